Context: an optimization exercise on an open-source flow, tuned for small area, a short achievable clock period and few clock cycles per item. The choices shown serve that exercise and are no tape-out recipe. Function was checked by simulation only, so behaviour that the tests miss may differ from the original. The runs stand in the order in which they began. Some may have run side by side, so a run need not build on the results above it, and the first need not be the original design. Not every run is shown, and edits may drop behaviour that the tests do not exercise. Power figures rest on the tool's default switching activity, not on a simulated workload.

===== design.v =====
`default_nettype none
module newton_sqrt (
	input  wire logic        clk,
	input  wire logic        rst_n,
	input  wire logic        in_valid,
	output logic             in_ready,
	input  wire logic [31:0] in_a,
	input  wire logic [31:0] in_x0,
	output logic             out_valid,
	input  wire logic        out_ready,
	output logic [31:0]      out_root
);
	typedef enum logic [2:0] {
		S_IDLE,
		S_INIT,
		S_MUL,
		S_SUBA,
		S_ABS,
		S_DIV,
		S_UPD,
		S_OUT
	} state_t;
	state_t      state;
	logic [1:0]  step;	 
	logic [5:0]  cnt;	 
	logic [2:0]  dig;	 
	logic        ge;	 
	logic [31:0] a;
	logic [31:0] x;
	logic [63:0] w;	 
	logic [16:0] e;	 
	assign in_ready = (state == S_IDLE);
	assign out_valid = (state == S_OUT);
	assign out_root = x;
	logic [5:0]  xlen;
	logic [31:0] xsm;	 
	always_comb begin
		xlen = 6'd0;
		for (int i = 0; i < 32; i++) if (x[i]) xlen = 6'(i + 1);
		xsm[31] = x[31];
		for (int i = 30; i >= 0; i--) xsm[i] = xsm[i+1] | x[i];
	end
	function automatic logic [2:0] booth_bits(input logic [31:0] v, input logic [4:0] j);
		logic [34:0] ext;
		ext = {2'b00, v, 1'b0};	 
		booth_bits = 3'b000;
		for (int k = 0; k <= 16; k++) if (j == 5'(k)) booth_bits = ext[2*k +: 3];
	endfunction
	logic        b_neg;
	logic [33:0] b_mag;
	logic [63:0] m_a;
	logic [63:0] m_b;
	logic        m_cin;
	logic [64:0] m_s;
	always_comb begin
		b_neg = dig[2] & ~(dig[1] & dig[0]);
		case (dig)
			3'b001, 3'b010, 3'b101, 3'b110: b_mag = {2'b00, x};
			3'b011, 3'b100:                 b_mag = {1'b0, x, 1'b0};
			default:                        b_mag = '0;
		endcase
		m_a = {w[61:0], 2'b00};
		m_b = {{30{b_neg}}, b_mag ^ {34{b_neg}}};
		m_cin = b_neg;
		case (state)
			S_SUBA: begin
				m_a = w;
				m_b = {16'hFFFF, ~a, 16'hFFFF};
				m_cin = 1'b1;
			end
			S_ABS: begin
				m_a = {~w[63:33], ~e, 16'hFFFF};
				m_b = '0;
				m_cin = 1'b1;
			end
			default: ;
		endcase
		m_s = {1'b0, m_a} + {1'b0, m_b} + 65'(m_cin);
	end
	logic        r_neg;
	logic        inbit;
	logic [33:0] d_a;
	logic [33:0] d_b;
	logic        d_cin;
	logic [33:0] d_s;
	logic [31:0] q;
	logic [31:0] x_new;
	assign q = {w[47:33], e};
	assign r_neg = w[32];
	assign inbit = (cnt >= 6'd15) ? w[63] : 1'b0;
	always_comb begin
		if (state == S_UPD) begin
			d_a = {2'b00, q};
			d_b = {2'b00, x ^ {32{ge}}};
			d_cin = 1'b0;
		end else begin
			d_a = {w[32:0], inbit};
			d_b = {2'b00, x} ^ {34{~r_neg}};
			d_cin = ~r_neg;
		end
		d_s = d_a + d_b + 34'(d_cin);
		if (d_s[32]) x_new = ge ? 32'd0 : 32'hFFFF_FFFF;
		else x_new = ge ? ~d_s[31:0] : d_s[31:0];
	end
	logic        can16;
	logic        can4;
	logic [15:0] in16;
	logic [3:0]  in4;
	always_comb begin
		logic bad16, bad4;
		bad16 = 1'b0;
		bad4 = 1'b0;
		for (int i = 0; i <= 32; i++) begin
			if (w[i] && !((i + 17 <= 31) ? xsm[i+17] : 1'b0)) bad16 = 1'b1;
			if (w[i] && !((i + 5 <= 31) ? xsm[i+5] : 1'b0)) bad4 = 1'b1;
		end
		can16 = !bad16 && xsm[16] && (cnt >= 6'd16);
		can4 = !bad4 && xsm[4] && (cnt >= 6'd4);
		for (int k = 0; k < 16; k++) in16[15-k] = w[63-k] & (cnt >= 6'(15 + k));
		for (int k = 0; k < 4; k++) in4[3-k] = w[63-k] & (cnt >= 6'(15 + k));
	end
	always_ff @(posedge clk or negedge rst_n) begin
		if (!rst_n) begin
			state <= S_IDLE;
		end else begin
			case (state)
				S_IDLE: if (in_valid) state <= S_INIT;
				S_INIT: state <= (x == '0) ? S_OUT : S_MUL;
				S_MUL:  if (cnt == '0) state <= S_SUBA;
				S_SUBA: state <= m_s[64] ? S_DIV : S_ABS;
				S_ABS:  state <= S_DIV;
				S_DIV:  if (cnt == '0 && !can16 && !can4) state <= S_UPD;
				S_UPD:  state <= (step == 2'd3) ? S_OUT : S_INIT;
				S_OUT:  if (out_ready) state <= S_IDLE;
				default: state <= S_IDLE;
			endcase
		end
	end
	always_ff @(posedge clk) begin
		case (state)
			S_IDLE: begin
				a <= in_a;
				x <= in_x0;
				step <= 2'd0;
			end
			S_INIT: begin
				w <= '0;
				cnt <= {1'b0, xlen[5:1]};
				dig <= booth_bits(x, xlen[5:1]);
			end
			S_MUL: begin
				w <= m_s[63:0];
				cnt <= cnt - 1'b1;
				dig <= booth_bits(x, 5'(cnt - 1'b1));
			end
			S_SUBA: begin
				ge <= m_s[64];
				w <= {m_s[63:33], 33'd0};
				e <= m_s[32:16];
				cnt <= 6'd62;
			end
			S_ABS: begin
				w[63:33] <= m_s[63:33];
				e <= m_s[32:16];
			end
			S_DIV: begin
				if (can16) begin
					w <= {w[47:33], e[16:1], w[16:0], in16};
					e <= {e[0], 16'd0};
					cnt <= cnt - 6'd16;
				end else if (can4) begin
					w <= {w[59:33], e[16:13], w[28:0], in4};
					e <= {e[12:0], 4'd0};
					cnt <= cnt - 6'd4;
				end else begin
					w <= {w[62:33], e[16], d_s[32:0]};
					e <= {e[15:0], ~d_s[32]};
					cnt <= cnt - 1'b1;
				end
			end
			S_UPD: begin
				x <= x_new;
				step <= step + 1'b1;
			end
			default: ;
		endcase
	end
endmodule
`default_nettype wire

===== run.sh =====
#!/bin/bash
# synth_recipe.tcl (not shown) runs the flow's synth.tcl, then flattens the netlist and writes it again
# the make line also repeats each setting of config.mk as NAME=value (left out here)
make -C /OpenROAD-flow-scripts/flow DESIGN_CONFIG=/design/flow/config.mk WORK_HOME=/design/flow/orfs CLKGATE_MAP_FILE= SYNTH_SCRIPT=/design/flow/synth_recipe.tcl finish

===== config.mk =====
export PLATFORM = sky130hd
export DESIGN_NAME = newton_sqrt
export DESIGN_NICKNAME = newton_sqrt
export VERILOG_FILES = /design/flow/design.v
export SDC_FILE = /design/flow/constraint.sdc
export NUM_CORES = 4
export LEC_CHECK = 0
export CAP_MARGIN = 20
export CORE_MARGIN = 5
export CORE_UTILIZATION = 40
export SLEW_MARGIN = 20

===== constraint.sdc =====
create_clock -name core_clock -period 8.0 [get_ports {clk}]
set_input_delay 1.6000 -clock core_clock [delete_from_list [all_inputs] [get_ports {clk}]]
set_output_delay 1.6000 -clock core_clock [all_outputs]
set_load 0.01 [all_outputs]

==> results.toml, run 1 <==
[run_status]
status = "no timing/DRC/antenna violations"

[logic_synthesis]
synth-async-reset-ratio_pct = 1.88
synth_area_um2 = 18500
ys_ff_latch = 160
synth_area_per_cell_um2 = 7.49
synth_top_area_share_pct = 25.5
synth-edff-count = 157
ys_seq_area_share_pct = 25.9
yosysWarnings = 1
synth_cells = 2472
netlist_top_cells_area = "edfxtp_1 (25%), nand2_1 (8.2%), ha_1 (7.4%)"
synth_ff_type = "edfxtp_1"
ys_types = 92
yosys.area.top_type = "edfxtp_1"
syn-num-nets = 2654

[placed_design]
post-place-cells = 2997
io_buffers = 101
dpl.hpwl_mm = 56.3
gp_congestion = 0.992

[finish]
layout_commonest_cell = "nand2_1"
final_layout_size_suffix_gt1_share_pct = 5.19
fin_cells = 3029
final_cell_mix = "nand2_1 (402), a21oi_1 (257), nor2_1 (208)"
num-fill-cells = 4622
n_antenna_cell = 0
area_growth_syn_to_layout_pct = 9.74
utilization_pct = 44.6
fin_nets = 2598

[worst_setup_path]
crit_family = "compound AO/OA/AOI/OAI gates"
crit_slowest_cell = "inv_2"
required_ns = 8.24
critPathKind = "flip-flop to flip-flop"
crit_start = "state[1]"
r2r_start = "state[1]"
start_kind = "flip-flop"
cp.arrival_ns = 6.43
crit_chain = "buf_4, nor2b_1, nand2_4, inv_2, buf_4, buf_4, nand2_1, and3_1, a21oi_1, ha_1, a21oi_1, o21bai_1, a21oi_1, o21ai_0, a21boi_0, o21bai_1, a21oi_1, o21ai_1, a221oi_2, mux2_2, o21ai_1, o21ai_0"
cp-end-kind = "flip-flop"
cp.buffers_inverters = 4
cpMostUsedCell = "a21oi_1"
crit_fanout = 40
slowest_delay_ns = 0.60

[clock_network]
clock_sinks = 160
htreeDepth = 4
cts_resized = 0
clkLatencyLatePin_ns = 0.51
cts_max_path_buffers = 2
cts_tree = "built"
cts.hold.buffers_added = 0
post-cts-setup-buffer-count = 0
clock-root-buffer = "clkbuf_16"
cts_made_buffers = 17
path_clk_slew_ns = 0.07

[sta]
rsz0062_at_grt = "false"
worst_pin_slew_ns = 1.08
finalCritPeriodShare_pct = 77.4
setup_tns_ns = 0
slew_headroom_pct = 27.8
hold_viol_final = 0
maxSlewViolCount = 0
max_freq_ghz = 0.161
setup_viol = 0
period_minus_slack_ns = 6.19
skew_ns = 0.0178

[detailed_routing]
viasPerCell = 6.39
drc = 0
firstDrtPassIters = 6
drt_iter0_drc = 2467
wl_per_cell_um = 24.8
route.vias.total = 19300
ant_nets = 0
wl_mm = 75.2

[die]
rows = 78
die_area_um2 = 50700
start_util_pct = 40.6
io_pins = 102
core_um2 = 45600
die_x_um = 225
die_h_um = 225

[global_route]
grt_max_degree = 87
antenna_found_initial = 0
grt_pass1_vias = 17900
grt_pass1_wl_mm = 112
grt_overflow_total = 0
grtUsageTotal_pct = 28.7

[flow_run]
cap_violations = 0

[worst_hold_path]
min_from = "step[0]"
hold_class = "flip-flop to flip-flop"
==> per-stage QoR <==
stage	area (um2)	worst slack (ns)	hold slack [ns]
after floorplan	18500	3.09	0.538
after global placement	19700	2.06	0.553
after detailed placement	19800	1.92	0.565
after CTS	20300	1.88	0.575
after global routing	20300	1.44	0.585
final	20300	1.81	0.575
==> area by class of cell <==
class	instances	area [um2]	area share (%)
Tap cell	600	751	3.69
Multi-Input combinational cell	2050	12800	62.8
Timing Repair Buffer	128	1230	6.07
Clock buffer	18	429	2.11
Clock inverter	14	140	0.689
Sequential cell	160	4790	23.6
Inverter	59	221	1.09
==> routing by layer <==
metal,part of all wire [%],vias up,routed length (um),track usage [%]
met5,0,-,0,0
met4,4.5,0,3420,12.2
met3,10,197,7730,5.86
met2,43,1122,32500,43.7
met1,42,9171,31600,39.7
li1,-,8855,-,-
==> final timing paths <==
path                            slack [ns]  endpoint  depth (start not counted)
worst max-delay path                  1.81     w[58]                         22
worst min-delay path                  0.58   step[0]                          1
worst max register to register        1.81     w[58]                         22
worst min register to register        0.58   step[0]                          1
max in group asynchronous             6.56  state[1]                          1
min in group asynchronous             1.28  state[0]                          1
==> cell families (layout without fill, tap and decap cells) <==
family | after synthesis | count (layout) | share of synthesized area [%]
AND/OR/NAND/NOR | 868 | 868 | 20.6
AO/OA/AOI/OAI | 842 | 842 | 28.8
buffers and inverters | 262 | 219 | 5.75
XOR/XNOR | 187 | 187 | 8.94
flip-flops | 160 | 160 | 25.9
adder cells (fa/ha/maj) | 114 | 114 | 7.86
multiplexers | 39 | 39 | 2.20
==> registers in the layout, indices dropped and copies added, names as in the netlist <==
| register | flops |
|---|---|
| a | 32 |
| e | 17 |
| ge | 1 |
| step | 2 |
| state | 3 |
| x | 32 |
| w | 64 |
| cnt | 6 |
| dig | 3 |
==> cells in the mapped netlist, drive strengths merged (16+ instances only) <==
master and n:
ha 110, xnor2 111, nor3 40, mux2i 26
o21ai 201, o21a 19, a22oi 38, o211ai 18
xor2 76, a21o 53, nor2 213, a21oi 261
buf 42, edfxtp 157, a211oi 49, nand4 20
nor2b 16, clkbuf 161, nand3 70, a31oi 26
inv 57, and3 28, nand2 404, o22ai 61
Testbench counts, summed over its fixed seeds: cycles 158,739, items 1,024.
Power of run 1 is not shown: default switching activity piles up to over one toggle a cycle in this logic, so the estimate is an artifact.
==> inputs of run 2 (changes only) <==
==> design.v (replaced) <==
`default_nettype none
module newton_sqrt (
	input  wire logic        clk,
	input  wire logic        rst_n,
	input  wire logic        in_valid,
	output logic             in_ready,
	input  wire logic [31:0] in_a,
	input  wire logic [31:0] in_x0,
	output logic             out_valid,
	input  wire logic        out_ready,
	output logic [31:0]      out_root
);
	logic st_idle, st_init, st_mul, st_suba, st_abs, st_div, st_upd, st_out;
	logic [1:0]  step;	 
	logic [5:0]  cnt;	 
	logic [2:0]  dig;	 
	logic        ge;	 
	logic [31:0] a;
	logic [31:0] x;
	logic [63:0] w;	 
	logic [16:0] e;	 
	assign in_ready = st_idle;
	assign out_valid = st_out;
	assign out_root = x;
	logic [5:0]  xlen;
	logic [31:0] xsm;	 
	always_comb begin
		xlen = 6'd0;
		for (int i = 0; i < 32; i++) if (x[i]) xlen = 6'(i + 1);
		xsm[31] = x[31];
		for (int i = 30; i >= 0; i--) xsm[i] = xsm[i+1] | x[i];
	end
	function automatic logic [2:0] booth_bits(input logic [31:0] v, input logic [4:0] j);
		logic [34:0] ext;
		ext = {2'b00, v, 1'b0};	 
		booth_bits = 3'b000;
		for (int k = 0; k <= 16; k++) if (j == 5'(k)) booth_bits = ext[2*k +: 3];
	endfunction
	logic        b_neg;
	logic [33:0] b_mag;
	logic [63:0] m_a;
	logic [63:0] m_b;
	logic        m_cin;
	logic [64:0] m_s;
	always_comb begin
		b_neg = dig[2] & ~(dig[1] & dig[0]);
		case (dig)
			3'b001, 3'b010, 3'b101, 3'b110: b_mag = {2'b00, x};
			3'b011, 3'b100:                 b_mag = {1'b0, x, 1'b0};
			default:                        b_mag = '0;
		endcase
		if (st_suba) begin
			m_a = w;
			m_b = {16'hFFFF, ~a, 16'hFFFF};
			m_cin = 1'b1;
		end else if (st_abs) begin
			m_a = {~w[63:33], ~e, 16'hFFFF};
			m_b = '0;
			m_cin = 1'b1;
		end else begin
			m_a = {w[61:0], 2'b00};
			m_b = {{30{b_neg}}, b_mag ^ {34{b_neg}}};
			m_cin = b_neg;
		end
		m_s = {1'b0, m_a} + {1'b0, m_b} + 65'(m_cin);
	end
	logic        ok;	 
	logic        b1, b2;
	logic [33:0] s1_a, s1_b, s1;
	logic        s1_cin;
	logic [33:0] s2_a, s2_b, s2;
	logic        s2_cin;
	logic [31:0] q;
	logic [31:0] x_new;
	assign q = {w[48:33], e[16:1]};
	assign ok = (cnt >= 6'd17);
	assign b1 = w[63] & ok;
	assign b2 = w[62] & ok;
	always_comb begin
		if (st_upd) begin
			s1_a = {2'b00, q};
			s1_b = {2'b00, x ^ {32{ge}}};
			s1_cin = 1'b0;
		end else begin
			s1_a = {w[32:0], b1};
			s1_b = {2'b00, x} ^ {34{~w[32]}};
			s1_cin = ~w[32];
		end
		s1 = s1_a + s1_b + 34'(s1_cin);
		s2_a = {s1[32:0], b2};
		s2_b = {2'b00, x} ^ {34{~s1[32]}};
		s2_cin = ~s1[32];
		s2 = s2_a + s2_b + 34'(s2_cin);
		if (s1[32]) x_new = ge ? 32'd0 : 32'hFFFF_FFFF;
		else x_new = ge ? ~s1[31:0] : s1[31:0];
	end
	logic        can16;
	logic        can4;
	logic [15:0] in16;
	logic [3:0]  in4;
	logic [32:0] r16;
	logic [32:0] r4;
	always_comb begin
		logic bad16, bad4;
		for (int k = 0; k < 16; k++) in16[15-k] = w[63-k] & (cnt >= 6'(16 + k));
		for (int k = 0; k < 4; k++) in4[3-k] = w[63-k] & (cnt >= 6'(16 + k));
		r16 = {w[16:0], in16};
		r4 = {w[28:0], in4};
		bad16 = |w[32:17];
		bad4 = |w[32:29];
		for (int i = 0; i <= 32; i++) begin
			if (r16[i] && !((i + 1 <= 31) ? xsm[i+1] : 1'b0)) bad16 = 1'b1;
			if (r4[i] && !((i + 1 <= 31) ? xsm[i+1] : 1'b0)) bad4 = 1'b1;
		end
		can16 = !bad16 && (cnt >= 6'd17);
		can4 = !bad4 && (cnt >= 6'd5);
	end
	logic mul_last, div_last, x_zero, last_step;
	assign mul_last = (cnt[4:0] == 5'd0);
	assign div_last = (cnt[5:1] == 5'd0);
	assign x_zero = ~xsm[0];
	assign last_step = (step == 2'd3);
	always_ff @(posedge clk or negedge rst_n) begin
		if (!rst_n) begin
			st_idle <= 1'b1;
			st_init <= 1'b0;
			st_mul <= 1'b0;
			st_suba <= 1'b0;
			st_abs <= 1'b0;
			st_div <= 1'b0;
			st_upd <= 1'b0;
			st_out <= 1'b0;
		end else begin
			st_idle <= (st_idle & ~in_valid) | (st_out & out_ready);
			st_init <= (st_idle & in_valid) | (st_upd & ~last_step);
			st_mul <= (st_init & ~x_zero) | (st_mul & ~mul_last);
			st_suba <= st_mul & mul_last;
			st_abs <= st_suba & ~m_s[64];
			st_div <= (st_suba & m_s[64]) | st_abs | (st_div & ~div_last);
			st_upd <= st_div & div_last;
			st_out <= (st_init & x_zero) | (st_upd & last_step) | (st_out & ~out_ready);
		end
	end
	always_ff @(posedge clk) begin
		if (st_idle) begin
			a <= in_a;
			x <= in_x0;
			step <= 2'd0;
		end
		if (st_upd) begin
			x <= x_new;
			step <= step + 1'b1;
		end
		if (st_init) begin
			cnt <= {1'b0, xlen[5:1]};
			dig <= booth_bits(x, xlen[5:1]);
		end
		if (st_mul) begin
			cnt <= cnt - 1'b1;
			dig <= booth_bits(x, 5'(cnt - 1'b1));
		end
		if (st_suba) begin
			ge <= m_s[64];
			cnt <= 6'd63;
		end
		if (st_init) begin
			w <= '0;
		end
		if (st_mul) begin
			w <= m_s[63:0];
		end
		if (st_suba) begin
			w <= {m_s[63:33], 33'd0};
			e <= m_s[32:16];
		end
		if (st_abs) begin
			w[63:33] <= m_s[63:33];
			e <= m_s[32:16];
		end
		if (st_div) begin
			if (can16) begin
				w <= {w[47:33], e[16:1], r16};
				e <= {e[0], 16'd0};
				cnt <= cnt - 6'd16;
			end else if (can4) begin
				w <= {w[59:33], e[16:13], r4};
				e <= {e[12:0], 4'd0};
				cnt <= cnt - 6'd4;
			end else begin
				w <= {w[61:33], e[16:15], s2[32:0]};
				e <= {e[14:0], ~s1[32], ~s2[32]};
				cnt <= cnt - 6'd2;
			end
		end
	end
endmodule
`default_nettype wire
==> run 2 against run 1 <==
Fmax down 18%. Sequential cell count up 5. Largest cell class unchanged. Synthesized cell count grew 1.4%.
==> results.toml, run 2 <==
[sta]
hold_viol_final = 0
max_freq_ghz = 0.132
layout_setup_ws_ns = 0.406
skew_ns = 0.0153
maxSlewViolCount = 0
slew_headroom_pct = 30.3
finalCritPeriodShare_pct = 94.9
worst_pin_slew_ns = 1.04
setup_viol = 0
period_minus_slack_ns = 7.59

[logic_synthesis]
synth_area_per_cell_um2 = 8.06
ys_ff_latch = 165
yosysMostFrequentCell = "a21oi_1"
ys_types = 90
synth_common_cells = "a21oi_1 (241), nand2_1 (226), o21ai_0 (205)"
yosysWarnings = 1
synth_cells = 2506
ys_seq_area_share_pct = 24.3
syn-num-nets = 2724
synth_ff_type = "edfxtp_1"
yosys.area.top_type = "edfxtp_1"
synth-edff-count = 157
synth_area_um2 = 20200
synth-async-reset-ratio_pct = 4.85
netlist_top_cells_area = "edfxtp_1 (23%), ha_1 (9.0%), xnor2_1 (7.4%)"
synth_top_area_share_pct = 23.3

[finish]
n_antenna_cell = 0
area_growth_syn_to_layout_pct = 11.7
reg_top3 = "w (64), a (32), x (32)"
final_layout_size_suffix_gt1_share_pct = 8.95
num-fill-cells = 5084
fin_nets = 2753
largest_reg_flops = 64
final_cell_mix = "a21oi_1 (241), nand2_1 (226), o21ai_0 (204)"
largest_register = "w"
layout_commonest_cell = "a21oi_1"

[die]
start_util_pct = 40.4
die_area_um2 = 55100
rows = 82
core_um2 = 50100
io_pins = 102
die_x_um = 235
die_h_um = 235

[clock_network]
clkLatencyLatePin_ns = 0.51
clock-root-buffer = "clkbuf_16"
clock_sinks = 165
htreeDepth = 4
cts_tree = "built"
path_clk_slew_ns = 0.07
cts_made_buffers = 17
cts_max_path_buffers = 2

[worst_setup_path]
r2r.worst_path.cells = 31
slowest_delay_ns = 0.49
critPathKind = "flip-flop to flip-flop"
crit_fanout = 19
r2r_start = "cnt[0]"
crit_slowest_cell = "fa_1"
start_kind = "flip-flop"
r2r_setup_slack_ns = 0.41
cp-end-kind = "flip-flop"
cp.arrival_ns = 7.85
r2r-end = "w[32]"
required_ns = 8.25
cpMostUsedCell = "a21oi_2"

[worst_hold_path]
min_to = "st_idle"
holdPathStages = 2
hold_class = "flip-flop to flip-flop"
min_from = "st_out"

[detailed_routing]
wl_per_cell_um = 27.2
firstDrtPassIters = 5
ant_nets = 0
route.vias.total = 20600
drt_iter0_drc = 2645
wl_mm = 87.6
drc = 0
viasPerCell = 6.39

[flow_run]
cap_violations = 0

[placed_design]
io_buffers = 101
post-place-ws_ns = 0.109
dpl.hpwl_mm = 66.7
gp_congestion = 1.04

[global_route]
grtUsageTotal_pct = 30.3
antenna_found_initial = 0
grt_pass1_wl_mm = 128
grt_overflow_total = 0
grt_max_degree = 59
grt_pass1_vias = 19700

[run_status]
status = "no timing/DRC/antenna violations"
[run 2: cell count changes after synthesis, sizes merged, moves of 16 or more]
cell,change
xnor2,+60
mux2i,+24
o221ai,+22
o21ai,+16
nor2b,+19
clkbuf,-50
nand3,-33
nand2,-176
inv,+21
mux2,+63
ha,+35
a211oi,-17
[run 2: stage by stage]
| stage | setup TNS [ns] | hold slack, ns | util (%) | cells | instance area (um2) |
|---|---|---|---|---|---|
| after floorplan | 0 | 0.492 | - | 2506 | 20200 |
| after global placement | 0 | 0.509 | 43.9 | 3185 | 22000 |
| after detailed placement | 0 | 0.517 | 43.9 | 3186 | 22000 |
| after CTS | 0 | 0.542 | 45.0 | 3217 | 22500 |
| after global routing | -0.0196 | 0.585 | 45.1 | 3219 | 22600 |
| final | 0 | 0.530 | 45.1 | 3219 | 22600 |
[run 2: worst max-delay path by stage]
stage / from / endpoint / slack, ns / depth (start not counted)
2_1_floorplan: cnt[1] / w[32] / 0.47 / 33
3_3_place_gp: cnt[1] / w[32] / 0.19 / 31
3_5_place_dp: cnt[1] / w[32] / 0.11 / 31
4_1_cts: cnt[1] / w[32] / 0.06 / 31
5_1_grt: cnt[0] / w[32] / -0.02 / 31
6_report: cnt[0] / w[32] / 0.41 / 31
[run 2: worst max-delay path, delay by kind of cell, from the launching register on]
| kind | cells | cell delay, ns |
|---|---|---|
| AO/OA/AOI/OAI | 18 | 3.60 |
| adder cells (fa/ha/maj) | 4 | 1.45 |
| flip-flops | 1 | 0.45 |
| AND/OR/NAND/NOR | 4 | 0.72 |
| XOR/XNOR | 3 | 0.71 |
| buffers and inverters | 2 | 0.38 |
[run 2: final cells by class]
class	instances	area, um2	share of cell area, %
clock buffers	18	429	1.90
clock inverters	13	128	0.565
inverters	81	304	1.35
multi-input cells	2094	14400	63.6
flip-flops and latches	165	4920	21.8
well taps	672	841	3.73
repair buffers	176	1590	7.03
[run 2: cell families (layout without fill, tap and decap cells)]
| family | Yosys count | in the layout | share of synthesized area (%) |
|---|---|---|---|
| multiplexers | 126 | 126 | 6.71 |
| AO/OA/AOI/OAI | 891 | 891 | 28.2 |
| adder cells (fa/ha/maj) | 150 | 150 | 9.47 |
| buffers and inverters | 247 | 288 | 4.80 |
| XOR/XNOR | 243 | 243 | 10.6 |
| flip-flops | 165 | 165 | 24.3 |
| AND/OR/NAND/NOR | 684 | 684 | 15.9 |
[run 2: timing repair]
item	CTS	global route
endpoints found under the hold margin	0	0
endpoints found under the setup margin	0	4
hold buffers	0	0
resized for setup	0	6
setup buffers	0	2
[run 2: per-layer routing]
| layer | vias up | share of wire [%] | global-route usage, % |
|---|---|---|---|
| li1 | 9355 | - | - |
| met2 | 1071 | 45 | 48.2 |
| met3 | 245 | 9.1 | 7.19 |
| met4 | 0 | 5.6 | 14.2 |
| met5 | - | 0 | 0 |
| met1 | 9902 | 40 | 39.0 |
Testbench counts for the RTL of run 2, summed over its fixed seeds: cycles 110,644, items 1,024.
Power of run 2 is left out for the same reason.
==> inputs of run 3 (changes only) <==
--- a/config.mk
+++ b/config.mk
@@ -7,2 +7,3 @@
 export LEC_CHECK = 0
+export ABC_CLOCK_PERIOD_IN_PS = 3000
 export CAP_MARGIN = 20
@@ -10,2 +11,3 @@
 export CORE_UTILIZATION = 40
+export SETUP_SLACK_MARGIN = 4.5
 export SLEW_MARGIN = 20
==> run 3 against run 2 <==
Still clean on timing, DRC and antenna. Clock skew is 0.0063 ns higher. Non-clock buffer count grew 234. Clock-buffer cell count up 1. Sequential cell count did not move. Largest cell class unchanged.
==> results.toml, run 3 <==
[finish]
area_growth_syn_to_layout_pct = 36.6
final_cell_mix = "buf_4 (216), nand2_1 (205), a21oi_1 (191)"
fin_nets = 2991
final_cell_area_um2 = 27600
layout_commonest_cell = "buf_4"
largest_register = "w"
largest_reg_flops = 64
final_layout_size_suffix_gt1_share_pct = 28.7
reg_top3 = "w (64), a (32), x (32)"

[logic_synthesis]
synth_area_per_cell_um2 = 8.06
synth_area_um2 = 20200
synth_ff_type = "edfxtp_1"
yosysMostFrequentCell = "a21oi_1"
ys_ff_latch = 165
synth-async-reset-ratio_pct = 4.85
synth_cells = 2506
synth_common_cells = "a21oi_1 (241), nand2_1 (226), o21ai_0 (205)"
ys_seq_area_share_pct = 24.3
yosysWarnings = 1
netlist_top_cells_area = "edfxtp_1 (23%), ha_1 (9.0%), xnor2_1 (7.4%)"
syn-num-nets = 2724
synth-edff-count = 157
synth_top_area_share_pct = 23.3
ys_types = 90
yosys.area.top_type = "edfxtp_1"

[global_route]
antenna_found_initial = 2
grt_max_degree = 78
grt_pass1_vias = 21200
grtUsageTotal_pct = 32.8
grt_overflow_total = 0
grt_pass1_wl_mm = 139

[clock_network]
path_clk_slew_ns = 0.08
clock_sinks = 165
clkLatencyLatePin_ns = 0.52
clock-root-buffer = "clkbuf_16"
cts_tree = "built"
htreeDepth = 4
cts_max_path_buffers = 2
cts_made_buffers = 17
cts.hold.buffers_added = 0

[worst_hold_path]
hold_class = "flip-flop to flip-flop"

[sta]
worst_pin_slew_ns = 1.18
hold_viol_final = 0
maxSlewViolCount = 0
setup_viol = 0
slew_headroom_pct = 21.7
skew_ns = 0.0216
rsz0062_at_grt = "true"
period_minus_slack_ns = 6.91
max_freq_ghz = 0.145
finalCritPeriodShare_pct = 86.3
setup_tns_ns = 0

[detailed_routing]
drt_iter0_drc = 3375
wl_per_cell_um = 28.3
wl_mm = 97.8
viasPerCell = 6.60
drc = 0
ant_nets = 0
firstDrtPassIters = 6
route.vias.total = 22800

[worst_setup_path]
crit_slowest_cell = "a2111o_1"
cpMostUsedCell = "a21oi_2"
cp-end-kind = "flip-flop"
critPathKind = "flip-flop to flip-flop"
required_ns = 8.27
start_kind = "flip-flop"
cp.arrival_ns = 7.17
crit_fanout = 7
slowest_delay_ns = 0.48

[die]
die_x_um = 235
start_util_pct = 40.4
core_um2 = 50100
die_area_um2 = 55100
rows = 82
io_pins = 102
die_h_um = 235

[flow_run]
cap_violations = 0

[run_status]
status = "no timing/DRC/antenna violations"

[placed_design]
dpl.hpwl_mm = 66.0
place_area_um2 = 22200
gp_congestion = 1.01
io_buffers = 101
==> run 3: cell counts after synthesis <==
No cell type changed its count.
==> run 3: cells by family (layout without fill, tap and decap cells) <==
logic type               count (synthesis)  after routing  share of synthesized area (%)
AO/OA/AOI/OAI                          891            891                           28.2
XOR/XNOR                               243            244                           10.6
adder cells (fa/ha/maj)                150            150                           9.47
buffers and inverters                  247            523                           4.80
flip-flops                             165            165                           24.3
multiplexers                           126            127                           6.71
other                                    0              4                              0
AND/OR/NAND/NOR                        684            686                           15.9
==> run 3: area by class of cell <==
class	count	area [um2]
inverters	81	317
fillers	4529	22500
multi-input cells	2098	16800
well taps	672	841
repair buffers	410	4090
clock inverters	13	165
flip-flops and latches	165	4920
diodes	4	10.0
clock buffers	19	433
==> run 3: worst max-delay path, delay by kind of cell, from the launching register on <==
kind	cells	cell delay [ns]
flip-flops	1	0.43
buffers and inverters	1	0.14
XOR/XNOR	3	0.70
AO/OA/AOI/OAI	18	3.40
adder cells (fa/ha/maj)	4	1.29
AND/OR/NAND/NOR	4	0.65
==> run 3: per-layer routing <==
metal  vias to the layer above  GRT usage [%]  routed length [um]
li1                       9857              -                   -
met1                     11100           42.3               37600
met2                      1522           50.9               43100
met3                       372           7.76               10500
met4                         2           17.9                6670
met5                         -              0                   7
==> run 3: final timing paths <==
path	slack, ns	cells after the start	from	endpoint
worst min register to register	0.52	2	st_out	st_idle
worst max register to register	1.09	30	cnt[1]	w[32]
min in group asynchronous	1.53	1	rst_n	st_abs
worst max-delay path	1.09	30	cnt[1]	w[32]
worst min-delay path	0.52	2	st_out	st_idle
max in group asynchronous	5.89	1	rst_n	st_suba
==> run 3: timing repair <==
action                                  4_1_cts  5_1_grt
setup buffers                               154       82
pin swaps                                   194      163
gates cloned                                 10        6
endpoints found under the setup margin      128      120
hold endpoints to repair                      0        0
resized for setup                           344      188
==> run 3: per-stage QoR <==
step | hold WS [ns] | util [%] | std cells | setup slack [ns]
floorplan | 0.492 | - | 2506 | 1.33
global placement | 0.506 | 44.3 | 3174 | 0.419
detailed placement | 0.516 | 44.3 | 3174 | 0.328
CTS | 0.527 | 51.9 | 3370 | 1.34
global route | 0.569 | 55.1 | 3458 | 0.985
finish | 0.516 | 55.1 | 3462 | 1.09
Power of run 3 is left out for the same reason.
==> inputs of run 4 (changes only) <==
==> design.v (replaced) <==
`default_nettype none
module pp_add #(
	parameter int N = 32
) (
	input  wire logic [N-1:0] a,
	input  wire logic [N-1:0] b,
	input  wire logic         cin,
	output logic [N-1:0]      s,
	output logic              cout
);
	localparam int LV = $clog2(N);
	logic [N-1:0] p0;
	logic [N-1:0] g [0:LV];
	logic [N-1:0] p [0:LV];
	assign p0 = a ^ b;
	assign g[0] = a & b;
	assign p[0] = p0;
	for (genvar l = 0; l < LV; l++) begin : g_lvl
		for (genvar i = 0; i < N; i++) begin : g_bit
			if ((i >> l) & 1) begin : g_node
				localparam int J = ((i >> l) << l) - 1;
				assign g[l+1][i] = g[l][i] | (p[l][i] & g[l][J]);
				assign p[l+1][i] = p[l][i] & p[l][J];
			end else begin : g_pass
				assign g[l+1][i] = g[l][i];
				assign p[l+1][i] = p[l][i];
			end
		end
	end
	logic [N:0] c;
	assign c[0] = cin;
	for (genvar i = 0; i < N; i++) begin : g_c
		assign c[i+1] = g[LV][i] | (p[LV][i] & cin);
	end
	assign s = p0 ^ c[N-1:0];
	assign cout = c[N];
endmodule
`default_nettype wire
`default_nettype none
module newton_sqrt (
	input  wire logic        clk,
	input  wire logic        rst_n,
	input  wire logic        in_valid,
	output logic             in_ready,
	input  wire logic [31:0] in_a,
	input  wire logic [31:0] in_x0,
	output logic             out_valid,
	input  wire logic        out_ready,
	output logic [31:0]      out_root
);
	logic st_idle, st_init, st_mul, st_suba, st_abs, st_div, st_upd, st_out;
	logic [1:0]  step;	 
	logic [5:0]  cnt;	 
	logic        bs1, bs2, bneg;	 
	logic        ge;	 
	logic [31:0] a;
	logic [31:0] x;
	logic [33:0] x3;	 
	logic [63:0] w;	 
	logic [15:0] e;	 
	assign in_ready = st_idle;
	assign out_valid = st_out;
	assign out_root = x;
	logic [5:0]  xlen;
	logic [31:0] xsm;	 
	always_comb begin
		xlen = 6'd0;
		for (int i = 0; i < 32; i++) if (x[i]) xlen = 6'(i + 1);
		xsm[31] = x[31];
		for (int i = 30; i >= 0; i--) xsm[i] = xsm[i+1] | x[i];
	end
	function automatic logic [2:0] booth_dec(input logic [31:0] v, input logic [4:0] j);
		logic [34:0] ext;
		logic [2:0]  bb;
		ext = {2'b00, v, 1'b0};	 
		bb = 3'b000;
		for (int k = 0; k <= 16; k++) if (j == 5'(k)) bb = ext[2*k +: 3];
		booth_dec = {bb[1] ^ bb[0], (bb == 3'b011) || (bb == 3'b100), bb[2] & ~(bb[1] & bb[0])};
	endfunction
	logic        b_neg;
	logic [33:0] b_mag;
	logic [63:0] m_a;
	logic [63:0] m_b;
	logic        m_cin;
	logic [64:0] m_s;
	logic [31:0] q;
	logic [31:0] x_new;
	logic [63:0] m_sum;
	logic        m_cout;
	assign q = {w[48:32], e[15:1]};
	pp_add #(.N(64)) i_madd (.a(m_a), .b(m_b), .cin(m_cin), .s(m_sum), .cout(m_cout));
	always_comb begin
		b_neg = bneg;
		b_mag = ({2'b00, x} & {34{bs1}}) | ({1'b0, x, 1'b0} & {34{bs2}});
		m_a = {w[61:0], 2'b00};
		m_b = {{30{b_neg}}, b_mag ^ {34{b_neg}}};
		m_cin = b_neg;
		if (st_init) begin
			m_a = {31'd0, x, 1'b0};
			m_b = {32'd0, x};
			m_cin = 1'b0;
		end
		if (st_suba) begin
			m_a = w;
			m_b = {16'hFFFF, ~a, 16'hFFFF};
			m_cin = 1'b1;
		end
		if (st_abs) begin
			m_a = {~w[63:32], ~e, 16'hFFFF};
			m_b = '0;
			m_cin = 1'b1;
		end
		if (st_upd) begin
			m_a = {32'd0, q};
			m_b = {32'd0, x ^ {32{ge}}};
			m_cin = 1'b0;
		end
	end
	always_comb begin
		m_s = {m_cout, m_sum};
		if (m_s[32]) x_new = ge ? 32'd0 : 32'hFFFF_FFFF;
		else x_new = ge ? ~m_s[31:0] : m_s[31:0];
	end
	logic [33:0] r4;	 
	logic [34:0] t1, t2, t3;
	logic        f1, f2, f3;	 
	logic [1:0]  qd;
	logic [31:0] r_new;
	assign r4 = {w[31:0], w[63:62]};
	logic [33:0] t1s, t2s, t3s;
	pp_add #(.N(34)) i_d1 (.a(r4), .b(~{2'b00, x}), .cin(1'b1), .s(t1s), .cout(f1));
	pp_add #(.N(34)) i_d2 (.a(r4), .b(~{1'b0, x, 1'b0}), .cin(1'b1), .s(t2s), .cout(f2));
	pp_add #(.N(34)) i_d3 (.a(r4), .b(~x3), .cin(1'b1), .s(t3s), .cout(f3));
	always_comb begin
		t1 = {~f1, t1s};
		t2 = {~f2, t2s};
		t3 = {~f3, t3s};
		qd = {f2, f3 | (f1 & ~f2)};
		if (f3) r_new = t3[31:0];
		else if (f2) r_new = t2[31:0];
		else if (f1) r_new = t1[31:0];
		else r_new = r4[31:0];
	end
	logic        can16;
	logic        can4;
	logic [31:0] r16;
	logic [31:0] rs4;
	always_comb begin
		logic bad16, bad4;
		r16 = {w[15:0], w[63:48]};
		rs4 = {w[27:0], w[63:60]};
		bad16 = |w[31:16];
		bad4 = |w[31:28];
		for (int i = 0; i <= 31; i++) begin
			if (r16[i] && !((i + 1 <= 31) ? xsm[i+1] : 1'b0)) bad16 = 1'b1;
			if (rs4[i] && !((i + 1 <= 31) ? xsm[i+1] : 1'b0)) bad4 = 1'b1;
		end
		can16 = !bad16 && (cnt >= 6'd17);
		can4 = !bad4 && (cnt >= 6'd5);
	end
	logic mul_last, div_last, x_zero, last_step;
	assign mul_last = (cnt[4:0] == 5'd0);
	assign div_last = (cnt[5:1] == 5'd0);
	assign x_zero = ~xsm[0];
	assign last_step = (step == 2'd3);
	always_ff @(posedge clk or negedge rst_n) begin
		if (!rst_n) begin
			st_idle <= 1'b1;
			st_init <= 1'b0;
			st_mul <= 1'b0;
			st_suba <= 1'b0;
			st_abs <= 1'b0;
			st_div <= 1'b0;
			st_upd <= 1'b0;
			st_out <= 1'b0;
		end else begin
			st_idle <= (st_idle & ~in_valid) | (st_out & out_ready);
			st_init <= (st_idle & in_valid) | (st_upd & ~last_step);
			st_mul <= (st_init & ~x_zero) | (st_mul & ~mul_last);
			st_suba <= st_mul & mul_last;
			st_abs <= st_suba & ~m_s[64];
			st_div <= (st_suba & m_s[64]) | st_abs | (st_div & ~div_last);
			st_upd <= st_div & div_last;
			st_out <= (st_init & x_zero) | (st_upd & last_step) | (st_out & ~out_ready);
		end
	end
	always_ff @(posedge clk) begin
		if (st_idle) begin
			a <= in_a;
			x <= in_x0;
			step <= 2'd0;
		end
		if (st_upd) begin
			x <= x_new;
			step <= step + 1'b1;
		end
		if (st_init) begin
			cnt <= {1'b0, xlen[5:1]};
			{bs1, bs2, bneg} <= booth_dec(x, xlen[5:1]);
			x3 <= m_s[33:0];
			w <= '0;
		end
		if (st_mul) begin
			cnt <= cnt - 1'b1;
			{bs1, bs2, bneg} <= booth_dec(x, 5'(cnt - 1'b1));
			w <= m_s[63:0];
		end
		if (st_suba) begin
			ge <= m_s[64];
			cnt <= 6'd63;
			w <= {m_s[63:32], 32'd0};
			e <= m_s[31:16];
		end
		if (st_abs) begin
			w[63:32] <= m_s[63:32];
			e <= m_s[31:16];
		end
		if (st_div) begin
			if (can16) begin
				w <= {w[47:32], e, r16};
				e <= 16'd0;
				cnt <= cnt - 6'd16;
			end else if (can4) begin
				w <= {w[59:32], e[15:12], rs4};
				e <= {e[11:0], 4'd0};
				cnt <= cnt - 6'd4;
			end else begin
				w <= {w[61:32], e[15:14], r_new};
				e <= {e[13:0], qd};
				cnt <= cnt - 6'd2;
			end
		end
	end
endmodule
`default_nettype wire
--- a/config.mk
+++ b/config.mk
@@ -7,3 +7,2 @@
 export LEC_CHECK = 0
-export ABC_CLOCK_PERIOD_IN_PS = 3000
 export CAP_MARGIN = 20
@@ -11,3 +10,2 @@
 export CORE_UTILIZATION = 40
-export SETUP_SLACK_MARGIN = 4.5
 export SLEW_MARGIN = 20
==> run 4 against run 3 <==
Core utilization down 11 points. Highest routed layer unchanged. Routed wire length decreased by 4.6%. Largest cell class unchanged. Worst setup slack better by 0.61 ns. Cell count fell by 1.0%. Sequential cell count grew 33. Worst hold slack gained 0.0093 ns. Synthesized cell count grew 7.0%.
==> results.toml, run 4 <==
[run_status]
status = "no timing/DRC/antenna violations"

[logic_synthesis]
synth_common_cells = "nand2_1 (236), o21ai_0 (225), a21oi_1 (202)"
synth_cells = 2682
ys_ff_latch = 198
synth_area_um2 = 22300
synth-async-reset-ratio_pct = 4.04
yosysMostFrequentCell = "nand2_1"
netlist_top_cells_area = "edfxtp_1 (26%), ha_1 (10%), mux2i_1 (5.7%)"
yosysWarnings = 7
ys_types = 87
syn-num-nets = 2930
synth_ff_type = "edfxtp_1"
synth_area_per_cell_um2 = 8.30
yosys.area.top_type = "edfxtp_1"
ys_seq_area_share_pct = 26.5
synth-edff-count = 190
synth_top_area_share_pct = 25.6

[flow_run]
cap_violations = 0

[sta]
hold_viol_final = 0
setup_tns_ns = 0
skew_ns = 0.0267
worst_pin_slew_ns = 1.03
slew_headroom_pct = 31.1
setup_viol = 0
maxSlewViolCount = 0
rsz0062_at_grt = "false"
period_minus_slack_ns = 6.29
finalHoldWorstSlack_ns = 0.525
max_freq_ghz = 0.159
finalCritPeriodShare_pct = 78.6

[detailed_routing]
viasPerCell = 6.56
drt_iter0_drc = 2591
wl_per_cell_um = 27.2
firstDrtPassIters = 6
drc = 0
route.vias.total = 22500
ant_nets = 0
wl_mm = 93.3

[worst_setup_path]
cp.arrival_ns = 6.55
critPathKind = "flip-flop to flip-flop"
cp-end-kind = "flip-flop"
crit_fanout = 57
r2r.worst_path.cells = 19
start_kind = "flip-flop"
required_ns = 8.25

[clock_network]
cts_max_path_buffers = 2
clock_sinks = 198
path_clk_slew_ns = 0.07
cts_resized = 0
cts_tree = "built"
post-cts-setup-buffer-count = 0
htreeDepth = 4
cts.hold.buffers_added = 0
clkLatencyLatePin_ns = 0.52
cts_made_buffers = 17
clock-root-buffer = "clkbuf_16"

[worst_hold_path]
holdPathStages = 2
hold_class = "flip-flop to flip-flop"

[finish]
n_antenna_cell = 0
num-fill-cells = 5525
final_cell_area_um2 = 24500
reg_top3 = "w (64), x3 (34)"
largest_register = "w"
fin_nets = 2913
layout_commonest_cell = "nand2_1"
area_growth_syn_to_layout_pct = 9.90
largest_reg_flops = 64
final_layout_size_suffix_gt1_share_pct = 6.31
final_cell_mix = "nand2_1 (235), o21ai_0 (224), a21oi_1 (202)"

[die]
io_pins = 102
start_util_pct = 40.4
core_um2 = 55100
die_h_um = 246
rows = 86
die_area_um2 = 60500
die_x_um = 246

[global_route]
antenna_found_initial = 4
grtUsageTotal_pct = 29.7
grt_overflow_total = 0
grt_max_degree = 71
grt_pass1_vias = 21000
grt_pass1_wl_mm = 136

[placed_design]
place_area_um2 = 23900
io_buffers = 101
gp_congestion = 0.999
dpl.hpwl_mm = 68.4
==> run 4: area by class of cell <==
class	count	area, um2	area share [%]
Clock buffer	20	437	1.79
Clock inverter	12	165	0.675
Inverter	143	537	2.19
Multi-Input combinational cell	2158	15100	61.8
Sequential cell	198	5920	24.2
Tap cell	748	936	3.83
Timing Repair Buffer	147	1360	5.54
==> run 4: worst max-delay path, cell delays in order (launching register included) <==
cell and delay [ns]:
dfrtp_4 0.90, buf_4 0.74, mux2i_1 0.26, nor2_1 0.06
a21oi_1 0.14, nor2_1 0.05, a21oi_1 0.12, o21ai_0 0.09
ha_1 0.39, and4_1 0.28, o2111ai_1 0.18, a211oi_1 0.21
o21ai_1 0.24, a31oi_1 0.31, mux2_2 0.38, nor2_2 0.51
inv_1 0.48, nor2_1 0.26, xnor2_1 0.08, mux2_2 0.29
==> run 4: path summary, 6_finish.rpt <==
| path | end | slack, ns | startpoint |
|---|---|---|---|
| worst max-delay path | x[9] | 1.71 | st_init |
| worst min-delay path | st_idle | 0.53 | st_out |
| worst max register to register | x[9] | 1.71 | st_init |
| worst min register to register | st_idle | 0.53 | st_out |
| max in group asynchronous | st_suba | 6.07 | rst_n |
| min in group asynchronous | st_out | 1.48 | rst_n |
==> run 4: metal layers <==
layer / global-route usage [%] / part of all wire [%]
met5: 0 / 0.014
met3: 5.48 / 9.5
met2: 45.2 / 43
met1: 39.8 / 41
met4: 16.5 / 6.3
==> run 4: cell families after synthesis <==
| logic type | count (synthesis) | synth area share, % |
|---|---|---|
| multiplexers | 172 | 7.99 |
| AND/OR/NAND/NOR | 644 | 13.6 |
| flip-flops | 198 | 26.5 |
| AO/OA/AOI/OAI | 958 | 28.0 |
| adder cells (fa/ha/maj) | 180 | 10.2 |
| buffers and inverters | 326 | 5.71 |
| XOR/XNOR | 204 | 8.03 |
==> run 4: metrics by stage <==
stage	std cells	setup WS (ns)	utilization (%)
6_report	3426	1.71	44.4
3_3_place_gp	3394	1.92	43.3
3_5_place_dp	3394	1.86	43.3
5_1_grt	3426	1.40	44.4
2_1_floorplan	2682	2.45	-
4_1_cts	3426	1.84	44.4
Testbench counts for the RTL of run 4, summed over its fixed seeds: cycles 110,236, items 1,024.
Power of run 4 is not shown: the default activity estimate is doubtful for this run.
==> inputs of run 5 (changes only) <==
--- a/config.mk
+++ b/config.mk
@@ -10,2 +10,3 @@
 export CORE_UTILIZATION = 40
+export SETUP_SLACK_MARGIN = 4.2
 export SLEW_MARGIN = 20
==> run 5 against run 4 <==
Global-route usage is 4.5 points higher. Still clean. Die area is the same. Synthesized area unchanged. Highest routed layer unchanged. Register-to-register slack improved by 1.8 ns. Sequential share of layout area shrank 5.5 points. Cell count is 13% higher. Via count grew 15%. Non-clock buffer count is 437 higher.
==> results.toml, run 5 <==
[run_status]
status = "no timing/DRC/antenna violations"

[clock_network]
clkLatencyLatePin_ns = 0.52
clock-root-buffer = "clkbuf_16"
path_clk_slew_ns = 0.10
cts_max_path_buffers = 2
htreeDepth = 4
cts_tree = "built"
clock_sinks = 198
cts_made_buffers = 17

[global_route]
grt_pass1_wl_mm = 156
grt_pass1_vias = 23900
antenna_found_initial = 5
grt_max_degree = 50
grt_overflow_total = 0
grtUsageTotal_pct = 34.2

[die]
die_area_um2 = 60500
core_um2 = 55100
die_h_um = 246
rows = 86
die_x_um = 246
start_util_pct = 40.4
io_pins = 102

[worst_setup_path]
crit_fanout = 6
cp-end-kind = "flip-flop"
cp.arrival_ns = 4.77
r2r-end = "w[27]"
r2r_setup_slack_ns = 3.49
crit_start = "bs1"
start_kind = "flip-flop"
r2r_start = "bs1"
slowest_delay_ns = 0.48
r2r.worst_path.cells = 20
cpMostUsedCell = "buf_6"
crit_chain = "buf_6, buf_16, a221oi_2, a31oi_1, o21ai_1, nand2_1, o21ai_1, ha_2, buf_4, buf_6, a21oi_4, o211ai_1, o21ai_4, buf_6, nand3_4, a21boi_2, xor2_2, nor2_1, a211oi_2, o221ai_1"
crit_slowest_cell = "edfxtp_1"
critPathKind = "flip-flop to flip-flop"
required_ns = 8.25

[logic_synthesis]
ys_seq_area_share_pct = 26.5
ys_types = 87
synth-edff-count = 190
synth_ff_type = "edfxtp_1"
yosys.area.top_type = "edfxtp_1"
synth-async-reset-ratio_pct = 4.04
netlist_top_cells_area = "edfxtp_1 (26%), ha_1 (10%), mux2i_1 (5.7%)"
yosysMostFrequentCell = "nand2_1"
synth_common_cells = "nand2_1 (236), o21ai_0 (225), a21oi_1 (202)"
synth_cells = 2682
ys_ff_latch = 198
synth_top_area_share_pct = 25.6
synth_area_um2 = 22300
synth_area_per_cell_um2 = 8.30
yosysWarnings = 7
syn-num-nets = 2930

[worst_hold_path]
holdPathStages = 2
min_from = "st_out"
min_to = "st_idle"
hold_class = "flip-flop to flip-flop"

[sta]
slew_headroom_pct = 34.3
worst_pin_slew_ns = 0.982
maxSlewViolCount = 0
setup_tns_ns = 0
skew_ns = 0.0228
finalCritPeriodShare_pct = 56.4
max_freq_ghz = 0.222
hold_viol_final = 0
period_minus_slack_ns = 4.51
rsz0062_at_grt = "true"
setup_viol = 0

[placed_design]
gp_congestion = 1.02
dpl.hpwl_mm = 68.7
post-place-cells = 3394
io_buffers = 101
place_area_um2 = 24000

[finish]
final_cell_area_um2 = 31700
reg_top3 = "w (64), x3 (34)"
fin_cells = 3875
layout_commonest_cell = "buf_4"
fin_nets = 3358
final_layout_size_suffix_gt1_share_pct = 30.6
largest_reg_flops = 64
area_growth_syn_to_layout_pct = 42.5
largest_register = "w"
final_cell_mix = "buf_4 (343), nand2_1 (212), edfxtp_1 (190)"

[detailed_routing]
wl_mm = 113
ant_nets = 0
met1_length_mm = 40.3
wl_per_cell_um = 29.1
drt_iter0_drc = 3290
wl_met2_mm = 47.2
viasPerCell = 6.68
wl_met3_mm = 14.4
route.vias.total = 25900
topRoutingLayerUsed = "met5"
firstDrtPassIters = 7
drc = 0

[flow_run]
cap_violations = 0
## run 5: through the flow
| step | hold WS, ns | setup slack [ns] | utilization, % |
|---|---|---|---|
| global route | 0.607 | 3.30 | 57.6 |
| finish | 0.550 | 3.49 | 57.6 |
| CTS | 0.541 | 3.71 | 52.6 |
| floorplan | 0.449 | 3.78 | - |
| detailed placement | 0.520 | 1.97 | 43.6 |
| global placement | 0.506 | 2.02 | 43.5 |
## run 5: routing by layer
layer / global-route usage (%) / vias up
li1: - / 11000
met1: 41.9 / 12200
met2: 52.5 / 1994
met3: 10.3 / 681
met4: 22.1 / 2
met5: 0 / -
## run 5: how the worst max path moves through the flow
| stage | end | slack (ns) | depth (start not counted) |
|---|---|---|---|
| floorplan | x[23] | 3.78 | 19 |
| global placement | x[11] | 2.02 | 17 |
| detailed placement | x[2] | 1.97 | 17 |
| CTS | x[2] | 3.71 | 20 |
| global route | w[27] | 3.30 | 20 |
| finish | w[27] | 3.49 | 20 |
## run 5: what timing repair did
action	4_1_cts	5_1_grt
hold endpoints to repair	0	0
cloned	22	5
hold buffers	0	0
resized for setup	376	325
endpoints found under the setup margin	150	141
setup buffers	272	146
pin swaps	144	170
## run 5: area by class of cell
cell class	instances	area [um2]
fillers	4678	23400
multi-input cells	2165	17800
flip-flops and latches	198	5920
repair buffers	584	5910
well taps	748	936
inverters	143	591
clock buffers	18	429
clock inverters	14	161
diodes	4	10.0
repair inverters	1	7.51
## run 5: logic make-up after synthesis
family	count (synthesis)	synth area share (%)
adder cells (fa/ha/maj)	180	10.2
AO/OA/AOI/OAI	958	28.0
AND/OR/NAND/NOR	644	13.6
multiplexers	172	7.99
XOR/XNOR	204	8.03
buffers and inverters	326	5.71
flip-flops	198	26.5
## run 5: critical path, delay by kind of cell, from the launching register on
family                   cells  cell delay, ns
buffers and inverters        5            0.74
AND/OR/NAND/NOR              3            0.28
AO/OA/AOI/OAI               10            2.09
XOR/XNOR                     1            0.30
adder cells (fa/ha/maj)      1            0.34
flip-flops                   1            0.48
Power of run 5 is left out: the tool's default activity adds up to more than one toggle a clock period on the data nets, which glitch-free logic cannot reach.
==> inputs of run 6 (changes only) <==
--- a/design.v
+++ b/design.v
@@ -53,3 +53,4 @@
 	logic [5:0]  cnt;	 
-	logic        bs1, bs2, bneg;	 
+	logic [3:0]  bsel;	 
+	logic        bneg;	 
 	logic        ge;	 
@@ -63,7 +64,4 @@
 	assign out_root = x;
-	logic [5:0]  xlen;
 	logic [31:0] xsm;	 
 	always_comb begin
-		xlen = 6'd0;
-		for (int i = 0; i < 32; i++) if (x[i]) xlen = 6'(i + 1);
 		xsm[31] = x[31];
@@ -71,12 +69,24 @@
 	end
-	function automatic logic [2:0] booth_dec(input logic [31:0] v, input logic [4:0] j);
-		logic [34:0] ext;
-		logic [2:0]  bb;
-		ext = {2'b00, v, 1'b0};	 
-		bb = 3'b000;
-		for (int k = 0; k <= 16; k++) if (j == 5'(k)) bb = ext[2*k +: 3];
-		booth_dec = {bb[1] ^ bb[0], (bb == 3'b011) || (bb == 3'b100), bb[2] & ~(bb[1] & bb[0])};
-	endfunction
-	logic        b_neg;
-	logic [33:0] b_mag;
+	logic [10:0] jtop;
+	logic [10:0] dp;	 
+	logic [10:0] dsel;	 
+	logic [3:0]  bwin;
+	logic [3:0]  bsel_d;
+	logic        bneg_d;
+	always_comb begin
+		logic [35:0] ext;
+		logic [2:0]  m;
+		jtop[0] = ~xsm[2];
+		for (int j = 1; j <= 9; j++) jtop[j] = xsm[3*j-1] & ~xsm[3*j+2];
+		jtop[10] = xsm[29];
+		dsel = st_init ? jtop : (dp >> 1);
+		ext = {3'b000, x, 1'b0};	 
+		bwin = 4'b0000;
+		for (int k = 0; k <= 10; k++) bwin = bwin | (ext[3*k +: 4] & {4{dsel[k]}});
+		m = 3'({1'b0, bwin[2], 1'b0} + {2'b00, bwin[1]} + {2'b00, bwin[0]});
+		if (bwin[3]) m = 3'(3'd4 - m);
+		bneg_d = bwin[3];
+		bsel_d = {m == 3'd4, m == 3'd3, m == 3'd2, m == 3'd1};
+	end
+	logic [34:0] b_op;
 	logic [63:0] m_a;
@@ -84,19 +94,15 @@
 	logic        m_cin;
-	logic [64:0] m_s;
+	logic [63:0] m_sum;
+	logic        m_cout;
 	logic [31:0] q;
 	logic [31:0] x_new;
-	logic [63:0] m_sum;
-	logic        m_cout;
 	assign q = {w[48:32], e[15:1]};
-	pp_add #(.N(64)) i_madd (.a(m_a), .b(m_b), .cin(m_cin), .s(m_sum), .cout(m_cout));
-	always_comb begin
-		b_neg = bneg;
-		b_mag = ({2'b00, x} & {34{bs1}}) | ({1'b0, x, 1'b0} & {34{bs2}});
-		m_a = {w[61:0], 2'b00};
-		m_b = {{30{b_neg}}, b_mag ^ {34{b_neg}}};
-		m_cin = b_neg;
+	always_comb begin
+		b_op = ({3'b000, x} & {35{bsel[0]}}) | ({2'b00, x, 1'b0} & {35{bsel[1]}})
+			| ({1'b0, x3} & {35{bsel[2]}}) | ({1'b0, x, 2'b00} & {35{bsel[3]}});
+		m_a = {w[60:0], 3'b000};
+		m_b = {{29{bneg}}, b_op ^ {35{bneg}}};
+		m_cin = bneg;
 		if (st_init) begin
-			m_a = {31'd0, x, 1'b0};
-			m_b = {32'd0, x};
-			m_cin = 1'b0;
+			m_a = {32'd0, x};
 		end
@@ -113,14 +119,11 @@
 		if (st_upd) begin
-			m_a = {32'd0, q};
-			m_b = {32'd0, x ^ {32{ge}}};
-			m_cin = 1'b0;
-		end
-	end
-	always_comb begin
-		m_s = {m_cout, m_sum};
-		if (m_s[32]) x_new = ge ? 32'd0 : 32'hFFFF_FFFF;
-		else x_new = ge ? ~m_s[31:0] : m_s[31:0];
-	end
+			m_a = {32'd0, x};
+			m_b = {32'd0, q ^ {32{ge}}};
+			m_cin = ge;
+		end
+	end
+	pp_add #(.N(64)) i_madd (.a(m_a), .b(m_b), .cin(m_cin), .s(m_sum), .cout(m_cout));
+	assign x_new = ge ? (m_sum[31:0] & {32{m_sum[32]}}) : (m_sum[31:0] | {32{m_sum[32]}});
 	logic [33:0] r4;	 
-	logic [34:0] t1, t2, t3;
+	logic [33:0] t1, t2, t3;
 	logic        f1, f2, f3;	 
@@ -129,10 +132,6 @@
 	assign r4 = {w[31:0], w[63:62]};
-	logic [33:0] t1s, t2s, t3s;
-	pp_add #(.N(34)) i_d1 (.a(r4), .b(~{2'b00, x}), .cin(1'b1), .s(t1s), .cout(f1));
-	pp_add #(.N(34)) i_d2 (.a(r4), .b(~{1'b0, x, 1'b0}), .cin(1'b1), .s(t2s), .cout(f2));
-	pp_add #(.N(34)) i_d3 (.a(r4), .b(~x3), .cin(1'b1), .s(t3s), .cout(f3));
-	always_comb begin
-		t1 = {~f1, t1s};
-		t2 = {~f2, t2s};
-		t3 = {~f3, t3s};
+	pp_add #(.N(34)) i_d1 (.a(r4), .b(~{2'b00, x}), .cin(1'b1), .s(t1), .cout(f1));
+	pp_add #(.N(34)) i_d2 (.a(r4), .b(~{1'b0, x, 1'b0}), .cin(1'b1), .s(t2), .cout(f2));
+	pp_add #(.N(34)) i_d3 (.a(r4), .b(~x3), .cin(1'b1), .s(t3), .cout(f3));
+	always_comb begin
 		qd = {f2, f3 | (f1 & ~f2)};
@@ -161,3 +160,3 @@
 	logic mul_last, div_last, x_zero, last_step;
-	assign mul_last = (cnt[4:0] == 5'd0);
+	assign mul_last = dp[0];
 	assign div_last = (cnt[5:1] == 5'd0);
@@ -180,4 +179,4 @@
 			st_suba <= st_mul & mul_last;
-			st_abs <= st_suba & ~m_s[64];
-			st_div <= (st_suba & m_s[64]) | st_abs | (st_div & ~div_last);
+			st_abs <= st_suba & ~m_cout;
+			st_div <= (st_suba & m_cout) | st_abs | (st_div & ~div_last);
 			st_upd <= st_div & div_last;
@@ -197,21 +196,25 @@
 		if (st_init) begin
-			cnt <= {1'b0, xlen[5:1]};
-			{bs1, bs2, bneg} <= booth_dec(x, xlen[5:1]);
-			x3 <= m_s[33:0];
+			x3 <= m_sum[33:0];
+		end
+		if (st_suba) begin
+			ge <= m_cout;
+		end
+	end
+	always_ff @(posedge clk) begin
+		if (st_init | st_mul) begin
+			bsel <= bsel_d;
+			bneg <= bneg_d;
+		end else begin
+			bsel <= 4'b0010;
+			bneg <= 1'b0;
+		end
+		dp <= dsel;
+		cnt <= 6'd63;
+		w <= m_sum;
+		e <= m_sum[31:16];
+		if (st_init) begin
 			w <= '0;
 		end
-		if (st_mul) begin
-			cnt <= cnt - 1'b1;
-			{bs1, bs2, bneg} <= booth_dec(x, 5'(cnt - 1'b1));
-			w <= m_s[63:0];
-		end
-		if (st_suba) begin
-			ge <= m_s[64];
-			cnt <= 6'd63;
-			w <= {m_s[63:32], 32'd0};
-			e <= m_s[31:16];
-		end
-		if (st_abs) begin
-			w[63:32] <= m_s[63:32];
-			e <= m_s[31:16];
+		if (st_suba | st_abs) begin
+			w[31:0] <= '0;
 		end
--- a/config.mk
+++ b/config.mk
@@ -10,3 +10,3 @@
 export CORE_UTILIZATION = 40
-export SETUP_SLACK_MARGIN = 4.2
+export SETUP_SLACK_MARGIN = 3.5
 export SLEW_MARGIN = 20
==> run 6 against run 5 <==
Critical path type unchanged. Worst setup slack worse by 0.0025 ns. Final area shrank 23%. Largest cell class unchanged. Still clean. Die area is 9.3% lower.
==> results.toml, run 6 <==
[detailed_routing]
firstDrtPassIters = 9
wl_mm = 87.9
drc = 0
viasPerCell = 6.51
ant_nets = 0
drt_iter0_drc = 3108
wl_per_cell_um = 27.1
route.vias.total = 21100

[global_route]
grt_pass1_vias = 19900
grtUsageTotal_pct = 30.2
grt_overflow_total = 0
grt_max_degree = 79
antenna_found_initial = 0
grt_pass1_wl_mm = 127

[clock_network]
clock_sinks = 210
htreeDepth = 1
clock-root-buffer = "clkbuf_16"
cts_tree = "built"
cts_made_buffers = 27
clkLatencyLatePin_ns = 0.57
path_clk_slew_ns = 0.07
cts_max_path_buffers = 3
cts.hold.buffers_added = 0

[flow_run]
cap_violations = 0

[finish]
final_layout_size_suffix_gt1_share_pct = 13.4
layout_commonest_cell = "nand2_1"
fin_nets = 2798
reg_top3 = "w (64), x3 (34)"
area_growth_syn_to_layout_pct = 21.2
final_cell_area_um2 = 24400
largest_reg_flops = 64
fin_cells = 3247
n_antenna_cell = 0
final_cell_mix = "nand2_1 (184), ha_1 (168), o21ai_0 (165)"
largest_register = "w"

[worst_hold_path]
hold_class = "flip-flop to flip-flop"

[die]
io_pins = 102
die_x_um = 234
rows = 82
die_area_um2 = 54800
start_util_pct = 40.2
core_um2 = 50000
die_h_um = 234

[logic_synthesis]
synth_top_area_share_pct = 15.1
synth_ff_type = "edfxtp_1"
synth_xor_area_share_pct = 8.36
synth_compound_area_share_pct = 32.6
synth_area_per_cell_um2 = 8.25
syn-num-nets = 2679
synth_comb_area_leader = "compound AO/OA/AOI/OAI gates"
synth_common_cells = "nand2_1 (187), o21ai_0 (185), ha_1 (174)"
synth_area_um2 = 20100
ys_types = 89
yosysMostFrequentCell = "nand2_1"
yosys.area_share.adder_pct = 11.0
synth_cells = 2436
yosys.area.top_type = "edfxtp_1"
synth-edff-count = 101
ys_seq_area_share_pct = 26.1
yosysWarnings = 7
synth_mux_area_share_pct = 3.66
synth-async-reset-ratio_pct = 3.81
netlist_top_cells_area = "edfxtp_1 (15%), ha_1 (11%), dfxtp_1 (10%)"
ys_ff_latch = 210
synth_simple_gate_area_share_pct = 11.8

[placed_design]
place_area_um2 = 21600
dpl.hpwl_mm = 62.1
post-place-cells = 3074
io_buffers = 101
gp_congestion = 0.989

[power_and_ir_drop]
pwr-share-clk_pct = 14.6
p_leak_nw = 9.80
powerDensity_nw_per_um2 = 361
peakVddDrop_mv = 0.179
power_frac_seq_pct = 24.3
p_switching_mw = 4.47
swShare_pct = 50.8
combPwrFrac_pct = 61.1
p_total_mw = 8.79
internal_power_mw = 4.32

[sta]
finalCritPeriodShare_pct = 56.4
worst_pin_slew_ns = 1.11
maxSlewViolCount = 0
rsz0062_at_grt = "true"
setup_viol = 0
period_minus_slack_ns = 4.51
setup_tns_ns = 0
hold_viol_final = 0
max_freq_ghz = 0.221
slew_headroom_pct = 25.5
finalHoldWorstSlack_ns = 0.514
skew_ns = 0.0222

[worst_setup_path]
start_kind = "flip-flop"
crit_fanout = 10
cp.arrival_ns = 4.93
required_ns = 8.42
cp-end-kind = "flip-flop"
critPathKind = "flip-flop to flip-flop"

[run_status]
status = "no timing/DRC/antenna violations"
-- run 6: changes by cell type after synthesis, moves of 27 or more --
| cell | before | now |
|---|---|---|
| dfxtp_1 | 0 | 101 |
| a21oi_1 | 202 | 164 |
| a31oi_1 | 54 | 16 |
| mux2_2 | 45 | 4 |
| edfxtp_1 | 190 | 101 |
| o211ai_1 | 48 | 78 |
| mux2i_1 | 127 | 69 |
| a211oi_1 | 28 | 61 |
| o21ai_0 | 225 | 185 |
| o22ai_1 | 79 | 50 |
| a22o_1 | 12 | 39 |
| nor2_1 | 167 | 124 |
| nand2_1 | 236 | 187 |
-- run 6: path summary, 6_finish.rpt --
kind                         from      end  slack (ns)  cells past startpoint
setup / recovery            x[31]    w[62]        3.49                     16
hold / removal             st_out  st_idle        0.51                      2
setup reg to reg            x[31]    w[62]        3.49                     16
hold reg to reg            st_out  st_idle        0.51                      2
max in group asynchronous   rst_n  st_init        6.16                      1
min in group asynchronous   rst_n  st_suba        1.40                      1
-- run 6: power groups by stage --
stage,Combinational [mW],Sequential [mW],Clock (mW)
2_1_floorplan,3.63,1.67,0
3_3_place_gp,4.80,2.11,0
3_5_place_dp,4.87,2.10,0
4_1_cts,4.99,2.08,1.29
5_1_grt,5.77,2.12,1.33
6_report,5.37,2.14,1.28
-- run 6: critical path: stages (launching register included) --
cell and delay (ns):
edfxtp_1 0.59, a222oi_1 0.63, xor2_1 0.18, mux2_2 0.17
nor2_1 0.04, ha_1 0.45, and4_1 0.28, and3_1 0.25
nand2_1 0.08, nor4_1 0.39, a311o_2 0.30, nor4b_4 0.37
o31ai_4 0.11, buf_6 0.14, o21ai_1 0.17, xnor2_1 0.13
o21ai_0 0.08
-- run 6: cell families (layout without fill, tap and decap cells) --
group | after synthesis | after routing
AO/OA/AOI/OAI | 953 | 953
XOR/XNOR | 192 | 192
adder cells (fa/ha/maj) | 176 | 176
buffers and inverters | 329 | 466
flip-flops | 210 | 210
multiplexers | 73 | 73
AND/OR/NAND/NOR | 503 | 505
-- run 6: what timing repair did --
item                                    CTS  global route
endpoints found under the setup margin  142           103
setup buffers                            78            39
gates resized for setup                  83            92
cloned                                    3             4
pin swaps                                15            41
-- run 6: layout make-up --
type	instances	area (um2)
clock buffer	35	716
timing repair buffer	259	2410
tap	672	841
clock inverter	14	181
sequential	210	5280
inverter	156	602
timing repair inverter	2	15.0
multi-input combinational	1899	14300
fill	4825	25600
-- run 6: per-stage QoR --
step,util (%),worst slack [ns]
6_report,48.8,3.49
5_1_grt,48.8,3.33
4_1_cts,47.2,3.44
3_5_place_dp,43.3,2.14
3_3_place_gp,43.3,2.22
2_1_floorplan,-,3.52
-- run 6: metal layers --
layer / GRT usage [%] / up-vias / wire length (um)
met5: 0 / - / 0
met4: 12.2 / 0 / 4310
met3: 5.51 / 245 / 9290
met2: 47.8 / 1344 / 39000
met1: 40.8 / 10100 / 35200
li1: - / 9470 / -
Testbench counts for the RTL of run 6, summed over its fixed seeds: cycles 96,801, items 1,024.
==> inputs of run 7 (changes only) <==
--- a/design.v
+++ b/design.v
@@ -77,3 +77,2 @@
 		logic [35:0] ext;
-		logic [2:0]  m;
 		jtop[0] = ~xsm[2];
@@ -85,6 +84,7 @@
 		for (int k = 0; k <= 10; k++) bwin = bwin | (ext[3*k +: 4] & {4{dsel[k]}});
-		m = 3'({1'b0, bwin[2], 1'b0} + {2'b00, bwin[1]} + {2'b00, bwin[0]});
-		if (bwin[3]) m = 3'(3'd4 - m);
 		bneg_d = bwin[3];
-		bsel_d = {m == 3'd4, m == 3'd3, m == 3'd2, m == 3'd1};
+		bsel_d[0] = (bwin[1] ^ bwin[0]) & ~(bwin[3] ^ bwin[2]);
+		bsel_d[1] = ~(bwin[1] ^ bwin[0]) & (bwin[2] ^ bwin[1]);
+		bsel_d[2] = (bwin[1] ^ bwin[0]) & (bwin[3] ^ bwin[2]);
+		bsel_d[3] = (bwin[3] ^ bwin[2]) & ~(bwin[2] ^ bwin[1]) & ~(bwin[1] ^ bwin[0]);
 	end
--- a/config.mk
+++ b/config.mk
@@ -10,3 +10,3 @@
 export CORE_UTILIZATION = 40
-export SETUP_SLACK_MARGIN = 3.5
+export SETUP_SLACK_MARGIN = 4
 export SLEW_MARGIN = 20
==> run 7 against run 6 <==
Fmax rose by 7.0%. Sequential cell count did not move. Clock skew rose by 0.0011 ns. Sequential power barely moved. Non-clock buffer count rose by 76. Cell count rose by 3.6%. Clock power fell by 5%. Register-to-register slack improved by 0.30 ns. Largest cell class unchanged. Largest power group unchanged.
==> results.toml, run 7 <==
[logic_synthesis]
ys_ff_latch = 210
ys_seq_area_share_pct = 25.8
synth_top_area_share_pct = 14.9
synth_ff_type = "edfxtp_1"
synth_area_per_cell_um2 = 8.20
yosys.area.top_type = "edfxtp_1"
yosysMostFrequentCell = "o21ai_0"
synth_area_um2 = 20300
netlist_top_cells_area = "edfxtp_1 (15%), ha_1 (11%), dfxtp_1 (9.9%)"
ys_types = 87
syn-num-nets = 2720
synth_cells = 2480
synth-edff-count = 101
synth_common_cells = "o21ai_0 (225), a21oi_1 (173), ha_1 (171), nand2_1 (171), inv_1 (157)"
yosysWarnings = 7
synth-async-reset-ratio_pct = 3.81

[finish]
fin_nets = 2911
n_antenna_cell = 0
final_cell_mix = "buf_4 (192), ha_1 (161), nand2_1 (160)"
multi_input_area_um2 = 15200
final_layout_size_suffix_gt1_share_pct = 19.5
fin_cells = 3364
area_growth_syn_to_layout_pct = 27.9
reg_top3 = "w (64), x3 (34)"
seq_area_um2 = 5290
layout_commonest_cell = "buf_4"
largest_register = "w"
largest_reg_flops = 64
utilization_pct = 51.7
num-fill-cells = 4658

[detailed_routing]
drt_iter0_drc = 3028
wl_per_cell_um = 27.4
drc = 0
ant_nets = 0
route.vias.total = 22200
firstDrtPassIters = 10
viasPerCell = 6.59
wl_mm = 92.3

[clock_network]
clock_sinks = 210
cts_tree = "built"
htreeDepth = 1
cts_max_path_buffers = 3
clkLatencyLatePin_ns = 0.58
cts_made_buffers = 27
path_clk_slew_ns = 0.06
clock-root-buffer = "clkbuf_16"
cts.hold.buffers_added = 0

[sta]
skew_ns = 0.0233
slew_headroom_pct = 31.3
finalCritPeriodShare_pct = 52.7
setup_tns_ns = 0
rsz0062_at_grt = "true"
max_freq_ghz = 0.237
hold_viol_final = 0
setup_viol = 0
period_minus_slack_ns = 4.22
worst_pin_slew_ns = 1.03
maxSlewViolCount = 0

[power_and_ir_drop]
p_leak_nw = 10.3
powerDensity_nw_per_um2 = 362
peakVddDrop_mv = 0.205
p_total_mw = 9.42

[die]
start_util_pct = 40.5
core_um2 = 50300
die_x_um = 235
rows = 82
io_pins = 102
die_h_um = 235
die_area_um2 = 55500

[worst_setup_path]
crit_start = "x[30]"
start_kind = "flip-flop"
cp.arrival_ns = 4.68
critPathKind = "flip-flop to flip-flop"
r2r_start = "x[30]"
required_ns = 8.46
cp-end-kind = "flip-flop"
crit_fanout = 8

[worst_hold_path]
min_from = "dp[0]"
hold_class = "flip-flop to flip-flop"

[global_route]
antenna_found_initial = 0
grtUsageTotal_pct = 30.7
grt_pass1_vias = 20800
grt_overflow_total = 0
grt_pass1_wl_mm = 133
grt_max_degree = 90

[run_status]
status = "no timing/DRC/antenna violations"

[placed_design]
io_buffers = 101
gp_congestion = 1.00
dpl.hpwl_mm = 62.4
post-place-cells = 3116

[flow_run]
cap_violations = 0
[run 7: changes by cell type after synthesis, sizes merged, moves of 9 or more]
cell,change
o21ai,+31
o211ai,-27
a21o,-17
nand2,-16
a211oi,-12
nor3,+11
a21oi,+10
nor3b,+10
xor2,-10
mux2,+9
mux2i,+9
[run 7: area by class of cell]
| class | count | share of cell area, % |
|---|---|---|
| inverters | 159 | 2.41 |
| flip-flops and latches | 210 | 20.4 |
| well taps | 672 | 3.23 |
| clock buffers | 32 | 2.67 |
| repair buffers | 335 | 12.4 |
| multi-input cells | 1938 | 58.4 |
| clock inverters | 18 | 0.592 |
[run 7: worst max-delay path, stage by stage (launching register included)]
cell      delay, ns
edfxtp_1       0.57
buf_4          0.23
a22o_1         0.23
a221oi_2       0.35
xnor2_1        0.14
o21ai_0        0.27
o22ai_1        0.12
ha_1           0.36
nand2_1        0.17
nand2b_4       0.07
o31a_1         0.34
a21o_4         0.25
a31oi_4        0.34
a21oi_2        0.10
or3_1          0.32
a32o_1         0.25
[run 7: final timing paths]
kind                            to  slack (ns)  cells after the start
hold reg to reg             st_mul        0.45                      1
min in group asynchronous   st_out        1.39                      1
setup / recovery             w[52]        3.78                     15
max in group asynchronous  st_init        6.19                      1
setup reg to reg             w[52]        3.78                     15
hold / removal              st_mul        0.45                      1
[run 7: per-layer routing]
metal  up-vias  track usage [%]  wire [um]
met5         -                0          0
met2      1501             47.2      39800
met3       354             7.20      11100
met1     10600             40.8      35600
li1       9755                -          -
met4         0             14.3       5730
[run 7: logic make-up (layout without fill, tap and decap cells)]
kind of cell	after synthesis	in the layout	synth area share (%)
AO/OA/AOI/OAI	961	962	32.0
AND/OR/NAND/NOR	525	526	12.6
buffers and inverters	334	544	6.29
flip-flops	210	210	25.8
XOR/XNOR	186	186	8.01
adder cells (fa/ha/maj)	173	173	10.7
multiplexers	91	91	4.56
[run 7: repair_timing]
action	CTS	global route
pin swaps	51	82
endpoints found under the hold margin	0	0
gates cloned	7	1
setup buffers	133	57
resized for setup	179	156
endpoints found under the setup margin	143	117
[run 7: report_power, final]
| part | internal, mW | switching, mW | leakage, nW |
|---|---|---|---|
| clock network | 0.686 | 0.526 | 0.420 |
| registers | 1.42 | 0.741 | 1.85 |
| logic | 2.57 | 3.48 | 8.01 |
[run 7: stage by stage]
stage          worst slack [ns]  instance area (um2)  hold slack, ns
6_report                   3.78                26000           0.446
5_1_grt                    3.67                26000           0.489
4_1_cts                    3.88                24800           0.447
3_5_place_dp               2.52                21900           0.441
3_3_place_gp               2.43                21900           0.434
2_1_floorplan              3.76                20500           0.417
Testbench counts for the RTL of run 7, summed over its fixed seeds: cycles 96,801, items 1,024.
==> inputs of run 8 (changes only) <==
--- a/config.mk
+++ b/config.mk
@@ -9,3 +9,3 @@
 export CORE_MARGIN = 5
-export CORE_UTILIZATION = 40
+export CORE_UTILIZATION = 60
 export SETUP_SLACK_MARGIN = 4
==> run 8 against run 7 <==
Via count increased by 4.5%. Cell count shrank 6.6%. Worst hold slack better by 0.010 ns. Routed wire length down 2.3%. Non-clock buffer count rose by 3. Largest cell class unchanged. Combinational power down 3%.
==> results.toml, run 8 <==
[run_status]
status = "no timing/DRC/antenna violations"

[die]
io_pins = 102
die_h_um = 194
core_um2 = 33500
die_area_um2 = 37700
start_util_pct = 60.6
die_x_um = 194
rows = 67

[worst_setup_path]
crit_chain = "buf_16, o211a_1, a21oi_1, nor2_1, a21oi_2, ha_1, and3_1, and4_4, o21ai_4, a31oi_4, buf_6, o31ai_4, nand2_2, xnor2_4, nor2_4, clkbuf_16, o211ai_1, o21ai_1"
slowest_delay_ns = 0.61
crit_fanout = 8
start_kind = "flip-flop"
crit_slowest_cell = "dfrtp_4"
critPathKind = "flip-flop to flip-flop"
required_ns = 8.29
cp-end-kind = "flip-flop"
r2r.worst_path.cells = 18
crit_start = "st_init"
r2r_start = "st_init"
cp.arrival_ns = 4.77

[sta]
skew_ns = 0.0175
setup_viol = 0
hold_viol_final = 0
rsz0062_at_grt = "true"
setup_tns_ns = 0
maxSlewViolCount = 0
slew_headroom_pct = 41.7
period_minus_slack_ns = 4.48
finalCritPeriodShare_pct = 56.0
worst_pin_slew_ns = 0.873
layout_setup_ws_ns = 3.52
max_freq_ghz = 0.223

[worst_hold_path]
holdPathStages = 1
min_from = "dp[0]"
hold_class = "flip-flop to flip-flop"

[power_and_ir_drop]
power_frac_seq_pct = 23.9
swShare_pct = 51.0
pwr-share-clk_pct = 12.3
p_switching_mw = 4.67
internal_power_mw = 4.49
combPwrFrac_pct = 63.9
p_leak_nw = 10.2
powerDensity_nw_per_um2 = 360
peakVddDrop_mv = 0.251

[logic_synthesis]
synth_common_cells = "o21ai_0 (225), a21oi_1 (173), ha_1 (171), nand2_1 (171), inv_1 (157)"
yosys.area.top_type = "edfxtp_1"
ys_seq_area_share_pct = 25.8
synth_cells = 2480
ys_types = 87
netlist_top_cells_area = "edfxtp_1 (15%), ha_1 (11%), dfxtp_1 (9.9%)"
yosysMostFrequentCell = "o21ai_0"
synth-async-reset-ratio_pct = 3.81
synth_ff_type = "edfxtp_1"
yosysWarnings = 7
syn-num-nets = 2720
synth_area_um2 = 20300
ys_ff_latch = 210
synth_top_area_share_pct = 14.9
synth_area_per_cell_um2 = 8.20
synth-edff-count = 101

[finish]
utilization_pct = 75.9
largest_register = "w"
final_cell_mix = "buf_4 (187), ha_1 (165), nand2_1 (164)"
largest_reg_flops = 64
fin_nets = 2913
layout_commonest_cell = "buf_4"
reg_top3 = "w (64), x3 (34)"
final_layout_size_suffix_gt1_share_pct = 18.3
area_growth_syn_to_layout_pct = 25.1
num-fill-cells = 2432

[detailed_routing]
topRoutingLayerUsed = "met4"
route.vias.total = 23200
wl_mm = 90.2
firstDrtPassIters = 10
ant_nets = 0
wl_per_cell_um = 28.7
drc = 0
wl_met3_mm = 13.3
met1_length_mm = 31.9
drt_iter0_drc = 3848
wl_met2_mm = 37.4
viasPerCell = 7.38

[global_route]
grt_max_degree = 82
grt_pass1_vias = 21000
antenna_found_initial = 1
grt_pass1_wl_mm = 127
grtUsageTotal_pct = 42.7
grt_overflow_total = 0

[clock_network]
clock-root-buffer = "clkbuf_16"
cts_max_path_buffers = 3
cts_tree = "built"
path_clk_slew_ns = 0.06
clkLatencyLatePin_ns = 0.56
htreeDepth = 1
cts_made_buffers = 25
clock_sinks = 210

[placed_design]
io_buffers = 101
post-place-ws_ns = 2.10
gp_congestion = 1.01
dpl.hpwl_mm = 58.4

[flow_run]
cap_violations = 0
run 8: cell count changes in the layout (fill, tap and decap cells not counted), moves of 5 or more:
cell / before / now
o21ai_0: 143 / 158
a221oi_2: 26 / 18
clkbuf_1: 5 / 10
xnor2_1: 121 / 128
buf_6: 15 / 21
buf_12: 16 / 10
a221oi_1: 43 / 54
o21ai_1: 73 / 57
xnor2_2: 13 / 8
buf_4: 192 / 187
run 8: worst paths after layout:
check | endpoint | slack [ns]
hold reg to reg | st_mul | 0.46
setup / recovery | x[15] | 3.52
hold / removal | st_mul | 0.46
min in group asynchronous | st_upd | 1.39
max in group asynchronous | st_suba | 6.21
setup reg to reg | x[15] | 3.52
run 8: worst max-delay path: cells and delay by family (launching register included):
family                   cells  cell delay, ns
adder cells (fa/ha/maj)      1            0.30
buffers and inverters        3            0.60
AO/OA/AOI/OAI                8            1.65
flip-flops                   1            0.61
XOR/XNOR                     1            0.27
AND/OR/NAND/NOR              5            0.76
run 8: layout make-up:
type / count / area [um2] / share of cell area [%]
multi-input combinational: 1938 / 14900 / 58.6
timing repair buffer: 338 / 3290 / 12.9
tap: 448 / 561 / 2.20
antenna: 1 / 2.50 / 0.00984
timing repair inverter: 1 / 7.51 / 0.0295
clock inverter: 10 / 85.1 / 0.334
sequential: 210 / 5300 / 20.8
inverter: 159 / 621 / 2.44
clock buffer: 36 / 677 / 2.66
run 8: through the flow:
| step | power (mW) | hold slack (ns) | instance area, um2 | instances |
|---|---|---|---|---|
| 2_1_floorplan | 5.37 | 0.417 | 20500 | 2480 |
| 3_3_place_gp | 6.84 | 0.432 | 21700 | 2895 |
| 3_5_place_dp | 6.94 | 0.443 | 21700 | 2895 |
| 4_1_cts | 8.30 | 0.454 | 24200 | 3067 |
| 5_1_grt | 9.45 | 0.483 | 25400 | 3140 |
| 6_report | 9.16 | 0.456 | 25400 | 3141 |
run 8: kinds of logic (layout without fill, tap and decap cells):
logic type      count (synthesis)  count (layout)  synth area share (%)
simple gates                  525             527                  12.6
flops                         210             210                  25.8
xor+xnor                      186             186                  8.01
compound gates                961             961                  32.0
fa+ha+maj                     173             173                  10.7
mux                            91              91                  4.56
buf+inv                       334             544                  6.29
other cells                     0               1                     0
run 8: power by group through the flow:
| stage | logic, mW | clock network [mW] | registers (mW) |
|---|---|---|---|
| finish | 5.85 | 1.12 | 2.18 |
| global route | 6.16 | 1.16 | 2.14 |
| CTS | 5.11 | 1.11 | 2.09 |
| detailed placement | 4.83 | 0 | 2.10 |
| global placement | 4.74 | 0 | 2.10 |
| floorplan | 3.70 | 0 | 1.67 |
run 8: what timing repair did:
| action | 4_1_cts | 5_1_grt |
|---|---|---|
| gates resized for setup | 158 | 126 |
| hold buffers | 0 | 0 |
| setup endpoints to repair | 145 | 114 |
| setup buffers | 121 | 65 |
| gates cloned | 5 | 8 |
| pin swaps | 24 | 92 |
run 8: routing by layer:
metal / vias up / global-route usage, %
li1: 9745 / -
met3: 616 / 13.3
met5: - / 0
met4: 0 / 23.6
met2: 1996 / 64.4
met1: 10800 / 54.4
==> inputs of run 9 (changes only) <==
--- a/design.v
+++ b/design.v
@@ -60,4 +60,6 @@
 	logic [63:0] w;	 
-	logic [15:0] e;	 
-	assign in_ready = st_idle;
+	logic [15:0] rh;	 
+	logic take;
+	assign take = st_idle | (st_out & out_ready);
+	assign in_ready = take;
 	assign out_valid = st_out;
@@ -98,3 +100,3 @@
 	logic [31:0] x_new;
-	assign q = {w[48:32], e[15:1]};
+	assign q = w[32:1];
 	always_comb begin
@@ -114,3 +116,3 @@
 		if (st_abs) begin
-			m_a = {~w[63:32], ~e, 16'hFFFF};
+			m_a = {~w[63:16], 16'hFFFF};
 			m_b = '0;
@@ -131,3 +133,3 @@
 	logic [31:0] r_new;
-	assign r4 = {w[31:0], w[63:62]};
+	assign r4 = {rh, w[63:46]};
 	pp_add #(.N(34)) i_d1 (.a(r4), .b(~{2'b00, x}), .cin(1'b1), .s(t1), .cout(f1));
@@ -148,6 +150,6 @@
 		logic bad16, bad4;
-		r16 = {w[15:0], w[63:48]};
-		rs4 = {w[27:0], w[63:60]};
-		bad16 = |w[31:16];
-		bad4 = |w[31:28];
+		r16 = w[63:32];
+		rs4 = {rh[11:0], w[63:44]};
+		bad16 = |rh;
+		bad4 = |rh[15:12];
 		for (int i = 0; i <= 31; i++) begin
@@ -163,3 +165,3 @@
 	assign x_zero = ~xsm[0];
-	assign last_step = (step == 2'd3);
+	assign last_step = (step == 2'd3) | ~|q;
 	always_ff @(posedge clk or negedge rst_n) begin
@@ -175,4 +177,4 @@
 		end else begin
-			st_idle <= (st_idle & ~in_valid) | (st_out & out_ready);
-			st_init <= (st_idle & in_valid) | (st_upd & ~last_step);
+			st_idle <= take & ~in_valid;
+			st_init <= (take & in_valid) | (st_upd & ~last_step);
 			st_mul <= (st_init & ~x_zero) | (st_mul & ~mul_last);
@@ -186,3 +188,3 @@
 	always_ff @(posedge clk) begin
-		if (st_idle) begin
+		if (take & in_valid) begin
 			a <= in_a;
@@ -211,5 +213,5 @@
 		dp <= dsel;
-		cnt <= 6'd63;
+		cnt <= 6'd47;
 		w <= m_sum;
-		e <= m_sum[31:16];
+		rh <= 16'd0;
 		if (st_init) begin
@@ -217,4 +219,4 @@
 		end
-		if (st_suba | st_abs) begin
-			w[31:0] <= '0;
+		if (st_suba) begin
+			w[15:0] <= '0;	 
 		end
@@ -222,12 +224,9 @@
 			if (can16) begin
-				w <= {w[47:32], e, r16};
-				e <= 16'd0;
+				{rh, w} <= {w, 16'd0};
 				cnt <= cnt - 6'd16;
 			end else if (can4) begin
-				w <= {w[59:32], e[15:12], rs4};
-				e <= {e[11:0], 4'd0};
+				{rh, w} <= {rh[11:0], w, 4'd0};
 				cnt <= cnt - 6'd4;
 			end else begin
-				w <= {w[61:32], e[15:14], r_new};
-				e <= {e[13:0], qd};
+				{rh, w} <= {r_new, w[45:0], qd};
 				cnt <= cnt - 6'd2;
--- a/config.mk
+++ b/config.mk
@@ -9,4 +9,4 @@
 export CORE_MARGIN = 5
-export CORE_UTILIZATION = 60
-export SETUP_SLACK_MARGIN = 4
+export CORE_UTILIZATION = 40
+export SETUP_SLACK_MARGIN = 3.75
 export SLEW_MARGIN = 20
==> run 9 against run 8 <==
First-iteration DRC count fell by 21%. Clock power rose by 4%. Register-to-register slack improved by 0.02 ns. Critical path type unchanged. Critical endpoint is now x[10]. Largest cell class unchanged. Largest power group unchanged. Highest routed layer is now met5.
==> results.toml, run 9 <==
[global_route]
grt_pass1_vias = 20600
grtUsageTotal_pct = 29.6
grt_pass1_wl_mm = 130
grt_max_degree = 100
grt_overflow_total = 0
antenna_found_initial = 1

[sta]
setup_tns_ns = 0
maxSlewViolCount = 0
layout_setup_ws_ns = 3.54
hold_viol_final = 0
worst_pin_slew_ns = 0.989
rsz0062_at_grt = "true"
slew_headroom_pct = 34.1
skew_ns = 0.0272
max_freq_ghz = 0.224
finalCritPeriodShare_pct = 55.7
period_minus_slack_ns = 4.46
setup_viol = 0
finalHoldWorstSlack_ns = 0.456

[worst_setup_path]
crit_fanout = 6
slowest_delay_ns = 0.48
required_ns = 8.31
cpMostUsedCell = "o21ai_1"
critPathKind = "flip-flop to flip-flop"
start_kind = "flip-flop"
crit_slowest_cell = "edfxtp_1"
cp.arrival_ns = 4.77
cp-end-kind = "flip-flop"
crit_chain = "a222oi_1, xnor2_1, o21ai_1, o21ai_1, ha_1, a21o_1, a41o_1, a211o_1, nor3_4, o22a_4, a21oi_4, o21a_4, a21o_4, mux2_4, a21boi_1, mux2_2"

[logic_synthesis]
synth_ff_type = "edfxtp_1"
synth_area_per_cell_um2 = 8.09
synth_top_area_share_pct = 14.8
ys_types = 93
yosysMostFrequentCell = "o21ai_0"
netlist_top_cells_area = "edfxtp_1 (15%), ha_1 (10%), dfxtp_1 (9.9%)"
yosysWarnings = 7
synth_common_cells = "o21ai_0 (218), nand2_1 (197), ha_1 (171)"
synth-async-reset-ratio_pct = 3.81
yosys.area.top_type = "edfxtp_1"
ys_ff_latch = 210
ys_seq_area_share_pct = 25.6
synth_cells = 2536
syn-num-nets = 2776
synth_area_um2 = 20500
synth-edff-count = 101

[finish]
final_cell_area_um2 = 25500
largest_register = "w"
largest_reg_flops = 64
fin_nets = 2940
utilization_pct = 50.0
reg_top3 = "w (64), x3 (34)"
fin_cells = 3397
n_antenna_cell = 0
layout_commonest_cell = "nand2_1"
area_growth_syn_to_layout_pct = 24.5
final_cell_mix = "nand2_1 (189), buf_4 (181), o21ai_0 (179)"
final_layout_size_suffix_gt1_share_pct = 16.9

[detailed_routing]
route.vias.total = 22400
wl_mm = 91.1
drt_iter0_drc = 3024
viasPerCell = 6.58
wl_per_cell_um = 26.8
firstDrtPassIters = 8
drc = 0
ant_nets = 0

[die]
core_um2 = 51100
die_area_um2 = 55900
die_x_um = 236
die_h_um = 236
start_util_pct = 40.2
rows = 83
io_pins = 102

[clock_network]
clkLatencyLatePin_ns = 0.56
cts_max_path_buffers = 3
clock_sinks = 210
htreeDepth = 1
cts_tree = "built"
cts.hold.buffers_added = 0
clock-root-buffer = "clkbuf_16"
cts_made_buffers = 25
path_clk_slew_ns = 0.06

[run_status]
status = "no timing/DRC/antenna violations"

[power_and_ir_drop]
powerDensity_nw_per_um2 = 367
peakVddDrop_mv = 0.147
p_total_mw = 9.38
p_leak_nw = 10.4

[placed_design]
post-place-cells = 3162
place_area_um2 = 22000
dpl.hpwl_mm = 59.1
gp_congestion = 0.968
io_buffers = 101
post-place-ws_ns = 2.12

[flow_run]
cap_violations = 0

[worst_hold_path]
hold_class = "flip-flop to flip-flop"
run 9: worst max-delay path: cells and delay by family, from the launching register on:
kind	cells	cell delay [ns]
compound gates	11	2.31
flops	1	0.48
fa+ha+maj	1	0.33
mux	2	0.67
xor+xnor	1	0.15
simple gates	1	0.26
run 9: power breakdown:
part | switching, mW | total (mW) | internal, mW | leakage, nW
registers | 0.664 | 2.11 | 1.45 | 1.85
clock network | 0.509 | 1.16 | 0.656 | 0.386
logic | 3.53 | 6.10 | 2.57 | 8.13
total | 4.70 | 9.38 | 4.68 | 10.4
run 9: worst paths after layout:
kind	end	slack, ns	start	cells past startpoint
max	x[10]	3.54	x[0]	16
min	st_mul	0.46	dp[0]	1
max reg2reg	x[10]	3.54	x[0]	16
min reg2reg	st_mul	0.46	dp[0]	1
max in group asynchronous	st_init	6.08	rst_n	1
min in group asynchronous	st_abs	1.44	rst_n	1
run 9: cell type report:
| cell class | count | area, um2 |
|---|---|---|
| Inverter | 152 | 594 |
| Sequential cell | 210 | 5290 |
| Timing Repair Buffer | 333 | 3240 |
| Fill cell | 4868 | 25500 |
| Clock buffer | 28 | 658 |
| Timing Repair inverter | 2 | 13.8 |
| Tap cell | 680 | 851 |
| Clock inverter | 16 | 141 |
| Multi-Input combinational cell | 1976 | 14800 |
run 9: kinds of logic after synthesis:
group | Yosys count | synth area share (%)
AOI/OAI and AO/OA | 930 | 31.1
adders and majority gates | 172 | 10.5
and+or+nand+nor | 598 | 14.0
DFF | 210 | 25.6
buffers and inverters | 355 | 6.68
muxes | 75 | 3.71
xor gates and xnor gates | 196 | 8.37
run 9: routing by layer:
layer | GRT usage, % | vias to the layer above | part of all wire [%]
li1 | - | 9852 | -
met1 | 39.9 | 10800 | 39
met2 | 46.3 | 1416 | 44
met3 | 4.36 | 329 | 10
met4 | 15.2 | 2 | 6.5
met5 | 0 | - | 0.014
run 9: what timing repair did:
| item | CTS | global route |
|---|---|---|
| pin swaps | 37 | 65 |
| endpoints found under the setup margin | 139 | 97 |
| gates cloned | 7 | 4 |
| resized for setup | 118 | 142 |
| hold endpoints to repair | 0 | 0 |
| setup buffers | 140 | 40 |
Testbench counts for the RTL of run 9, summed over its fixed seeds: cycles 90,637, items 1,024.
==> inputs of run 10 (changes only) <==
--- a/design.v
+++ b/design.v
@@ -226,5 +226,2 @@
 				cnt <= cnt - 6'd16;
-			end else if (can4) begin
-				{rh, w} <= {rh[11:0], w, 4'd0};
-				cnt <= cnt - 6'd4;
 			end else begin
==> run 10 against run 9 <==
Critical path type unchanged. Largest cell class unchanged. Still clean on timing, DRC and antenna. Core utilization is 0.53 points higher. Global-route usage decreased by 0.74 points. Synthesized cell count down 9.6%. Cell count down 9.2%. Worst hold slack better by 0.021 ns.
==> results.toml, run 10 <==
[finish]
final_cell_area_um2 = 24200
reg_top3 = "w (64), x3 (34)"
final_layout_size_suffix_gt1_share_pct = 16.0
layout_commonest_cell = "ha_1"
fin_nets = 2686
final_cell_mix = "ha_1 (166), o21ai_0 (150), nand2_1 (142)"
area_growth_syn_to_layout_pct = 24.5
largest_reg_flops = 64
n_antenna_cell = 0
largest_register = "w"

[logic_synthesis]
synth_area_per_cell_um2 = 8.48
synth_comb_area_leader = "compound AO/OA/AOI/OAI gates"
synth-edff-count = 101
syn-num-nets = 2529
yosys.area_share.adder_pct = 11.0
synth_compound_area_share_pct = 31.7
synth_simple_gate_area_share_pct = 13.6
yosysMostFrequentCell = "ha_1"
synth_mux_area_share_pct = 2.98
ys_types = 99
synth_cells = 2292
synth_xor_area_share_pct = 8.34
netlist_top_cells_area = "edfxtp_1 (16%), ha_1 (11%), dfxtp_1 (10%)"
synth_area_um2 = 19400
yosysWarnings = 7
synth_common_cells = "ha_1 (168), o21ai_0 (160), nand2_1 (147)"
synth_ff_type = "edfxtp_1"
yosys.area.top_type = "edfxtp_1"
synth_top_area_share_pct = 15.6
ys_ff_latch = 210
synth-async-reset-ratio_pct = 3.81
ys_seq_area_share_pct = 27.1

[clock_network]
path_clk_slew_ns = 0.07
cts_tree = "built"
clkLatencyLatePin_ns = 0.57
clock_sinks = 210
clock-root-buffer = "clkbuf_16"
cts.hold.buffers_added = 0
htreeDepth = 1
cts_max_path_buffers = 3
cts_made_buffers = 26

[die]
core_um2 = 47800
io_pins = 102
rows = 80
die_x_um = 230
start_util_pct = 40.6
die_h_um = 230
die_area_um2 = 53100

[worst_setup_path]
critPathKind = "flip-flop to flip-flop"
cpMostUsedCell = "buf_6"
r2r_start = "st_abs"
crit_chain = "buf_6, nor2_4, buf_12, o21ai_0, o21ai_0, ha_1, and2_4, a221o_1, o21ai_4, a211oi_4, buf_6, o211ai_4, buf_6, a41oi_4, nor3_4, nor2_4, o21ai_4, buf_12, clkbuf_16, o2bb2ai_2"
r2r-end = "x[27]"
crit_slowest_cell = "dfrtp_4"
r2r.worst_path.cells = 20
r2r_setup_slack_ns = 3.59
slowest_delay_ns = 0.56
cp-end-kind = "flip-flop"
cp.arrival_ns = 4.72
crit_fanout = 28
crit_start = "st_abs"
required_ns = 8.31
start_kind = "flip-flop"

[sta]
rsz0062_at_grt = "true"
max_freq_ghz = 0.227
setup_viol = 0
finalCritPeriodShare_pct = 55.1
hold_viol_final = 0
period_minus_slack_ns = 4.41
maxSlewViolCount = 0
slew_headroom_pct = 33.5
worst_pin_slew_ns = 0.996
setup_tns_ns = 0
skew_ns = 0.0182

[detailed_routing]
drt_iter0_drc = 2050
viasPerCell = 6.58
wl_mm = 81.5
wl_per_cell_um = 26.4
route.vias.total = 20300
firstDrtPassIters = 9
drc = 0
ant_nets = 0

[global_route]
grt_pass1_wl_mm = 120
grt_overflow_total = 0
grt_pass1_vias = 19400
grtUsageTotal_pct = 28.9
grt_max_degree = 62
antenna_found_initial = 0

[placed_design]
place_area_um2 = 21000
gp_congestion = 0.988
io_buffers = 101
dpl.hpwl_mm = 57.5

[flow_run]
cap_violations = 0

[worst_hold_path]
min_from = "dp[0]"
holdPathStages = 1
min_to = "st_mul"
hold_class = "flip-flop to flip-flop"

[run_status]
status = "no timing/DRC/antenna violations"
[run 10: cell types whose count changed in the layout (fill, tap and decap cells not counted), moves of 26 or more]
cell / previous run / this run
buf_4: 181 / 138
o21ai_0: 179 / 150
a21oi_1: 157 / 131
nor3_1: 31 / 57
inv_1: 144 / 113
nand2_1: 189 / 142
nand2b_1: 35 / 8
[run 10: layout make-up]
type	instances	area (um2)
Fill cell	4483	23700
Sequential cell	210	5290
Tap cell	615	769
Multi-Input combinational cell	1813	14000
Timing Repair Buffer	277	2740
Inverter	121	478
Clock buffer	39	803
Clock inverter	9	124
[run 10: how the worst max path moves through the flow]
stage	end	slack [ns]	cells after the start
6_report	x[27]	3.59	20
3_3_place_gp	x[29]	2.31	17
3_5_place_dp	x[27]	2.19	17
4_1_cts	x[17]	3.74	15
2_1_floorplan	x[0]	3.66	19
5_1_grt	x[7]	3.46	19
[run 10: stage by stage]
step                setup WS, ns  util (%)  instances  hold WS [ns]
floorplan                   3.66         -       2292         0.418
global placement            2.31      43.8       2896         0.429
detailed placement          2.19      43.8       2896         0.447
CTS                         3.74      48.4       3044         0.467
global route                3.46      50.5       3084         0.509
finish                      3.59      50.5       3084         0.477
[run 10: critical path: cells and delay by family (launching register included)]
kind / cells / cell delay, ns
AO/OA/AOI/OAI: 9 / 1.41
adder cells (fa/ha/maj): 1 / 0.29
AND/OR/NAND/NOR: 4 / 0.77
flip-flops: 1 / 0.56
buffers and inverters: 6 / 1.06
[run 10: kinds of logic (layout without fill, tap and decap cells)]
logic type,after synthesis,count (layout)
and+or+nand+nor,535,535
DFF,210,210
buffers and inverters,269,446
AOI/OAI and AO/OA,866,866
muxes,57,57
adders and majority gates,170,170
xor gates and xnor gates,185,185
[run 10: repair_timing]
item,CTS,global route
pin swaps,30,67
setup buffers,100,35
cloned,0,5
gates resized for setup,104,117
endpoints found under the setup margin,117,85
[run 10: metal layers]
| metal | track usage, % | vias up | wire length, um |
|---|---|---|---|
| met5 | 0 | - | 0 |
| met4 | 10.3 | 0 | 3350 |
| met3 | 5.16 | 210 | 7740 |
| met2 | 46.3 | 1084 | 36700 |
| met1 | 39.3 | 9897 | 33800 |
| li1 | - | 9097 | - |
Testbench counts for the RTL of run 10, summed over its fixed seeds: cycles 96,373, items 1,024.
Power of run 10 is not shown: the default activity estimate is doubtful for this run.
==> inputs of run 11 (changes only) <==
--- a/config.mk
+++ b/config.mk
@@ -10,3 +10,3 @@
 export CORE_UTILIZATION = 40
-export SETUP_SLACK_MARGIN = 3.75
+export SETUP_SLACK_MARGIN = 4.0
 export SLEW_MARGIN = 20
==> run 11 against run 10 <==
First-iteration DRC count grew 19%. Final area increased by 2.3%. Register-to-register slack improved by 0.10 ns. Non-clock buffer count up 57. Fmax is 2.4% higher. Critical path depth shrank 1. Sequential share of layout area shrank 0.49 points. Die area stayed put. Synthesized cell count did not move. Critical path type unchanged.
==> results.toml, run 11 <==
[run_status]
status = "no timing/DRC/antenna violations"

[global_route]
antenna_found_initial = 1
grtUsageTotal_pct = 29.8
grt_max_degree = 69
grt_overflow_total = 0
grt_pass1_vias = 19700
grt_pass1_wl_mm = 123

[finish]
fin_nets = 2744
final_layout_size_suffix_gt1_share_pct = 18.4
num-fill-cells = 4403
largest_reg_flops = 64
final_cell_mix = "buf_4 (174), ha_1 (165), nand2_1 (142)"
reg_top3 = "w (64), x3 (34)"
layout_commonest_cell = "buf_4"
area_growth_syn_to_layout_pct = 27.3
largest_register = "w"

[logic_synthesis]
synth_common_cells = "ha_1 (168), o21ai_0 (160), nand2_1 (147)"
synth-async-reset-ratio_pct = 3.81
netlist_top_cells_area = "edfxtp_1 (16%), ha_1 (11%), dfxtp_1 (10%)"
ys_ff_latch = 210
synth-edff-count = 101
synth_cells = 2292
synth_area_um2 = 19400
synth_ff_type = "edfxtp_1"
syn-num-nets = 2529
ys_types = 99
ys_seq_area_share_pct = 27.1
yosysWarnings = 7
yosysMostFrequentCell = "ha_1"
yosys.area.top_type = "edfxtp_1"
synth_area_per_cell_um2 = 8.48
synth_top_area_share_pct = 15.6

[sta]
hold_viol_final = 0
max_freq_ghz = 0.232
maxSlewViolCount = 0
slew_headroom_pct = 26.7
rsz0062_at_grt = "true"
skew_ns = 0.0164
finalCritPeriodShare_pct = 53.9
period_minus_slack_ns = 4.31
setup_tns_ns = 0
worst_pin_slew_ns = 1.10
setup_viol = 0

[placed_design]
io_buffers = 101
gp_congestion = 0.947
dpl.hpwl_mm = 55.9

[worst_setup_path]
cp.arrival_ns = 4.60
crit_fanout = 5
critPathKind = "flip-flop to flip-flop"
required_ns = 8.29
start_kind = "flip-flop"
cp-end-kind = "flip-flop"
r2r_setup_slack_ns = 3.69

[die]
start_util_pct = 40.6
die_h_um = 230
core_um2 = 47800
die_area_um2 = 53100
rows = 80
io_pins = 102
die_x_um = 230

[detailed_routing]
drt_iter0_drc = 2431
met1_length_mm = 33.4
wl_met2_mm = 37.8
viasPerCell = 6.62
drc = 0
wl_mm = 84.6
firstDrtPassIters = 9
route.vias.total = 20800
wl_per_cell_um = 26.9
ant_nets = 0
wl_met3_mm = 8.36
topRoutingLayerUsed = "met5"

[clock_network]
cts.hold.buffers_added = 0
clock-root-buffer = "clkbuf_16"
clkLatencyLatePin_ns = 0.55
clock_sinks = 210
htreeDepth = 1
cts_max_path_buffers = 3
path_clk_slew_ns = 0.06
cts_made_buffers = 25
cts_tree = "built"

[flow_run]
cap_violations = 0

[worst_hold_path]
hold_class = "flip-flop to flip-flop"
[run 11: changes by cell type in the layout (fill, tap and decap cells not counted), moves of 9 or more]
| cell | delta |
|---|---|
| o2bb2ai_2 | -9 |
| o21ai_0 | -13 |
| buf_4 | +36 |
| buf_6 | +18 |
| nor2_1 | +16 |
| a221oi_1 | -9 |
| nor2_2 | -13 |
| o2bb2ai_1 | +15 |
[run 11: worst max-delay path, stage by stage (launching register included)]
cell       delay, ns
edfxtp_1        0.44
buf_4           0.18
a22o_1          0.19
a221oi_2        0.24
xnor2_1         0.10
o21ai_0         0.14
o21ai_0         0.11
ha_1            0.39
nand4_1         0.19
or3b_4          0.42
a211oi_4        0.16
buf_6           0.16
o211ai_4        0.11
a41o_4          0.32
a21boi_4        0.18
nor2_4          0.09
o21ai_4         0.25
buf_12          0.17
clkbuf_16       0.16
o2bb2ai_2       0.05
[run 11: layout make-up]
type                    count  area [um2]  area share [%]
diodes                      1        2.50          0.0101
inverters                 121         480            1.94
well taps                 615         769            3.11
repair buffers            334        3350            13.6
multi-input cells        1815       14100            56.9
clock buffers              40         712            2.88
clock inverters             5        51.3           0.208
flip-flops and latches    210        5290            21.4
[run 11: final timing paths]
check                      startpoint       to  cells after the start
setup / recovery                x[13]    x[19]                     19
hold / removal                  dp[0]   st_mul                      1
setup reg to reg                x[13]    x[19]                     19
hold reg to reg                 dp[0]   st_mul                      1
max in group asynchronous       rst_n  st_suba                      1
min in group asynchronous       rst_n   st_out                      1
[run 11: logic make-up (layout without fill, tap and decap cells)]
kind of cell / count (synthesis) / count (layout) / synth area share, %
AOI/OAI and AO/OA: 866 / 867 / 31.6
and+or+nand+nor: 535 / 536 / 13.6
buffers and inverters: 269 / 500 / 5.38
DFF: 210 / 210 / 27.1
xor gates and xnor gates: 185 / 185 / 8.34
adders and majority gates: 170 / 170 / 11.0
muxes: 57 / 57 / 2.98
other: 0 / 1 / 0
[run 11: timing repair]
item                                    CTS  global route
endpoints found under the setup margin  136           109
pin swaps                                69            83
setup buffers                           150            47
gates resized for setup                 150           107
cloned                                    8             1
[run 11: per-layer routing]
layer / vias up / global-route usage [%]
met1: 10000 / 39.1
met2: 1257 / 48.1
li1: 9214 / -
met3: 314 / 5.26
met5: - / 0
met4: 2 / 13.8
[run 11: metrics by stage]
| stage | instances | hold WS (ns) | instance area (um2) | setup WS (ns) | util, % |
|---|---|---|---|---|---|
| 2_1_floorplan | 2292 | 0.418 | 19600 | 3.66 | - |
| 3_5_place_dp | 2889 | 0.445 | 20900 | 2.12 | 43.8 |
| 3_3_place_gp | 2889 | 0.439 | 20900 | 2.19 | 43.8 |
| 6_report | 3141 | 0.449 | 24700 | 3.69 | 51.7 |
| 4_1_cts | 3092 | 0.447 | 23800 | 3.79 | 49.7 |
| 5_1_grt | 3140 | 0.457 | 24700 | 3.55 | 51.7 |
Power of run 11 is not shown: the default activity estimate is doubtful for this run.
==> inputs of run 12 (changes only) <==
--- a/config.mk
+++ b/config.mk
@@ -10,3 +10,3 @@
 export CORE_UTILIZATION = 40
-export SETUP_SLACK_MARGIN = 4.0
+export SETUP_SLACK_MARGIN = 3.5
 export SLEW_MARGIN = 20
==> run 12 against run 11 <==
Cell count shrank 2.5%. Die area is the same. Fmax decreased by 4.5%. Sequential cell count is the same. Clock-buffer cell count is 9 lower. Global-route usage fell by 1.7 points. First-iteration DRC count is 11% lower.
==> results.toml, run 12 <==
[sta]
rsz0062_at_grt = "true"
finalHoldWorstSlack_ns = 0.458
setup_tns_ns = 0
skew_ns = 0.0184
setup_viol = 0
maxSlewViolCount = 0
max_freq_ghz = 0.222
worst_pin_slew_ns = 0.978
hold_viol_final = 0
finalCritPeriodShare_pct = 56.4
period_minus_slack_ns = 4.51
slew_headroom_pct = 34.7

[finish]
largest_register = "w"
area_growth_syn_to_layout_pct = 21.2
fin_nets = 2668
utilization_pct = 49.2
fin_cells = 3064
final_cell_mix = "ha_1 (166), o21ai_0 (150), nand2_1 (145)"
num-fill-cells = 4538
reg_top3 = "w (64), x3 (34)"
n_antenna_cell = 0
largest_reg_flops = 64
final_layout_size_suffix_gt1_share_pct = 13.4
layout_commonest_cell = "ha_1"

[logic_synthesis]
synth_top_area_share_pct = 15.6
ys_ff_latch = 210
synth_cells = 2292
synth-async-reset-ratio_pct = 3.81
ys_types = 99
netlist_top_cells_area = "edfxtp_1 (16%), ha_1 (11%), dfxtp_1 (10%)"
synth_area_um2 = 19400
synth-edff-count = 101
synth_area_per_cell_um2 = 8.48
ys_seq_area_share_pct = 27.1
yosysMostFrequentCell = "ha_1"
yosys.area.top_type = "edfxtp_1"
syn-num-nets = 2529
synth_common_cells = "ha_1 (168), o21ai_0 (160), nand2_1 (147)"
yosysWarnings = 7
synth_ff_type = "edfxtp_1"

[die]
die_x_um = 230
core_um2 = 47800
die_h_um = 230
start_util_pct = 40.6
rows = 80
die_area_um2 = 53100
io_pins = 102

[detailed_routing]
ant_nets = 0
route.vias.total = 20200
viasPerCell = 6.59
drt_iter0_drc = 2173
wl_mm = 82.2
wl_per_cell_um = 26.8
drc = 0
firstDrtPassIters = 5

[placed_design]
gp_congestion = 0.997
post-place-cells = 2891
io_buffers = 101
dpl.hpwl_mm = 57.2

[worst_setup_path]
cp-end-kind = "flip-flop"
critPathKind = "flip-flop to flip-flop"
crit_slowest_cell = "edfxtp_1"
crit_chain = "buf_4, buf_4, a221oi_2, xnor2_1, o21ai_0, o22ai_1, ha_2, a21oi_1, o21ai_1, a211o_1, o31ai_4, buf_4, a41o_1, a21boi_2, buf_4, nor3_4, buf_12, clkbuf_16, nor2_4, o2bb2ai_1"
start_kind = "flip-flop"
cp.arrival_ns = 4.91
crit_fanout = 8
required_ns = 8.40
cpMostUsedCell = "buf_4"
r2r.worst_path.cells = 20
slowest_delay_ns = 0.50

[flow_run]
cap_violations = 0

[global_route]
grt_overflow_total = 0
grt_pass1_vias = 19000
grt_pass1_wl_mm = 117
grtUsageTotal_pct = 28.1
grt_max_degree = 69
antenna_found_initial = 1

[worst_hold_path]
hold_class = "flip-flop to flip-flop"
holdPathStages = 1

[clock_network]
clock_sinks = 210
path_clk_slew_ns = 0.06
clkLatencyLatePin_ns = 0.55
cts.hold.buffers_added = 0
htreeDepth = 1
cts_max_path_buffers = 3
cts_tree = "built"
cts_made_buffers = 25
clock-root-buffer = "clkbuf_16"

[run_status]
status = "no timing/DRC/antenna violations"
## run 12: cell counts after synthesis
No cell type changed its count.
## run 12: layer usage
metal	share of wire, %	global-route usage [%]
met1	40	37.4
met2	45	45.6
met3	9.9	4.77
met4	5.4	11.5
met5	0	0
## run 12: what timing repair did
action                                  in CTS  in global routing
setup buffers                               41                 78
pin swaps                                    7                 26
cloned                                       1                  8
endpoints found under the setup margin      92                 71
gates resized for setup                     39                115
## run 12: worst paths after layout
check                            from  endpoint  slack, ns
worst max-delay path            x[17]     x[13]       3.49
worst min register to register  dp[0]    st_mul       0.46
min in group asynchronous       rst_n    st_out       1.38
worst min-delay path            dp[0]    st_mul       0.46
max in group asynchronous       rst_n    st_upd       6.22
worst max register to register  x[17]     x[13]       3.49
## run 12: logic make-up (layout without fill, tap and decap cells)
group / count (synthesis) / in the layout / share of synthesized area (%)
buffers and inverters: 269 / 425 / 5.38
AND/OR/NAND/NOR: 535 / 535 / 13.6
AO/OA/AOI/OAI: 866 / 867 / 31.6
adder cells (fa/ha/maj): 170 / 170 / 11.0
multiplexers: 57 / 57 / 2.98
XOR/XNOR: 185 / 185 / 8.34
flip-flops: 210 / 210 / 27.1
## run 12: worst max-delay path, delay by kind of cell, from the launching register on
kind | cells | cell delay, ns
AOI/OAI and AO/OA | 10 | 1.92
and+or+nand+nor | 2 | 0.30
adders and majority gates | 1 | 0.35
buffers and inverters | 6 | 1.08
xor gates and xnor gates | 1 | 0.19
DFF | 1 | 0.50
## run 12: metrics by stage
stage	instance area, um2	worst slack [ns]
final	23500	3.49
after global routing	23500	3.43
after CTS	22300	3.50
after detailed placement	20900	2.71
after global placement	20900	2.79
after floorplan	19400	3.43
## run 12: cell type report
class,instances,area (um2),share of cell area (%)
Multi-Input combinational cell,1814,13600,57.6
Sequential cell,210,5290,22.5
Clock inverter,14,231,0.983
Timing Repair Buffer,259,2560,10.9
Tap cell,615,769,3.27
Inverter,121,472,2.00
Clock buffer,31,658,2.80
Power of run 12 is not shown: the default activity estimate is doubtful for this run.
==> inputs of run 13 (changes only) <==
--- a/config.mk
+++ b/config.mk
@@ -10,3 +10,3 @@
 export CORE_UTILIZATION = 40
-export SETUP_SLACK_MARGIN = 3.5
+export SETUP_SLACK_MARGIN = 3.25
 export SLEW_MARGIN = 20
==> run 13 against run 12 <==
Final area down 4.7%. Worst setup slack got worse by 0.16 ns. Core utilization shrank 2.3 points. Sequential share of layout area is 1.0 points higher.
==> results.toml, run 13 <==
[placed_design]
dpl.hpwl_mm = 56.2
gp_congestion = 0.968
io_buffers = 101
post-place-ws_ns = 2.61

[global_route]
grt_pass1_vias = 18900
grtUsageTotal_pct = 27.5
antenna_found_initial = 1
grt_overflow_total = 0
grt_max_degree = 88
grt_pass1_wl_mm = 115

[clock_network]
cts_max_path_buffers = 3
cts_tree = "built"
clock-root-buffer = "clkbuf_16"
clock_sinks = 210
clkLatencyLatePin_ns = 0.55
path_clk_slew_ns = 0.07
htreeDepth = 1
cts_made_buffers = 24

[sta]
setup_tns_ns = 0
slew_headroom_pct = 29.0
maxSlewViolCount = 0
max_freq_ghz = 0.214
hold_viol_final = 0
layout_setup_ws_ns = 3.33
skew_ns = 0.0257
rsz0062_at_grt = "true"
setup_viol = 0
worst_pin_slew_ns = 1.06
period_minus_slack_ns = 4.67
finalCritPeriodShare_pct = 58.4

[worst_setup_path]
cp.buffers_inverters = 7
slowest_delay_ns = 0.48
start_kind = "flip-flop"
cp.arrival_ns = 4.96
crit_family = "compound AO/OA/AOI/OAI gates"
cp-end-kind = "flip-flop"
critPathKind = "flip-flop to flip-flop"
crit_fanout = 22
crit_chain = "clkinvlp_4, buf_12, a21oi_4, buf_6, o21ai_0, nor2_1, a221oi_1, ha_1, inv_2, nor3_2, or3b_1, a211oi_4, buf_4, o211ai_4, a41o_4, a21boi_4, nor2_4, o21ai_4, buf_12, clkbuf_16, o2bb2ai_1"
required_ns = 8.28
cpMostUsedCell = "buf_12"
crit_slowest_cell = "dfrtp_4"

[logic_synthesis]
synth_common_cells = "ha_1 (168), o21ai_0 (160), nand2_1 (147)"
yosysMostFrequentCell = "ha_1"
ys_seq_area_share_pct = 27.1
synth-edff-count = 101
syn-num-nets = 2529
synth-async-reset-ratio_pct = 3.81
yosysWarnings = 7
synth_ff_type = "edfxtp_1"
synth_area_um2 = 19400
ys_types = 99
netlist_top_cells_area = "edfxtp_1 (16%), ha_1 (11%), dfxtp_1 (10%)"
ys_ff_latch = 210
synth_cells = 2292
synth_top_area_share_pct = 15.6
yosys.area.top_type = "edfxtp_1"
synth_area_per_cell_um2 = 8.48

[run_status]
status = "no timing/DRC/antenna violations"

[die]
die_area_um2 = 53100
rows = 80
start_util_pct = 40.6
core_um2 = 47800
io_pins = 102
die_x_um = 230
die_h_um = 230

[finish]
fin_nets = 2593
largest_register = "w"
final_layout_size_suffix_gt1_share_pct = 8.64
largest_reg_flops = 64
final_cell_mix = "ha_1 (168), o21ai_0 (159), nand2_1 (146)"
layout_commonest_cell = "ha_1"
area_growth_syn_to_layout_pct = 15.5
reg_top3 = "w (64), x3 (34)"

[detailed_routing]
wl_mm = 78.3
route.vias.total = 19800
firstDrtPassIters = 8
drt_iter0_drc = 2125
ant_nets = 0
wl_per_cell_um = 26.2
drc = 0
viasPerCell = 6.61

[worst_hold_path]
hold_class = "flip-flop to flip-flop"

[flow_run]
cap_violations = 0
==> run 13: cell counts after synthesis <==
Identical to the previous run, type by type.
==> run 13: worst paths after layout <==
path,start,to,slack (ns),depth (start not counted)
worst max-delay path,st_suba,x[23],3.33,21
worst min register to register,dp[0],st_mul,0.47,1
worst max register to register,st_suba,x[23],3.33,21
max in group asynchronous,rst_n,st_init,6.15,1
min in group asynchronous,rst_n,st_mul,1.41,1
worst min-delay path,dp[0],st_mul,0.47,1
==> run 13: layout make-up <==
| class | instances | area, um2 |
|---|---|---|
| repair buffers | 186 | 1840 |
| clock buffers | 31 | 678 |
| flip-flops and latches | 210 | 5270 |
| multi-input cells | 1813 | 13300 |
| well taps | 615 | 769 |
| clock inverters | 13 | 82.6 |
| diodes | 2 | 5.00 |
| inverters | 121 | 468 |
| fillers | 4682 | 25400 |
==> run 13: per-stage QoR <==
stage	cell area, um2	hold slack [ns]	std cells	util [%]
after floorplan	19400	0.418	2292	-
after global placement	20900	0.437	2893	43.7
after detailed placement	20900	0.444	2895	43.7
after CTS	21800	0.451	2946	45.7
after global routing	22400	0.485	2989	46.9
final	22400	0.468	2991	46.9
==> run 13: kinds of logic (layout without fill, tap and decap cells) <==
group                    count (synthesis)  after routing  share of synthesized area (%)
multiplexers                            57             57                           2.98
AO/OA/AOI/OAI                          866            866                           31.6
buffers and inverters                  269            351                           5.38
other                                    0              2                              0
XOR/XNOR                               185            185                           8.34
adder cells (fa/ha/maj)                170            170                           11.0
AND/OR/NAND/NOR                        535            535                           13.6
flip-flops                             210            210                           27.1
==> run 13: metal layers <==
metal | share of wire, % | GRT usage (%) | vias up | routed length [um]
met5 | 0 | 0 | - | 0
met4 | 4.8 | 10.9 | 0 | 3780
met3 | 9.7 | 4.33 | 200 | 7580
met2 | 44 | 44.1 | 1158 | 34700
met1 | 41 | 37.2 | 9517 | 32300
li1 | - | - | 8907 | -
==> run 13: repair_timing <==
action                                  in CTS  in global routing
setup buffers                                7                 39
gates resized for setup                     21                 42
endpoints found under the setup margin      77                 58
pin swaps                                    2                 13
gates cloned                                 0                  4
hold buffers                                 0                  0
Power of run 13 is not shown: the default activity estimate is doubtful for this run.
==> inputs of run 14 (changes only) <==
--- a/config.mk
+++ b/config.mk
@@ -10,3 +10,3 @@
 export CORE_UTILIZATION = 40
-export SETUP_SLACK_MARGIN = 3.25
+export SETUP_SLACK_MARGIN = 3.0
 export SLEW_MARGIN = 20
==> run 14 against run 13 <==
Still clean on timing, DRC and antenna. Final area decreased by 2.4%. Synthesized area is the same. Die area unchanged. Synthesized cell count stayed put. Register-to-register slack got worse by 0.20 ns. Clock skew fell by 0.011 ns. Core utilization down 1.1 points. Routed wire length decreased by 2.8%. Largest cell class unchanged.
==> results.toml, run 14 <==
[finish]
area_growth_syn_to_layout_pct = 12.8
final_cell_area_um2 = 21900
reg_top3 = "w (64), x3 (34)"
largest_register = "w"
fin_nets = 2545
n_antenna_cell = 0
layout_commonest_cell = "ha_1"
final_cell_mix = "ha_1 (168), o21ai_0 (160), nand2_1 (146)"
final_layout_size_suffix_gt1_share_pct = 6.41
largest_reg_flops = 64

[clock_network]
path_clk_slew_ns = 0.07
clock_sinks = 210
htreeDepth = 1
cts_tree = "built"
cts_made_buffers = 25
clock-root-buffer = "clkbuf_16"
cts_max_path_buffers = 3
clkLatencyLatePin_ns = 0.56
cts.hold.buffers_added = 0

[detailed_routing]
firstDrtPassIters = 6
wl_per_cell_um = 25.9
drc = 0
wl_met3_mm = 7.32
drt_iter0_drc = 2108
wl_met2_mm = 33.5
ant_nets = 0
viasPerCell = 6.59
topRoutingLayerUsed = "met4"
met1_length_mm = 31.8
route.vias.total = 19400
wl_mm = 76.2

[global_route]
antenna_found_initial = 0
grt_overflow_total = 0
grt_max_degree = 64
grt_pass1_vias = 18800
grtUsageTotal_pct = 27.3
grt_pass1_wl_mm = 115

[logic_synthesis]
yosys.area_share.adder_pct = 11.0
synth_common_cells = "ha_1 (168), o21ai_0 (160), nand2_1 (147)"
synth_compound_area_share_pct = 31.7
ys_types = 99
yosysWarnings = 7
yosys.area.top_type = "edfxtp_1"
synth_area_um2 = 19400
synth_cells = 2292
netlist_top_cells_area = "edfxtp_1 (16%), ha_1 (11%), dfxtp_1 (10%)"
synth_top_area_share_pct = 15.6
synth-edff-count = 101
yosysMostFrequentCell = "ha_1"
synth-async-reset-ratio_pct = 3.81
synth_ff_type = "edfxtp_1"
ys_ff_latch = 210
synth_area_per_cell_um2 = 8.48
synth_mux_area_share_pct = 2.98
synth_xor_area_share_pct = 8.34
synth_simple_gate_area_share_pct = 13.6
syn-num-nets = 2529
ys_seq_area_share_pct = 27.1
synth_comb_area_leader = "compound AO/OA/AOI/OAI gates"

[worst_setup_path]
crit_fanout = 63
cp.arrival_ns = 5.31
start_kind = "flip-flop"
crit_slowest_cell = "dfrtp_4"
cp-end-kind = "flip-flop"
crit_chain = "buf_8, nor2_2, buf_6, a221oi_1, a211oi_1, ha_1, nand3_1, nor4_4, nand4_1, or3_1, o32a_1, nand4b_4, a31oi_4, o311ai_4, a21oi_1, and2_1"
critPathKind = "flip-flop to flip-flop"
required_ns = 8.44
r2r_setup_slack_ns = 3.12
slowest_delay_ns = 0.59

[sta]
slew_headroom_pct = 30.7
rsz0062_at_grt = "true"
setup_tns_ns = 0
layout_setup_ws_ns = 3.12
max_freq_ghz = 0.205
setup_viol = 0
finalCritPeriodShare_pct = 61.0
skew_ns = 0.0142
period_minus_slack_ns = 4.88
hold_viol_final = 0
worst_pin_slew_ns = 1.04
maxSlewViolCount = 0

[die]
rows = 80
start_util_pct = 40.6
core_um2 = 47800
die_x_um = 230
die_h_um = 230
die_area_um2 = 53100
io_pins = 102

[placed_design]
io_buffers = 101
post-place-ws_ns = 2.45
dpl.hpwl_mm = 56.1
place_area_um2 = 20900
gp_congestion = 1.00

[flow_run]
cap_violations = 0

[run_status]
status = "no timing/DRC/antenna violations"

[worst_hold_path]
hold_class = "flip-flop to flip-flop"
==> run 14: through the flow <==
| stage | std cells | hold slack, ns | util (%) |
|---|---|---|---|
| 5_1_grt | 2940 | 0.483 | 45.8 |
| 4_1_cts | 2938 | 0.454 | 45.6 |
| 6_report | 2940 | 0.458 | 45.8 |
| 3_3_place_gp | 2891 | 0.442 | 43.6 |
| 2_1_floorplan | 2292 | 0.418 | - |
| 3_5_place_dp | 2891 | 0.440 | 43.6 |
==> run 14: layout make-up <==
type,instances,area (um2)
Tap cell,615,769
Sequential cell,210,5280
Clock buffer,34,711
Multi-Input combinational cell,1813,13200
Timing Repair Buffer,137,1370
Inverter,121,458
Clock inverter,10,133
Fill cell,4688,25900
==> run 14: worst max-delay path: cells and delay by family, from the launching register on <==
family,cells,cell delay (ns)
flip-flops,1,0.59
buffers and inverters,2,0.62
adder cells (fa/ha/maj),1,0.38
AND/OR/NAND/NOR,7,1.83
AO/OA/AOI/OAI,6,1.30
==> run 14: cell families after synthesis <==
family | after synthesis
AO/OA/AOI/OAI | 866
XOR/XNOR | 185
flip-flops | 210
AND/OR/NAND/NOR | 535
multiplexers | 57
adder cells (fa/ha/maj) | 170
buffers and inverters | 269
==> run 14: timing repair <==
action | CTS | global route
pin swaps | 0 | 1
setup buffers | 3 | 1
endpoints found under the setup margin | 58 | 42
gates resized for setup | 13 | 14
cloned | 0 | 0
==> run 14: worst paths after layout <==
kind	from	endpoint	depth (start not counted)
setup / recovery	st_suba	st_abs	16
hold / removal	dp[0]	st_mul	1
setup reg to reg	st_suba	st_abs	16
hold reg to reg	dp[0]	st_mul	1
max in group asynchronous	rst_n	st_abs	1
min in group asynchronous	rst_n	st_suba	1
==> run 14: per-layer routing <==
layer	vias to the layer above	global-route usage, %
met5	-	0
li1	8825	-
met1	9263	36.9
met2	1070	43.1
met4	0	11.8
met3	202	4.71
Power of run 14 is not shown: the default activity estimate is doubtful for this run.
==> inputs of run 15 (changes only) <==
--- a/config.mk
+++ b/config.mk
@@ -10,3 +10,3 @@
 export CORE_UTILIZATION = 40
-export SETUP_SLACK_MARGIN = 3.0
+export SETUP_SLACK_MARGIN = 2.75
 export SLEW_MARGIN = 20
==> run 15 against run 14 <==
Synthesized cell count is the same. Register-to-register slack lost 0.14 ns. Clock-buffer cell count grew 2. Fmax shrank 2.7%. Clock skew shrank 0.0024 ns. Critical path depth shrank 2. Routed wire length grew 0.76%. First-iteration DRC count shrank 16%.
==> results.toml, run 15 <==
[run_status]
status = "no timing/DRC/antenna violations"

[logic_synthesis]
synth_top_area_share_pct = 15.6
synth_area_um2 = 19400
synth-edff-count = 101
synth_area_per_cell_um2 = 8.48
syn-num-nets = 2529
netlist_top_cells_area = "edfxtp_1 (16%), ha_1 (11%), dfxtp_1 (10%)"
synth_cells = 2292
yosysMostFrequentCell = "ha_1"
synth_ff_type = "edfxtp_1"
synth_common_cells = "ha_1 (168), o21ai_0 (160), nand2_1 (147)"
synth-async-reset-ratio_pct = 3.81
ys_types = 99
ys_seq_area_share_pct = 27.1
ys_ff_latch = 210
yosys.area.top_type = "edfxtp_1"
yosysWarnings = 7

[worst_setup_path]
crit_start = "st_abs"
cp.buffers_inverters = 2
critPathKind = "flip-flop to flip-flop"
r2r-end = "ge"
crit_slowest_cell = "dfrtp_2"
start_kind = "flip-flop"
crit_fanout = 67
r2r_start = "st_abs"
r2r.worst_path.cells = 14
crit_chain = "buf_4, a221oi_1, a211oi_1, ha_1, a211oi_1, o21a_1, o31ai_1, a2bb2oi_1, o221ai_1, nand4b_4, a31oi_4, o311ai_4, a21oi_1, inv_1"
cp-end-kind = "flip-flop"
crit_family = "compound AO/OA/AOI/OAI gates"
cpMostUsedCell = "a211oi_1"
r2r_setup_slack_ns = 2.99
slowest_delay_ns = 0.72
required_ns = 8.30
cp.arrival_ns = 5.31

[clock_network]
clock_sinks = 210
cts_made_buffers = 24
path_clk_slew_ns = 0.07
cts_tree = "built"
htreeDepth = 1
clkLatencyLatePin_ns = 0.55
cts_max_path_buffers = 3
clock-root-buffer = "clkbuf_16"

[finish]
largest_reg_flops = 64
fin_nets = 2541
utilization_pct = 45.7
final_layout_size_suffix_gt1_share_pct = 6.20
n_antenna_cell = 0
largest_register = "w"
final_cell_mix = "ha_1 (168), o21ai_0 (160), nand2_1 (147)"
final_cell_area_um2 = 21900
area_growth_syn_to_layout_pct = 12.5
layout_commonest_cell = "ha_1"
reg_top3 = "w (64), x3 (34)"

[die]
die_x_um = 230
die_h_um = 230
rows = 80
core_um2 = 47800
start_util_pct = 40.6
io_pins = 102
die_area_um2 = 53100

[detailed_routing]
wl_mm = 76.7
viasPerCell = 6.55
drc = 0
drt_iter0_drc = 1769
firstDrtPassIters = 6
route.vias.total = 19200
wl_per_cell_um = 26.1
ant_nets = 0

[worst_hold_path]
min_to = "st_mul"
hold_class = "flip-flop to flip-flop"
holdPathStages = 1
min_from = "dp[0]"

[global_route]
met1_usage_pct = 38.1
grt_pass1_vias = 18700
grtUsageMet2_pct = 43.9
grt_overflow_total = 0
busiest_layer = "met2"
grt_util_met3_pct = 3.28
grtUsageTotal_pct = 27.5
grt_pass1_wl_mm = 115
antenna_found_initial = 1
grt_max_degree = 68

[sta]
layout_setup_ws_ns = 2.99
max_freq_ghz = 0.200
finalCritPeriodShare_pct = 62.7
slew_headroom_pct = 37.5
hold_viol_final = 0
period_minus_slack_ns = 5.01
rsz0062_at_grt = "false"
maxSlewViolCount = 0
worst_pin_slew_ns = 0.938
setup_viol = 0
setup_tns_ns = 0
skew_ns = 0.0118

[placed_design]
dpl.hpwl_mm = 56.8
gp_congestion = 0.982
post-place-ws_ns = 2.61
place_area_um2 = 20900
io_buffers = 101

[flow_run]
cap_violations = 0
run 15: metrics by stage:
| stage | std cells | hold WS (ns) |
|---|---|---|
| floorplan | 2292 | 0.418 |
| global placement | 2888 | 0.452 |
| detailed placement | 2888 | 0.453 |
| CTS | 2933 | 0.465 |
| global route | 2937 | 0.478 |
| finish | 2937 | 0.466 |
run 15: metal layers:
layer	share of wire (%)	wire, um
met1	44	33400
met2	44	34000
met3	7.7	5910
met4	4.4	3410
met5	0	0
run 15: cells by family after synthesis:
logic type,Yosys count,synth area share [%]
compound gates,866,31.6
xor+xnor,185,8.34
fa+ha+maj,170,11.0
buf+inv,269,5.38
flops,210,27.1
mux,57,2.98
simple gates,535,13.6
run 15: repair_timing:
action,CTS,global route
cloned,0,0
endpoints found under the setup margin,36,39
pin swaps,0,1
setup buffers,1,3
gates resized for setup,7,4
hold buffers,0,0
run 15: final cells by class:
type                       instances  area [um2]
fill                            4692       26000
inverter                         121         460
sequential                       210        5280
clock buffer                      36         747
tap                              615         769
timing repair buffer             134        1320
multi-input combinational       1813       13200
clock inverter                     8         124
run 15: worst max-delay path by stage:
stage,endpoint,depth (start not counted)
3_3_place_gp,ge,14
3_5_place_dp,x[25],17
2_1_floorplan,x[0],19
5_1_grt,x[17],18
6_report,ge,14
4_1_cts,x[25],17
run 15: worst register-to-register path, cell delays in order (launching register included):
cell and delay (ns):
dfrtp_2 0.72, buf_4 0.67, a221oi_1 0.12, a211oi_1 0.31, ha_1 0.34, a211oi_1 0.36, o21a_1 0.22, o31ai_1 0.16
a2bb2oi_1 0.19, o221ai_1 0.36, nand4b_4 0.32, a31oi_4 0.40, o311ai_4 0.15, a21oi_1 0.34, inv_1 0.09
Power of run 15 is not shown: the default activity estimate is doubtful for this run.

## what the ideal ports hide
The flow's constraints put no driver on any port. The routed layouts listed below were extracted and timed again, unchanged, in two steps.
Step 1 (the two cells are an assumption about what drives the block):
set clk [get_ports {clk}]
set_driving_cell -lib_cell sky130_fd_sc_hd__clkbuf_16 $clk
set_driving_cell -lib_cell sky130_fd_sc_hd__buf_2 [delete_from_list [all_inputs] $clk]
Step 2 also shifts input and output timing later by t, the mid clock arrival at the registers, as if the neighbouring blocks saw the same clock.
Slacks: no drivers / after step 1 / after step 2; pairs: no drivers / after step 1.
run	shift t [ns]	slack for setup (ns)	hold slack, ns	worst register clock-pin slew, ns	cell pins on the clock port's net
run 1	0.558	1.807 / 1.807 / 1.807	0.575 / 0.575 / 0.575	0.08 / 0.08	1
run 2	0.563	0.406 / 0.406 / 0.406	0.530 / 0.530 / 0.530	0.08 / 0.08	1
run 3	0.573	1.093 / 1.093 / 1.093	0.516 / 0.516 / 0.516	0.09 / 0.09	1
run 4	0.565	1.708 / 1.708 / 1.708	0.525 / 0.525 / 0.525	0.09 / 0.09	1
run 5	0.575	3.488 / 3.488 / 3.488	0.550 / 0.550 / 0.550	0.10 / 0.10	1
run 6	0.618	3.485 / 3.485 / 3.485	0.514 / 0.514 / 0.514	0.07 / 0.07	1
run 7	0.625	3.782 / 3.782 / 3.782	0.446 / 0.446 / 0.446	0.06 / 0.06	1
run 8	0.609	3.524 / 3.524 / 3.524	0.456 / 0.456 / 0.456	0.07 / 0.07	1
run 9	0.607	3.540 / 3.540 / 3.540	0.456 / 0.456 / 0.456	0.07 / 0.07	1
run 10	0.621	3.588 / 3.588 / 3.588	0.477 / 0.477 / 0.477	0.07 / 0.07	1
run 11	0.599	3.692 / 3.692 / 3.692	0.449 / 0.449 / 0.449	0.07 / 0.07	1
run 12	0.599	3.487 / 3.487 / 3.487	0.458 / 0.458 / 0.458	0.07 / 0.07	1
run 13	0.595	3.327 / 3.327 / 3.327	0.468 / 0.468 / 0.468	0.07 / 0.07	1
run 14	0.604	3.124 / 3.124 / 3.124	0.458 / 0.458 / 0.458	0.07 / 0.07	1
run 15	0.603	2.988 / 2.988 / 2.988	0.466 / 0.466 / 0.466	0.07 / 0.07	1
After both steps every run listed still meets setup and hold.
